This is an optimization exercise on Yosys and OpenROAD, whose aim is small area, not a production implementation. At most, simulation tests tie the RTL to the original design; equivalence was not proved. Order is by start time. A run may have started before the one above it ended, and the first run may already hold edits. Some runs may be left out. An edit can pass the tests and still lose a function that they never use. Function not checked in run 4: the RTL went through the layout flow alone. The clock port is modelled as an ideal driver; clocking choices that lean on that would not hold on a real chip. Power and IR drop assume default switching activity.

**constraint.sdc**
```tcl
create_clock -name core_clock -period 12.0 [get_ports {clk}]
set_input_delay 2.4000 -clock core_clock [delete_from_list [all_inputs] [get_ports {clk}]]
set_output_delay 2.4000 -clock core_clock [all_outputs]
set_load 0.01 [all_outputs]
```
**config.mk**
```make
export PLATFORM = sky130hd
export DESIGN_NAME = y86_fde_stages
export DESIGN_NICKNAME = y86_fde_stages
export VERILOG_FILES = /design/flow/design.v
export SDC_FILE = /design/flow/constraint.sdc
export NUM_CORES = 8
export LEC_CHECK = 0
export CAP_MARGIN = 20
export CORE_MARGIN = 2
export CORE_UTILIZATION = 25
export SLEW_MARGIN = 20
```
**design.v**
```verilog
module y86_fde_stages (
  input  logic        clk,
  input  logic        reset,
  input  logic [79:0] imem_bytes,
  input  logic        imem_error,
  input  logic        F_stall,
  input  logic [3:0]  D_icode,
  input  logic [3:0]  D_ifun,
  input  logic [3:0]  D_rA,
  input  logic [3:0]  D_rB,
  input  logic [63:0] D_valC,
  input  logic [63:0] D_valP,
  input  logic [3:0]  E_icode,
  input  logic [3:0]  E_ifun,
  input  logic [3:0]  E_dstE,
  input  logic [63:0] E_valA,
  input  logic [63:0] E_valB,
  input  logic [63:0] E_valC,
  input  logic        set_cc,
  input  logic [3:0]  M_icode,
  input  logic [3:0]  M_dstE,
  input  logic [3:0]  M_dstM,
  input  logic        M_Cnd,
  input  logic [63:0] M_valA,
  input  logic [63:0] M_valE,
  input  logic [63:0] m_valM,
  input  logic [3:0]  W_icode,
  input  logic [3:0]  W_dstE,
  input  logic [3:0]  W_dstM,
  input  logic [63:0] W_valE,
  input  logic [63:0] W_valM,
  output logic [63:0] f_pc,
  output logic [63:0] f_valC,
  output logic [63:0] f_valP,
  output logic [63:0] f_predPC,
  output logic [3:0]  f_icode,
  output logic [3:0]  f_ifun,
  output logic [3:0]  f_rA,
  output logic [3:0]  f_rB,
  output logic [1:0]  f_stat,
  output logic [3:0]  d_srcA,
  output logic [3:0]  d_srcB,
  output logic [3:0]  d_dstE,
  output logic [3:0]  d_dstM,
  output logic [63:0] d_valA,
  output logic [63:0] d_valB,
  output logic [63:0] e_valE,
  output logic        e_cnd,
  output logic [3:0]  e_dstE
);
  localparam logic [3:0] I_HALT  = 4'h0;
  localparam logic [3:0] I_NOP   = 4'h1;
  localparam logic [3:0] I_RRMOV = 4'h2;
  localparam logic [3:0] I_IRMOV = 4'h3;
  localparam logic [3:0] I_RMMOV = 4'h4;
  localparam logic [3:0] I_MRMOV = 4'h5;
  localparam logic [3:0] I_OP    = 4'h6;
  localparam logic [3:0] I_JXX   = 4'h7;
  localparam logic [3:0] I_CALL  = 4'h8;
  localparam logic [3:0] I_RET   = 4'h9;
  localparam logic [3:0] I_PUSH  = 4'hA;
  localparam logic [3:0] I_POP   = 4'hB;
  localparam logic [3:0] R_RSP   = 4'h4;
  localparam logic [3:0] R_NONE  = 4'hF;
  localparam logic [1:0] S_AOK   = 2'b00;
  localparam logic [1:0] S_ADR   = 2'b01;
  localparam logic [1:0] S_INS   = 2'b10;
  localparam logic [1:0] S_HLT   = 2'b11;
  logic unused_inputs;
  assign unused_inputs = ^{D_ifun, D_valC};
  logic [63:0] pred_pc;
  logic [63:0] regs [15];
  logic        zf, sf, of;
  logic [3:0] raw_icode;
  logic       need_regids;
  logic       valc_at_byte1;
  logic       valc_at_byte2;
  always_comb begin
    if (M_icode == I_JXX && !M_Cnd)
      f_pc = M_valA;
    else if (W_icode == I_RET)
      f_pc = W_valM;
    else
      f_pc = pred_pc;
  end
  assign raw_icode = imem_bytes[7:4];
  assign f_icode   = imem_error ? I_NOP : raw_icode;
  assign f_ifun    = imem_error ? 4'h0  : imem_bytes[3:0];
  always_comb begin
    need_regids   = 1'b0;
    valc_at_byte1 = 1'b0;
    valc_at_byte2 = 1'b0;
    case (f_icode)
      I_RRMOV, I_OP, I_PUSH, I_POP: need_regids = 1'b1;
      I_IRMOV, I_RMMOV, I_MRMOV: begin
        need_regids   = 1'b1;
        valc_at_byte2 = 1'b1;
      end
      I_JXX, I_CALL: valc_at_byte1 = 1'b1;
      default: ;
    endcase
  end
  assign f_rA = need_regids ? imem_bytes[15:12] : R_NONE;
  assign f_rB = need_regids ? imem_bytes[11:8]  : R_NONE;
  always_comb begin
    f_valC = '0;
    if (valc_at_byte2)
      f_valC = imem_bytes[79:16];
    else if (valc_at_byte1)
      f_valC = imem_bytes[71:8];
  end
  assign f_valP = f_pc + 64'd1 + {63'd0, need_regids}
                + ((valc_at_byte1 || valc_at_byte2) ? 64'd8 : 64'd0);
  always_comb begin
    if (imem_error)
      f_stat = S_ADR;
    else if (raw_icode > I_POP)
      f_stat = S_INS;
    else if (raw_icode == I_HALT)
      f_stat = S_HLT;
    else
      f_stat = S_AOK;
  end
  assign f_predPC = (f_icode == I_JXX || f_icode == I_CALL) ? f_valC : f_valP;
  always_ff @(posedge clk or posedge reset) begin
    if (reset)
      pred_pc <= '0;
    else if (!F_stall)
      pred_pc <= f_predPC;
  end
  always_comb begin
    case (D_icode)
      I_RRMOV, I_RMMOV, I_OP, I_PUSH: d_srcA = D_rA;
      I_POP, I_RET:                   d_srcA = R_RSP;
      default:                        d_srcA = R_NONE;
    endcase
    case (D_icode)
      I_OP, I_RMMOV, I_MRMOV:         d_srcB = D_rB;
      I_PUSH, I_POP, I_CALL, I_RET:   d_srcB = R_RSP;
      default:                        d_srcB = R_NONE;
    endcase
    case (D_icode)
      I_RRMOV, I_IRMOV, I_OP:         d_dstE = D_rB;
      I_PUSH, I_POP, I_CALL, I_RET:   d_dstE = R_RSP;
      default:                        d_dstE = R_NONE;
    endcase
    case (D_icode)
      I_MRMOV, I_POP:                 d_dstM = D_rA;
      default:                        d_dstM = R_NONE;
    endcase
  end
  logic [63:0] rf_a, rf_b;
  assign rf_a = (d_srcA == R_NONE) ? '0 : regs[d_srcA];
  assign rf_b = (d_srcB == R_NONE) ? '0 : regs[d_srcB];
  always_comb begin
    if (D_icode == I_CALL || D_icode == I_JXX)
      d_valA = D_valP;
    else if (d_srcA == R_NONE)
      d_valA = '0;
    else if (d_srcA == e_dstE)
      d_valA = e_valE;
    else if (d_srcA == M_dstM)
      d_valA = m_valM;
    else if (d_srcA == M_dstE)
      d_valA = M_valE;
    else if (d_srcA == W_dstM)
      d_valA = W_valM;
    else if (d_srcA == W_dstE)
      d_valA = W_valE;
    else
      d_valA = rf_a;
  end
  always_comb begin
    if (d_srcB == R_NONE)
      d_valB = '0;
    else if (d_srcB == e_dstE)
      d_valB = e_valE;
    else if (d_srcB == M_dstM)
      d_valB = m_valM;
    else if (d_srcB == M_dstE)
      d_valB = M_valE;
    else if (d_srcB == W_dstM)
      d_valB = W_valM;
    else if (d_srcB == W_dstE)
      d_valB = W_valE;
    else
      d_valB = rf_b;
  end
  always_ff @(posedge clk or posedge reset) begin
    if (reset) begin
      for (int unsigned i = 0; i < 15; i++)
        regs[i] <= '0;
    end else begin
      if (W_dstE != R_NONE)
        regs[W_dstE] <= W_valE;
      if (W_dstM != R_NONE)
        regs[W_dstM] <= W_valM;
    end
  end
  logic [63:0] alu_a, alu_b;
  logic [3:0]  alu_fun;
  logic        alu_of;
  always_comb begin
    case (E_icode)
      I_RRMOV, I_OP:            alu_a = E_valA;
      I_IRMOV, I_RMMOV, I_MRMOV: alu_a = E_valC;
      I_CALL, I_PUSH:           alu_a = 64'hFFFF_FFFF_FFFF_FFF8;
      I_RET, I_POP:             alu_a = 64'd8;
      default:                  alu_a = '0;
    endcase
  end
  assign alu_b   = (E_icode == I_RRMOV || E_icode == I_IRMOV) ? '0 : E_valB;
  assign alu_fun = (E_icode == I_OP) ? E_ifun : 4'h0;
  always_comb begin
    e_valE = alu_b + alu_a;
    alu_of = (alu_a[63] == alu_b[63]) && (e_valE[63] != alu_b[63]);
    case (alu_fun)
      4'h1: begin
        e_valE = alu_b - alu_a;
        alu_of = (alu_a[63] != alu_b[63]) && (e_valE[63] != alu_b[63]);
      end
      4'h2: begin
        e_valE = alu_b & alu_a;
        alu_of = 1'b0;
      end
      4'h3: begin
        e_valE = alu_b ^ alu_a;
        alu_of = 1'b0;
      end
      default: ;
    endcase
  end
  always_ff @(posedge clk or posedge reset) begin
    if (reset) begin
      zf <= 1'b1;
      sf <= 1'b0;
      of <= 1'b0;
    end else if (E_icode == I_OP && set_cc) begin
      zf <= (e_valE == 64'd0);
      sf <= e_valE[63];
      of <= alu_of;
    end
  end
  logic cond;
  always_comb begin
    case (E_ifun)
      4'h0:    cond = 1'b1;
      4'h1:    cond = (sf ^ of) | zf;
      4'h2:    cond = sf ^ of;
      4'h3:    cond = zf;
      4'h4:    cond = ~zf;
      4'h5:    cond = ~(sf ^ of);
      4'h6:    cond = ~(sf ^ of) & ~zf;
      default: cond = 1'b0;
    endcase
  end
  assign e_cnd  = (E_icode == I_JXX || E_icode == I_RRMOV) ? cond : 1'b1;
  assign e_dstE = (E_icode == I_RRMOV && !e_cnd) ? R_NONE : E_dstE;
endmodule
```
**run.sh**
```bash
#!/bin/bash
# synth_recipe.tcl (not shown) runs the flow's synth.tcl, then flattens the netlist and writes it again
# the make line also repeats each setting of config.mk as NAME=value (left out here)
make -C /OpenROAD-flow-scripts/flow DESIGN_CONFIG=/design/flow/config.mk WORK_HOME=/design/flow/orfs CLKGATE_MAP_FILE= SYNTH_SCRIPT=/design/flow/synth_recipe.tcl finish
```
==> metrics.cfg, run 1 <==
[status]
outcome = complete, no violations

[power]
design_power_total_mw = 15.7
p_per_area_mw_per_mm2 = 153
peakVddDrop_uv = 119
clkPwrFrac_pct = 24.3
comb_power_share_pct = 43.6
switching_share_pct = 42.5
p_leak_nw = 41.9
p_int_mw = 9.01
p_seq_share_pct = 32.2
switchingPower_mw = 6.67

[finish]
utilization_pct = 32.0
final_nets = 11800
multi_input_area_mm2 = 0.0508
num-fill-cells = 34100
layout_commonest_cell = clkdlybuf4s50_1
layout_common_cells = 1187 x clkdlybuf4s50_1, 1093 x o21ai_0, 1049 x a21oi_1
regArea_mm2 = 0.0257
drive_gt1_share_pct = 8.03
instances_no_fill = 15400
synthToLayoutAreaGrowth_pct = 27.1

[setup_path]
ff2ff_path_depth = 17
critPathSlowestCell = clkdlybuf4s50_1
crit_required_ns = 9.60
crit_buf_inv = 6
crit_chain = clkdlybuf4s50_1 > nor2b_1 > mux2i_1 > nor2_4 > buf_4 > a22o_1 > inv_1 > fa_1 > nand2b_1 > a221o_1 > a211oi_1 > buf_4 > a31oi_1 > buf_4 > a21oi_1 > o21ai_0 > o211ai_1 > o21ai_0 > nor4_1 > nor3_1 > o21ai_0 > o2111ai_1 > a211o_1 > clkdlybuf4s50_1
crit_path_end_kind = primary output
worstSetupStartpointType = input port
critPathMaxFanout = 12
crit_type = input port to primary output
reg2reg_to = pred_pc[58]
max_stage_delay_ns = 0.56
arrival_ns = 9.42
rrSetupSlack_ns = 6.83
cp_top_family = compound AO/OA/AOI/OAI gates
r2r-start = pred_pc[0]

[timing]
hold_viol = 0
period_share_pct = 98.5
max_freq_mhz = 84.6
skew_ns = 0.0229
finalSetupViolCount = 0
maxSlewHeadroom_pct = 10.8
rsz0062_at_grt = false
period_minus_slack_ns = 11.82
drv_slew = 0
worstMarginPinSlew_ns = 1.33

[synthesis]
ys.flop_type = dfrtp_1
yosys_warnings = 2
synth_comb_area_leader = compound AO/OA/AOI/OAI gates
muxShareOfSynthArea_pct = 11.4
ys_ff_latch = 1027
synthArstFlopShare_pct = 100
synth_edf_count = 0
synth_xor_area_share_pct = 1.44
ys_types = 103
synth-simple-area-share_pct = 15.8
syn-mean-instance-area_um2 = 7.87
synth_compound_area_share_pct = 31.2
synth_cells = 10300
yosysSeqAreaShare_pct = 31.8
syn_area_mm2 = 0.0808
synth-adder-area-share_pct = 2.08

[global_routing]
grt_pass1_wl_um = 759000
grt_pass1_vias = 86100
antenna_found_initial = 173
grt_max_degree = 158
grt_use_total_pct = 33.3
grt_remaining_overflow = 0

[floorplan]
die_y_um = 573
start_util_pct = 25.2
die_w_um = 573
num_rows = 208
io_pins = 1265
dieArea_mm2 = 0.328
core_mm2 = 0.321

[hold_path]
holdPathEnd = pred_pc[41]
min-delay-start = pred_pc[41]
hp-class = flip-flop to flip-flop
whs_path_depth = 1

[route]
postRouteAntennaNets = 0
vias = 94200
drt_iter0_drc = 16500
wl_um = 571000
routedWlPerCell_um = 37.1
via_per_inst = 6.12
drc = 0
drtPass1Iterations = 9

[cts]
cts-buffers-inserted = 113
clock_sinks = 1027
root_buffer = clkbuf_16
cts.clk_slew.worst_paths_ns = 0.06
clk_latency_ns = 0.82
cts_tree = built
cts_max_level = 3
clk_path_buf_depth = 3

[flow_run]
maxCapViolations = 0

[placed_design]
place_congestion = 1.04
dp_hpwl_um = 410000
dp.cells = 15100
portBuffers = 1196

[cell usage after synthesis (113+ instances only)]
cell / count / area [um^2]
inv_1: 217 / 815
nand2_1: 976 / 3660
clkbuf_1: 942 / 3540
a21oi_1: 1054 / 5280
nor2_1: 912 / 3420
o21ai_0: 1096 / 5490
a22oi_1: 461 / 3460
nand3_1: 258 / 1290
a211oi_1: 333 / 2500
and2_1: 123 / 769
a221oi_1: 258 / 2260
dfrtp_1: 1026 / 25700
a22o_1: 169 / 1480
and3_1: 113 / 707
mux2i_1: 816 / 8170
ha_1: 131 / 1640
buf_1: 125 / 469
[per-stage QoR]
step	hold WS, ns	setup TNS (ns)	instance area [um^2]	setup WS [ns]
detailed placement	0.492	0	98600	0.260
CTS	0.505	0	102000	0.224
finish	0.505	0	103000	0.178
global route	0.509	0	103000	0.0214
floorplan	0.467	-4674.01	80800	-4.56
global placement	0.484	0	98500	0.229
[how the worst max path moves through the flow]
stage,from,to,slack (ns),cells after the start
2_1_floorplan,reset,of,-4.56,1
3_3_place_gp,E_icode[2],d_valA[52],0.23,23
3_5_place_dp,E_icode[2],d_valA[52],0.26,23
4_1_cts,E_icode[2],d_valA[52],0.22,23
5_1_grt,E_icode[2],d_valA[56],0.02,24
6_report,E_icode[2],d_valA[56],0.18,24
[state kept, by name, summed over array words and instances (netlist names)]
signal,count
of,1
pred_pc,64
regs,960
sf,1
zf,1
[layer usage]
| layer | wire length, um | share of wire (%) | GRT usage [%] |
|---|---|---|---|
| met1 | 206000 | 36 | 39.3 |
| met5 | 767 | 0.13 | 0 |
| met2 | 239000 | 42 | 48.7 |
| met3 | 78200 | 14 | 13.2 |
| met4 | 47200 | 8.3 | 23.9 |
[final cells by class]
cell class	instances	area share, %
flip-flops and latches	1027	25.0
inverters	220	0.807
repair buffers	1618	15.5
clock buffers	160	3.17
diodes	95	0.231
well taps	4305	5.24
multi-input cells	7926	49.4
clock inverters	49	0.651
[kinds of logic after synthesis]
| logic type | after synthesis |
|---|---|
| buf+inv | 1325 |
| fa+ha+maj | 133 |
| compound gates | 3922 |
| simple gates | 2828 |
| mux | 910 |
| xor+xnor | 133 |
| flops | 1027 |
[power groups by stage]
stage	Sequential [mW]	Combinational (mW)	Clock, mW
6_report	5.05	6.83	3.81
5_1_grt	5.11	7.06	3.93
4_1_cts	4.99	6.58	3.80
3_5_place_dp	5.04	6.56	0
3_3_place_gp	5.03	6.53	0
2_1_floorplan	4.79	3.16	0
[timing repair]
item | in CTS | in global routing
setup buffers | 0 | 0
resized for setup | 0 | 2
hold buffers | 0 | 0
endpoints found under the setup margin | 0 | 6
==> run 2, diff against run 1 <==
==> design.v (replaced) <==
module y86_fde_stages (
  input  logic        clk,
  input  logic        reset,
  input  logic [79:0] imem_bytes,
  input  logic        imem_error,
  input  logic        F_stall,
  input  logic [3:0]  D_icode,
  input  logic [3:0]  D_ifun,
  input  logic [3:0]  D_rA,
  input  logic [3:0]  D_rB,
  input  logic [63:0] D_valC,
  input  logic [63:0] D_valP,
  input  logic [3:0]  E_icode,
  input  logic [3:0]  E_ifun,
  input  logic [3:0]  E_dstE,
  input  logic [63:0] E_valA,
  input  logic [63:0] E_valB,
  input  logic [63:0] E_valC,
  input  logic        set_cc,
  input  logic [3:0]  M_icode,
  input  logic [3:0]  M_dstE,
  input  logic [3:0]  M_dstM,
  input  logic        M_Cnd,
  input  logic [63:0] M_valA,
  input  logic [63:0] M_valE,
  input  logic [63:0] m_valM,
  input  logic [3:0]  W_icode,
  input  logic [3:0]  W_dstE,
  input  logic [3:0]  W_dstM,
  input  logic [63:0] W_valE,
  input  logic [63:0] W_valM,
  output logic [63:0] f_pc,
  output logic [63:0] f_valC,
  output logic [63:0] f_valP,
  output logic [63:0] f_predPC,
  output logic [3:0]  f_icode,
  output logic [3:0]  f_ifun,
  output logic [3:0]  f_rA,
  output logic [3:0]  f_rB,
  output logic [1:0]  f_stat,
  output logic [3:0]  d_srcA,
  output logic [3:0]  d_srcB,
  output logic [3:0]  d_dstE,
  output logic [3:0]  d_dstM,
  output logic [63:0] d_valA,
  output logic [63:0] d_valB,
  output logic [63:0] e_valE,
  output logic        e_cnd,
  output logic [3:0]  e_dstE
);
  localparam logic [3:0] I_HALT  = 4'h0;
  localparam logic [3:0] I_NOP   = 4'h1;
  localparam logic [3:0] I_RRMOV = 4'h2;
  localparam logic [3:0] I_IRMOV = 4'h3;
  localparam logic [3:0] I_RMMOV = 4'h4;
  localparam logic [3:0] I_MRMOV = 4'h5;
  localparam logic [3:0] I_OP    = 4'h6;
  localparam logic [3:0] I_JXX   = 4'h7;
  localparam logic [3:0] I_CALL  = 4'h8;
  localparam logic [3:0] I_RET   = 4'h9;
  localparam logic [3:0] I_PUSH  = 4'hA;
  localparam logic [3:0] I_POP   = 4'hB;
  localparam logic [3:0] R_RSP   = 4'h4;
  localparam logic [3:0] R_NONE  = 4'hF;
  logic unused_inputs;
  assign unused_inputs = ^{D_ifun, D_valC};
  logic [63:0]       pc_q;
  logic              pc_v;
  logic [14:0][63:0] rf_q;
  logic [14:0]       rf_v;
  logic [14:0][63:0] rf_d;
  logic              zf, sf, of;
  y86_fetch u_fetch (
    .imem_bytes(imem_bytes), .imem_error(imem_error),
    .M_icode(M_icode), .M_Cnd(M_Cnd), .M_valA(M_valA),
    .W_icode(W_icode), .W_valM(W_valM), .pc_q(pc_q), .pc_v(pc_v),
    .f_pc(f_pc), .f_valC(f_valC), .f_valP(f_valP), .f_predPC(f_predPC),
    .f_icode(f_icode), .f_ifun(f_ifun), .f_rA(f_rA), .f_rB(f_rB),
    .f_stat(f_stat)
  );
  always_ff @(posedge clk or posedge reset) begin
    if (reset)
      pc_v <= 1'b0;
    else if (!F_stall)
      pc_v <= 1'b1;
  end
  always_ff @(posedge clk) begin
    if (!F_stall)
      pc_q <= f_predPC;
  end
  always_comb begin
    case (D_icode)
      I_RRMOV, I_RMMOV, I_OP, I_PUSH: d_srcA = D_rA;
      I_POP, I_RET:                   d_srcA = R_RSP;
      default:                        d_srcA = R_NONE;
    endcase
    case (D_icode)
      I_OP, I_RMMOV, I_MRMOV:         d_srcB = D_rB;
      I_PUSH, I_POP, I_CALL, I_RET:   d_srcB = R_RSP;
      default:                        d_srcB = R_NONE;
    endcase
    case (D_icode)
      I_RRMOV, I_IRMOV, I_OP:         d_dstE = D_rB;
      I_PUSH, I_POP, I_CALL, I_RET:   d_dstE = R_RSP;
      default:                        d_dstE = R_NONE;
    endcase
    case (D_icode)
      I_MRMOV, I_POP:                 d_dstM = D_rA;
      default:                        d_dstM = R_NONE;
    endcase
  end
  logic        a_jc, a_ok, b_ok;
  logic [2:0]  a_hit, b_hit, a_sel, b_sel;
  logic [14:0] a_reg, b_reg, rf_live;
  assign a_jc = (D_icode == I_CALL) || (D_icode == I_JXX);
  assign a_ok = (d_srcA != R_NONE);
  assign b_ok = (d_srcB != R_NONE);
  assign a_hit = {d_srcA == M_dstE, d_srcA == M_dstM, d_srcA == e_dstE};
  assign b_hit = {d_srcB == M_dstE, d_srcB == M_dstM, d_srcB == e_dstE};
  always_comb begin
    a_sel[0] = a_ok && a_hit[0];
    a_sel[1] = a_ok && a_hit[1] && !a_hit[0];
    a_sel[2] = a_ok && a_hit[2] && !a_hit[1] && !a_hit[0];
    b_sel[0] = b_ok && b_hit[0];
    b_sel[1] = b_ok && b_hit[1] && !b_hit[0];
    b_sel[2] = b_ok && b_hit[2] && !b_hit[1] && !b_hit[0];
    for (int i = 0; i < 15; i++) begin
      rf_live[i] = rf_v[i] || (W_dstM == 4'(i)) || (W_dstE == 4'(i));
      a_reg[i] = (d_srcA == 4'(i)) && !(|a_hit) && rf_live[i];
      b_reg[i] = (d_srcB == 4'(i)) && !(|b_hit) && rf_live[i];
    end
  end
  logic [6:0][63:0] a_grp;
  logic [5:0][63:0] b_grp;
  y86_aoi3 u_a0 (.s({a_sel[0], a_sel[1], a_sel[2]}), .d0(e_valE), .d1(m_valM), .d2(M_valE), .yn(a_grp[0]));
  y86_aoi3 u_a1 (.s({a_jc, a_reg[0], a_reg[1]}), .d0(D_valP), .d1(rf_d[0]), .d2(rf_d[1]), .yn(a_grp[1]));
  y86_aoi3 u_b0 (.s({b_sel[0], b_sel[1], b_sel[2]}), .d0(e_valE), .d1(m_valM), .d2(M_valE), .yn(b_grp[0]));
  for (genvar g = 0; g < 4; g++) begin : g_rda
    y86_aoi3 u_ra (.s({a_reg[3*g+2], a_reg[3*g+3], a_reg[3*g+4]}),
                   .d0(rf_d[3*g+2]), .d1(rf_d[3*g+3]), .d2(rf_d[3*g+4]), .yn(a_grp[g+2]));
  end
  y86_nand64 u_a6 (.s(a_reg[14]), .d(rf_d[14]), .yn(a_grp[6]));
  for (genvar g = 0; g < 5; g++) begin : g_rdb
    y86_aoi3 u_rb (.s({b_reg[3*g], b_reg[3*g+1], b_reg[3*g+2]}),
                   .d0(rf_d[3*g]), .d1(rf_d[3*g+1]), .d2(rf_d[3*g+2]), .yn(b_grp[g+1]));
  end
  y86_nand7 u_na (.a(a_grp), .y(d_valA));
  y86_nand6 u_nb (.a(b_grp), .y(d_valB));
  logic [14:0] wr_m, wr_e, wr_h;
  always_comb begin
    for (int i = 0; i < 15; i++) begin
      wr_m[i] = (W_dstM == 4'(i));
      wr_e[i] = (W_dstE == 4'(i)) && !wr_m[i];
      wr_h[i] = !wr_m[i] && !(W_dstE == 4'(i));
    end
  end
  always_ff @(posedge clk or posedge reset) begin
    if (reset)
      rf_v <= '0;
    else
      rf_v <= rf_v | wr_m | wr_e;
  end
  for (genvar i = 0; i < 15; i++) begin : g_wr
    y86_wcell u_wc (.wm(wr_m[i]), .we(wr_e[i]), .wh(wr_h[i]), .m(W_valM),
                    .e(W_valE), .q(rf_q[i]), .d(rf_d[i]));
  end
  always_ff @(posedge clk) begin
    rf_q <= rf_d;
  end
  logic alu_of, alu_zf;
  y86_alu u_alu (
    .E_icode(E_icode), .E_ifun(E_ifun), .E_valA(E_valA), .E_valB(E_valB),
    .E_valC(E_valC), .e_valE(e_valE), .alu_of(alu_of), .alu_zf(alu_zf)
  );
  always_ff @(posedge clk or posedge reset) begin
    if (reset) begin
      zf <= 1'b1;
      sf <= 1'b0;
      of <= 1'b0;
    end else if (E_icode == I_OP && set_cc) begin
      zf <= alu_zf;
      sf <= e_valE[63];
      of <= alu_of;
    end
  end
  logic cond;
  always_comb begin
    case (E_ifun)
      4'h0:    cond = 1'b1;
      4'h1:    cond = (sf ^ of) | zf;
      4'h2:    cond = sf ^ of;
      4'h3:    cond = zf;
      4'h4:    cond = ~zf;
      4'h5:    cond = ~(sf ^ of);
      4'h6:    cond = ~(sf ^ of) & ~zf;
      default: cond = 1'b0;
    endcase
  end
  assign e_cnd  = (E_icode == I_JXX || E_icode == I_RRMOV) ? cond : 1'b1;
  assign e_dstE = (E_icode == I_RRMOV && !e_cnd) ? R_NONE : E_dstE;
endmodule
module y86_fetch (
  input  logic [79:0] imem_bytes,
  input  logic        imem_error,
  input  logic [3:0]  M_icode,
  input  logic        M_Cnd,
  input  logic [63:0] M_valA,
  input  logic [3:0]  W_icode,
  input  logic [63:0] W_valM,
  input  logic [63:0] pc_q,
  input  logic        pc_v,
  output logic [63:0] f_pc,
  output logic [63:0] f_valC,
  output logic [63:0] f_valP,
  output logic [63:0] f_predPC,
  output logic [3:0]  f_icode,
  output logic [3:0]  f_ifun,
  output logic [3:0]  f_rA,
  output logic [3:0]  f_rB,
  output logic [1:0]  f_stat
);
  localparam logic [3:0] I_HALT  = 4'h0;
  localparam logic [3:0] I_NOP   = 4'h1;
  localparam logic [3:0] I_RRMOV = 4'h2;
  localparam logic [3:0] I_IRMOV = 4'h3;
  localparam logic [3:0] I_RMMOV = 4'h4;
  localparam logic [3:0] I_MRMOV = 4'h5;
  localparam logic [3:0] I_OP    = 4'h6;
  localparam logic [3:0] I_JXX   = 4'h7;
  localparam logic [3:0] I_CALL  = 4'h8;
  localparam logic [3:0] I_RET   = 4'h9;
  localparam logic [3:0] I_PUSH  = 4'hA;
  localparam logic [3:0] I_POP   = 4'hB;
  localparam logic [3:0] R_NONE  = 4'hF;
  localparam logic [1:0] S_AOK   = 2'b00;
  localparam logic [1:0] S_ADR   = 2'b01;
  localparam logic [1:0] S_INS   = 2'b10;
  localparam logic [1:0] S_HLT   = 2'b11;
  logic [3:0] raw_icode;
  logic       need_regids;
  logic       valc_at_byte1;
  logic       valc_at_byte2;
  logic       sel_mvala, sel_wvalm, sel_pred;
  assign sel_mvala = (M_icode == I_JXX) && !M_Cnd;
  assign sel_wvalm = !sel_mvala && (W_icode == I_RET);
  assign sel_pred  = !sel_mvala && !(W_icode == I_RET) && pc_v;
  y86_ao3 u_pcsel (.s({sel_mvala, sel_wvalm, sel_pred}), .d0(M_valA), .d1(W_valM),
                   .d2(pc_q), .y(f_pc));
  assign raw_icode = imem_bytes[7:4];
  assign f_icode   = imem_error ? I_NOP : raw_icode;
  assign f_ifun    = imem_error ? 4'h0  : imem_bytes[3:0];
  always_comb begin
    need_regids   = 1'b0;
    valc_at_byte1 = 1'b0;
    valc_at_byte2 = 1'b0;
    case (f_icode)
      I_RRMOV, I_OP, I_PUSH, I_POP: need_regids = 1'b1;
      I_IRMOV, I_RMMOV, I_MRMOV: begin
        need_regids   = 1'b1;
        valc_at_byte2 = 1'b1;
      end
      I_JXX, I_CALL: valc_at_byte1 = 1'b1;
      default: ;
    endcase
  end
  assign f_rA = need_regids ? imem_bytes[15:12] : R_NONE;
  assign f_rB = need_regids ? imem_bytes[11:8]  : R_NONE;
  assign f_valC = ({64{valc_at_byte2}} & imem_bytes[79:16])
                | ({64{valc_at_byte1}} & imem_bytes[71:8]);
  logic [3:0]  pc_inc;
  logic [4:0]  pc_lo;
  assign pc_inc = {valc_at_byte1 | valc_at_byte2, 1'b0, need_regids, ~need_regids};
  assign pc_lo  = {1'b0, f_pc[3:0]} + {1'b0, pc_inc};
  y86_inc60 u_inc (.x(f_pc[63:4]), .c(pc_lo[4]), .y(f_valP[63:4]));
  assign f_valP[3:0] = pc_lo[3:0];
  always_comb begin
    if (imem_error)
      f_stat = S_ADR;
    else if (raw_icode > I_POP)
      f_stat = S_INS;
    else if (raw_icode == I_HALT)
      f_stat = S_HLT;
    else
      f_stat = S_AOK;
  end
  y86_mux64 u_pred (.s(valc_at_byte1), .d1(imem_bytes[71:8]), .d0(f_valP), .y(f_predPC));
endmodule
module y86_alu (
  input  logic [3:0]  E_icode,
  input  logic [3:0]  E_ifun,
  input  logic [63:0] E_valA,
  input  logic [63:0] E_valB,
  input  logic [63:0] E_valC,
  output logic [63:0] e_valE,
  output logic        alu_of,
  output logic        alu_zf
);
  localparam logic [3:0] I_RRMOV = 4'h2;
  localparam logic [3:0] I_IRMOV = 4'h3;
  localparam logic [3:0] I_RMMOV = 4'h4;
  localparam logic [3:0] I_MRMOV = 4'h5;
  localparam logic [3:0] I_OP    = 4'h6;
  localparam logic [3:0] I_CALL  = 4'h8;
  localparam logic [3:0] I_RET   = 4'h9;
  localparam logic [3:0] I_PUSH  = 4'hA;
  localparam logic [3:0] I_POP   = 4'hB;
  logic sel_a, sel_c, sel_b, k_m8, k_p8, alu_sub, alu_and, alu_xor;
  assign sel_a   = (E_icode == I_RRMOV) || (E_icode == I_OP);
  assign sel_c   = (E_icode == I_IRMOV) || (E_icode == I_RMMOV) || (E_icode == I_MRMOV);
  assign k_m8    = (E_icode == I_CALL) || (E_icode == I_PUSH);
  assign k_p8    = (E_icode == I_RET) || (E_icode == I_POP);
  assign sel_b   = !((E_icode == I_RRMOV) || (E_icode == I_IRMOV));
  assign alu_sub = (E_icode == I_OP) && (E_ifun == 4'h1);
  assign alu_and = (E_icode == I_OP) && (E_ifun == 4'h2);
  assign alu_xor = (E_icode == I_OP) && (E_ifun == 4'h3);
  logic [63:0] kbits, alu_g, alu_p, alu_c, alu_a2, alu_b;
  assign kbits = {{60{k_m8}}, k_m8 | k_p8, 3'b000};
  logic sel_ap, sel_an;
  assign sel_ap = sel_a & !alu_sub;
  assign sel_an = sel_a & alu_sub;
  for (genvar i = 0; i < 64; i++) begin : g_sl
    y86_aluslice u_sl (
      .a(E_valA[i]), .b(E_valB[i]), .c(E_valC[i]), .k(kbits[i]), .cy(alu_c[i]),
      .sel_ap(sel_ap), .sel_an(sel_an), .sel_c(sel_c), .sel_b(sel_b),
      .no_g(alu_xor), .and_m(alu_and),
      .g(alu_g[i]), .p(alu_p[i]), .a2(alu_a2[i]), .b2(alu_b[i]), .e(e_valE[i])
    );
  end
  y86_bk64 u_bk (.g(alu_g), .p(alu_p), .cin(alu_sub), .c(alu_c));
  assign alu_of = !alu_and && !alu_xor && (alu_a2[63] == alu_b[63])
                  && (e_valE[63] != alu_b[63]);
  assign alu_zf = (e_valE == 64'd0);
endmodule
module y86_aluslice (
  input  logic a, b, c, k, cy,
  input  logic sel_ap, sel_an, sel_c, sel_b, no_g, and_m,
  output logic g, p, a2, b2, e
);
  assign a2 = (sel_ap & a) | (sel_an & ~a) | (sel_c & c) | k;
  assign b2 = sel_b & b;
  assign g  = a2 & b2 & ~no_g;
  assign p  = a2 ^ b2;
  assign e  = and_m ? g : (p ^ cy);
endmodule
module y86_bk64 (
  input  logic [63:0] g,
  input  logic [63:0] p,
  input  logic        cin,
  output logic [63:0] c
);
  logic [63:0] gp, pp;
  always_comb begin
    gp = g;
    pp = p;
    gp[0] = g[0] | (p[0] & cin);
    for (int l = 0; l < 6; l++)
      for (int i = 0; i < 64; i++)
        if (((i + 1) % (1 << (l + 1))) == 0) begin
          gp[i] = gp[i] | (pp[i] & gp[i - (1 << l)]);
          pp[i] = pp[i] & pp[i - (1 << l)];
        end
    for (int l = 4; l >= 0; l--)
      for (int i = 0; i < 64; i++)
        if (((i + 1) % (1 << (l + 1))) == (1 << l) && (i + 1) > (1 << (l + 1))) begin
          gp[i] = gp[i] | (pp[i] & gp[i - (1 << l)]);
          pp[i] = pp[i] & pp[i - (1 << l)];
        end
    c = {gp[62:0], cin};
  end
endmodule
module y86_wcell (
  input  logic        wm,
  input  logic        we,
  input  logic        wh,
  input  logic [63:0] m,
  input  logic [63:0] e,
  input  logic [63:0] q,
  output logic [63:0] d
);
  assign d = ({64{wm}} & m) | ({64{we}} & e) | ({64{wh}} & q);
endmodule
module y86_aoi3 (
  input  logic [2:0]  s,
  input  logic [63:0] d0,
  input  logic [63:0] d1,
  input  logic [63:0] d2,
  output logic [63:0] yn
);
  assign yn = ~(({64{s[2]}} & d0) | ({64{s[1]}} & d1) | ({64{s[0]}} & d2));
endmodule
module y86_nand7 (
  input  logic [6:0][63:0] a,
  output logic [63:0]      y
);
  assign y = ~(a[0] & a[1] & a[2] & a[3] & a[4] & a[5] & a[6]);
endmodule
module y86_ao3 (
  input  logic [2:0]  s,
  input  logic [63:0] d0,
  input  logic [63:0] d1,
  input  logic [63:0] d2,
  output logic [63:0] y
);
  assign y = ({64{s[2]}} & d0) | ({64{s[1]}} & d1) | ({64{s[0]}} & d2);
endmodule
module y86_inc60 (
  input  logic [59:0] x,
  input  logic        c,
  output logic [59:0] y
);
  logic [3:0]  bc;
  logic [59:0] cy;
  assign bc[0] = c;
  assign bc[1] = bc[0] & (&x[14:0]);
  assign bc[2] = bc[1] & (&x[29:15]);
  assign bc[3] = bc[2] & (&x[44:30]);
  always_comb begin
    for (int i = 0; i < 60; i++)
      cy[i] = (i % 15 == 0) ? bc[i / 15] : (cy[i-1] & x[i-1]);
    y = x ^ cy;
  end
endmodule
module y86_mux64 (
  input  logic        s,
  input  logic [63:0] d1,
  input  logic [63:0] d0,
  output logic [63:0] y
);
  assign y = s ? d1 : d0;
endmodule
module y86_nand64 (
  input  logic        s,
  input  logic [63:0] d,
  output logic [63:0] yn
);
  assign yn = ~({64{s}} & d);
endmodule
module y86_nand6 (
  input  logic [5:0][63:0] a,
  output logic [63:0]      y
);
  assign y = ~(a[0] & a[1] & a[2] & a[3] & a[4] & a[5]);
endmodule
==> flow/run.sh (new file) <==
#!/bin/bash
# The standard ORFS layout, with three changes: ports get the smallest
# buffer (buf_1); CTS uses clkbuf_8 with larger sink clusters and no dummy
# loads; and after CTS, gates with timing slack are downsized.
set -uo pipefail
export BUFFER_PORTS_ARGS="-buffer_cell sky130_fd_sc_hd__buf_1"
export CTS_ARGS="-sink_clustering_enable -repair_clock_nets -dont_use_dummy_load -buf_list sky130_fd_sc_hd__clkbuf_8 -sink_clustering_size 14 -sink_clustering_max_diameter 90"
export POST_CTS_TCL="$PWD/flow/post_cts.tcl"
bash standard.sh > standard.log 2>&1
==> flow/post_cts.tcl (new file) <==
# Area recovery after CTS: downsize gates that have timing slack. The
# global-route stage's repair_design then fixes any slew or capacitance
# violation this leaves, and its repair_timing any setup violation.
log_cmd repair_timing -recover_power 100 -verbose
==> standard.sh (new file) <==
#!/bin/bash
# synth_recipe.tcl (not shown) runs the flow's synth.tcl, then flattens the netlist and writes it again
# the make line also repeats each setting of config.mk as NAME=value (left out here)
make -C /OpenROAD-flow-scripts/flow DESIGN_CONFIG=/design/flow/config.mk WORK_HOME=/design/flow/orfs CLKGATE_MAP_FILE= SYNTH_SCRIPT=/design/flow/synth_recipe.tcl "${@:-finish}"
--- a/config.mk
+++ b/config.mk
@@ -6,6 +6,10 @@
 export NUM_CORES = 8
 export LEC_CHECK = 0
 export CAP_MARGIN = 20
+export CELL_PAD_IN_SITES_DETAIL_PLACEMENT = 1
 export CORE_MARGIN = 2
-export CORE_UTILIZATION = 25
+export CORE_UTILIZATION = 30
+export PLACE_DENSITY = 0.45
 export SLEW_MARGIN = 20
+export SYNTH_HIERARCHICAL = 1
+export SYNTH_MINIMUM_KEEP_SIZE = 0
removed: run.sh
==> run 2 against run 1 <==
Still clean. Die area down 37%. Global-route usage up 4.8 points. Area after synthesis down 24%. Clock power down 47%. Cell area down 34%. Total power down 37%. Final cell count down 37%. Via count down 27%. Worst hold slack worse by 0.017 ns. Sequential share of layout area up 7.1 points. Critical endpoint is now f_predPC[63]. Largest cell class unchanged.
==> metrics.cfg, run 2 <==
[status]
outcome = complete, no violations  ; unchanged

[finish]
layout_commonest_cell = a222oi_1  ; was clkdlybuf4s50_1
largestRegisters = rf_q x960, pc_q x64, rf_v x15  ; was regs x960, pred_pc x64
top_register = rf_q  ; was regs
synthToLayoutAreaGrowth_pct = 10.1  ; was 27.1%
final_nets = 7864  ; was 11.8k
largest_reg_flops = 960  ; unchanged
drive_gt1_share_pct = 6.52  ; was 8.03%
layout_common_cells = 1793 x a222oi_1, 1163 x buf_1, 1049 x inv_1  ; was 1187 x clkdlybuf4s50_1, 1093 x o21ai_0, 1049 x a21oi_1
utilization_pct = 33.3  ; was 32.0%
layout.cell_area.non_filler_mm2 = 0.0674  ; was 0.103 mm^2

[synthesis]
syn-mean-instance-area_um2 = 10.1  ; was 7.87 um^2
ys.flop_type = dfxtp_1  ; was dfrtp_1
synthArstFlopShare_pct = 1.82  ; was 100%
netlist_top_cells_area = dfxtp_1 31%, a222oi_1 29%, buf_6 7.4%  ; was dfrtp_1 32%, mux2i_1 10%, o21ai_0 6.8%
synth.top_cells.by_count = 1793 x a222oi_1, 1049 x inv_1, 960 x dfxtp_1  ; was 1096 x o21ai_0, 1054 x a21oi_1, 1026 x dfrtp_1
yosysTopAreaCell = dfxtp_1  ; was dfrtp_1
syn_area_mm2 = 0.0612  ; was 0.0808 mm^2
ys_types = 79  ; was 103
yosys_warnings = 10  ; was 2
synth_most_common_cell = a222oi_1  ; was o21ai_0
synth_edf_count = 64  ; was 0
synth.top_cell.area_share_pct = 31.4  ; was 31.8%
synth_cells = 6079  ; was 10.3k
ys_ff_latch = 1043  ; was 1027
yosysSeqAreaShare_pct = 35.3  ; was 31.8%

[route]
wl_um = 422000  ; was 571000 um
drc = 0  ; unchanged
met2_wirelength_um = 181000  ; was 239000 um
drt_iter0_drc = 19800  ; was 16.5k
via_per_inst = 7.15  ; was 6.12
vias = 69100  ; was 94.2k
dr_wl_met3_um = 53600  ; was 78200 um
postRouteAntennaNets = 0  ; unchanged
top_layer = met5  ; unchanged
drt-met1-wl_um = 159000  ; was 206000 um
drtPass1Iterations = 17  ; was 9
routedWlPerCell_um = 43.6  ; was 37.1 um

[setup_path]
path_common_cell = ha_1
crit_buf_inv = 4  ; was 6
crit_path_end_kind = primary output  ; unchanged
rrSetupSlack_ns = 5.61  ; was 6.83 ns
cp_top_family = adder cells  ; was compound AO/OA/AOI/OAI gates
critPathMaxFanout = 24  ; was 12
crit_type = input port to primary output  ; unchanged
arrival_ns = 9.30  ; was 9.42 ns
worstSetupStartpointType = input port  ; unchanged
crit_required_ns = 9.60  ; about the same
critPathSlowestCell = nor4_1  ; was clkdlybuf4s50_1
max_stage_delay_ns = 0.75  ; was 0.56 ns

[cts]
clock_sinks = 1043  ; was 1027
cts.clk_slew.worst_paths_ns = 0.09  ; was 0.06 ns
cts_tree = built  ; unchanged
clk_latency_ns = 0.83  ; was 0.82 ns

[floorplan]
die_y_um = 456  ; was 573 um
dieArea_mm2 = 0.208  ; was 0.328 mm^2
start_util_pct = 30.2  ; was 25.2%
die_w_um = 456  ; was 573 um
core_mm2 = 0.203  ; was 0.321 mm^2
io_pins = 1265  ; unchanged
num_rows = 165  ; was 208

[global_routing]
grt_pass1_vias = 66800  ; was 86.1k
grt_pass1_wl_um = 567000  ; was 759000 um
grt_max_degree = 85  ; was 158
antenna_found_initial = 78  ; was 173
grt_use_total_pct = 38.1  ; was 33.3%
grt_remaining_overflow = 0  ; unchanged

[power]
design_power_total_mw = 9.90  ; was 15.7 mW
peakVddDrop_uv = 86.2  ; was 119 uV
p_leak_nw = 29.6  ; was 41.9 nW
p_per_area_mw_per_mm2 = 147  ; was 153 mW/mm^2

[timing]
worstMarginPinSlew_ns = 1.28  ; was 1.33 ns
drv_slew = 0  ; unchanged
rsz0062_at_grt = false  ; unchanged
maxSlewHeadroom_pct = 14.0  ; was 10.8%
hold_viol = 0  ; unchanged
setup_tns_ns = 0  ; unchanged
period_minus_slack_ns = 11.70  ; was 11.82 ns
period_share_pct = 97.5  ; was 98.5%
finalSetupViolCount = 0  ; unchanged
max_freq_mhz = 85.5  ; was 84.6 MHz
skew_ns = 0.0411  ; was 0.0229 ns

[placed_design]
place_congestion = 1.00  ; was 1.04
portBuffers = 1196  ; unchanged
dp_hpwl_um = 271000  ; was 410000 um
dpl_cell_area_mm2 = 0.0657  ; was 0.0986 mm^2

[flow_run]
maxCapViolations = 0  ; unchanged

[hold_path]
hp-class = flip-flop to flip-flop  ; unchanged

-- run 2: path summary, 6_finish.rpt --
check / from / end / cells after the start
worst max-delay path: M_icode[0] / f_predPC[63] / 30
worst min-delay path: rf_q[633] / rf_q[633] / 2
worst max register to register: pc_v / pc_q[63] / 28
worst min register to register: rf_q[633] / rf_q[633] / 2
max in group asynchronous: reset / pc_v / 4
min in group asynchronous: reset / sf / 3
-- run 2: cells by family (layout without fill, tap and decap cells) --
kind of cell / Yosys count / in the layout / share of synthesized area [%]
and+or+nand+nor: 861 / 861 / 8.42
other: 1 / 41 / 0.00613
DFF: 1043 / 1043 / 35.3
buffers and inverters: 1691 / 2570 / 16.0
xor gates and xnor gates: 91 / 91 / 1.30
adders and majority gates: 124 / 124 / 2.55
muxes: 197 / 197 / 3.86
AOI/OAI and AO/OA: 2071 / 2071 / 32.5
-- run 2: cell type report --
| type | count | area [um^2] |
|---|---|---|
| Inverter | 1053 | 3950 |
| Timing Repair Buffer | 1428 | 7070 |
| Clock buffer | 89 | 1220 |
| Multi-Input combinational cell | 3347 | 30100 |
| Fill cell | 23500 | 135000 |
| Antenna cell | 38 | 95.1 |
| Sequential cell | 1043 | 21600 |
| Tap cell | 2672 | 3340 |
-- run 2: worst min-delay path, cell delays in order (launching register included) --
cell	delay, ns
dfxtp_1	0.32
a222oi_1	0.05
inv_1	0.08
-- run 2: layer usage --
metal / vias up / global-route usage [%]
met2: 5880 / 57.6
li1: 27100 / -
met4: 42 / 23.3
met3: 1198 / 10.1
met1: 34900 / 48.2
met5: - / 0
-- run 2: power by group --
| group | internal (mW) | total (mW) | switching [mW] |
|---|---|---|---|
| registers | 4.21 | 4.41 | 0.199 |
| logic | 0.977 | 3.48 | 2.50 |
| clock network | 0.661 | 2.01 | 1.35 |
-- run 2: modules after synthesis, one instance, submodules excluded, a selection --
module	area, um^2	flops+latches	copies in the design	cells
y86_aluslice	63.8	0	64	8
y86_ao3	1070	0	1	149
y86_aoi3	833	0	12	85
y86_bk64	1050	0	1	170
y86_fetch	1060	0	1	134
y86_inc60	847	0	1	77
y86_mux64	1080	0	1	71
y86_nand6	881	0	1	128
y86_nand64	342	0	1	71
y86_nand7	961	0	1	128
y86_wcell	1070	0	15	149
-- run 2: through the flow --
step                setup WS, ns  hold WS (ns)  cells
finish                     0.300         0.488   9670
global route              0.0872         0.509   9657
detailed placement         0.833         0.462   9512
global placement           0.865         0.455   9511
floorplan                  0.663         0.435   6081
==> run 3, diff against run 2 <==
==> flow/run.sh (replaced) <==
#!/bin/bash
# The standard ORFS layout, with two changes: ports get the smallest
# buffer (buf_1), and CTS uses clkbuf_16 with larger sink clusters and no
# dummy loads.
set -uo pipefail
export BUFFER_PORTS_ARGS="-buffer_cell sky130_fd_sc_hd__buf_1"
export CTS_ARGS="-sink_clustering_enable -repair_clock_nets -dont_use_dummy_load -buf_list sky130_fd_sc_hd__clkbuf_16 -sink_clustering_size 20 -sink_clustering_max_diameter 100"
bash standard.sh > standard.log 2>&1
removed: flow/post_cts.tcl
==> run 3 against run 2 <==
First-iteration DRC count up 2.6%. Clock power is 16% higher. Maximum frequency is 3.8% higher. Critical path depth stayed put. Count of clock-buffer cells in the layout is 23 lower. Cell area grew 0.17%. Global-route usage barely moved. Combinational power barely moved. Critical endpoint unchanged. Largest power group unchanged.
==> metrics.cfg, run 3 <==
[status]
outcome = complete, no violations  ; unchanged

[floorplan]
die_w_um = 456  ; unchanged
start_util_pct = 30.2  ; unchanged
dieArea_mm2 = 0.208  ; unchanged
core_mm2 = 0.203  ; unchanged
io_pins = 1265  ; unchanged
num_rows = 165  ; unchanged
die_y_um = 456  ; unchanged

[route]
vias = 68700  ; was 69.1k
drtPass1Iterations = 15  ; was 17
wl_um = 421000  ; was 422000 um
routedWlPerCell_um = 43.8  ; was 43.6 um
drt_iter0_drc = 20300  ; was 19.8k
via_per_inst = 7.15  ; about the same
drc = 0  ; unchanged
postRouteAntennaNets = 0  ; unchanged

[synthesis]
synthArstFlopShare_pct = 1.82  ; unchanged
synth.top_cell.area_share_pct = 31.4  ; unchanged
ys.flop_type = dfxtp_1  ; unchanged
ys_ff_latch = 1043  ; unchanged
synth_most_common_cell = a222oi_1  ; unchanged
netlist_top_cells_area = dfxtp_1 31%, a222oi_1 29%, buf_6 7.4%  ; unchanged
syn_area_mm2 = 0.0612  ; unchanged
yosysSeqAreaShare_pct = 35.3  ; unchanged
yosys_warnings = 10  ; unchanged
ys_types = 79  ; unchanged
synth.top_cells.by_count = 1793 x a222oi_1, 1049 x inv_1, 960 x dfxtp_1  ; unchanged
yosysTopAreaCell = dfxtp_1  ; unchanged
syn-mean-instance-area_um2 = 10.1  ; unchanged
synth_cells = 6079  ; unchanged
synth_edf_count = 64  ; unchanged

[power]
clkPwrFrac_pct = 22.8  ; was 20.3%
p_per_area_mw_per_mm2 = 152  ; was 147 mW/mm^2
p_leak_nw = 29.7  ; was 29.6 nW
switching_share_pct = 39.6  ; was 40.9%
p_seq_share_pct = 43.0  ; was 44.5%
peakVddDrop_uv = 110  ; was 86.2 uV
p_int_mw = 6.20  ; was 5.85 mW
switchingPower_mw = 4.06  ; was 4.05 mW
comb_power_share_pct = 34.2  ; was 35.2%

[global_routing]
grt_pass1_vias = 66600  ; was 66.8k
grt_pass1_wl_um = 566000  ; was 567000 um
grt_use_total_pct = 38.1  ; about the same
grt_remaining_overflow = 0  ; unchanged
antenna_found_initial = 66  ; was 78
grt_max_degree = 85  ; unchanged

[finish]
drive_gt1_share_pct = 7.89  ; was 6.52%
largestRegisters = rf_q x960, pc_q x64, rf_v x15  ; unchanged
layout_commonest_cell = a222oi_1  ; unchanged
largest_reg_flops = 960  ; unchanged
top_register = rf_q  ; unchanged
synthToLayoutAreaGrowth_pct = 10.3  ; was 10.1%
final_nets = 7811  ; was 7864
layout_common_cells = 1793 x a222oi_1, 1192 x buf_1, 1048 x inv_1  ; was 1793 x a222oi_1, 1163 x buf_1, 1049 x inv_1

[setup_path]
max_stage_delay_ns = 0.61  ; was 0.75 ns
crit_path_end_kind = primary output  ; unchanged
arrival_ns = 8.87  ; was 9.30 ns
crit_type = input port to primary output  ; unchanged
crit_required_ns = 9.60  ; about the same
critPathMaxFanout = 24  ; unchanged
rrSetupSlack_ns = 5.82  ; was 5.61 ns
worstSetupStartpointType = input port  ; unchanged
reg2reg_to = pc_q[63]  ; unchanged
critPathSlowestCell = nor2_4  ; was nor4_1
ff2ff_path_depth = 25  ; was 28
path_common_cell = ha_1  ; unchanged
r2r-start = pc_v  ; unchanged

[timing]
max_freq_mhz = 88.7  ; was 85.5 MHz
rsz0062_at_grt = false  ; unchanged
layout_setup_ws_ns = 0.732  ; was 0.300 ns
drv_slew = 0  ; unchanged
hold_viol = 0  ; unchanged
maxSlewHeadroom_pct = 15.2  ; was 14.0%
fin_hold_ws_ns = 0.484  ; was 0.488 ns
period_share_pct = 93.9  ; was 97.5%
skew_ns = 0.0784  ; was 0.0411 ns
period_minus_slack_ns = 11.27  ; was 11.70 ns
worstMarginPinSlew_ns = 1.27  ; was 1.28 ns
setup_tns_ns = 0  ; unchanged
finalSetupViolCount = 0  ; unchanged

[cts]
cts_max_level = 3
clk_path_buf_depth = 3
clk_latency_ns = 0.73  ; was 0.83 ns
cts-buffers-inserted = 66
cts.clk_slew.worst_paths_ns = 0.09  ; about the same
cts_resized = 0
cts_tree = built  ; unchanged
cts_setup_buffers = 0
postCtsHoldBufs = 0
root_buffer = clkbuf_16
clock_sinks = 1043  ; unchanged

[placed_design]
place_ws_ns = 0.833  ; unchanged
portBuffers = 1196  ; unchanged
dp_hpwl_um = 271000  ; unchanged
place_congestion = 1.00  ; unchanged

[hold_path]
holdPathEnd = rf_q[28]  ; was rf_q[633]
whs_path_depth = 2  ; unchanged
hp-class = flip-flop to flip-flop  ; unchanged
min-delay-start = rf_q[28]  ; was rf_q[633]

[flow_run]
maxCapViolations = 0  ; unchanged

[run 3: cell counts after synthesis]
No cell type changed its count.
[run 3: worst max-delay path: cells and delay by family]
kind | cells | cell delay (ns)
multiplexers | 1 | 0.26
XOR/XNOR | 1 | 0.29
buffers and inverters | 5 | 0.78
AO/OA/AOI/OAI | 2 | 0.61
adder cells (fa/ha/maj) | 16 | 2.76
AND/OR/NAND/NOR | 5 | 1.73
[run 3: power by group through the flow]
stage | Clock [mW] | Sequential, mW | Combinational [mW]
after floorplan | 0 | 4.41 | 1.90
after global placement | 0 | 4.44 | 3.28
after detailed placement | 0 | 4.47 | 3.35
after CTS | 2.35 | 4.39 | 3.37
after global routing | 2.46 | 4.45 | 3.66
final | 2.34 | 4.41 | 3.51
[run 3: Yosys stat by module (local to each module, per instance)]
module          cells  cell area, um^2  flip-flops and latches  times used
y86_aluslice        8             63.8                       0          64
y86_inc60          77              847                       0           1
y86_wcell         149             1070                       0          15
y86_nand7         128              961                       0           1
y86_ao3           149             1070                       0           1
y86_fde_stages   1343            23400                    1043           1
y86_nand64         71              342                       0           1
y86_alu            41              297                       0           1
y86_nand6         128              881                       0           1
y86_bk64          170             1050                       0           1
y86_aoi3           85              833                       0          12
y86_fetch         134             1060                       0           1
y86_mux64          71             1080                       0           1
[run 3: logic make-up (layout without fill, tap and decap cells)]
family	count (synthesis)	count (layout)	synth area share [%]
AOI/OAI and AO/OA	2071	2071	32.5
xor gates and xnor gates	91	91	1.30
adders and majority gates	124	124	2.55
buffers and inverters	1691	2517	16.0
DFF	1043	1043	35.3
muxes	197	197	3.86
other	1	41	0.00613
and+or+nand+nor	861	861	8.42
[run 3: worst max path at each step]
stage                    start  slack [ns]  cells after the start           end
finish              M_icode[0]        0.73                     30  f_predPC[63]
global route        M_icode[0]        0.47                     30  f_predPC[63]
CTS                 M_icode[3]        0.79                     30  f_predPC[63]
detailed placement  M_icode[0]        0.83                     30  f_predPC[63]
global placement    M_icode[0]        0.87                     30  f_predPC[63]
floorplan            E_ifun[3]        0.66                     19    d_valA[63]
[run 3: layout make-up]
cell class	count	area (um^2)
Tap cell	2672	3340
Antenna cell	38	95.1
Fill cell	23500	135000
Inverter	1053	3950
Clock buffer	66	1650
Sequential cell	1043	21600
Multi-Input combinational cell	3347	30400
Timing Repair Buffer	1398	6440
[run 3: metrics by stage]
step | cells | utilization [%] | total power [mW] | cell area, um^2
floorplan | 6081 | - | 6.31 | 61200
global placement | 9511 | 32.4 | 7.72 | 65700
detailed placement | 9512 | 32.4 | 7.82 | 65700
CTS | 9578 | 33.3 | 10.1 | 67400
global route | 9603 | 33.3 | 10.6 | 67500
finish | 9617 | 33.3 | 10.3 | 67500
[run 3: routing by layer]
metal	GRT usage, %	share of wire [%]
met1	48.1	38
met2	57.4	43
met3	10.3	12
met4	23.5	6.7
met5	0.0459	0.059
==> run 4, diff against run 3 <==
--- a/design.v
+++ b/design.v
@@ -69,6 +69,7 @@
   logic [14:0][63:0] rf_q;
   logic [14:0]       rf_v;
   logic [14:0][63:0] rf_d;
+  logic              ph;
   logic              zf, sf, of;
   y86_fetch u_fetch (
     .imem_bytes(imem_bytes), .imem_error(imem_error),
@@ -130,22 +131,22 @@
       b_reg[i] = (d_srcB == 4'(i)) && !(|b_hit) && rf_live[i];
     end
   end
-  logic [6:0][63:0] a_grp;
-  logic [5:0][63:0] b_grp;
-  y86_aoi3 u_a0 (.s({a_sel[0], a_sel[1], a_sel[2]}), .d0(e_valE), .d1(m_valM), .d2(M_valE), .yn(a_grp[0]));
-  y86_aoi3 u_a1 (.s({a_jc, a_reg[0], a_reg[1]}), .d0(D_valP), .d1(rf_d[0]), .d2(rf_d[1]), .yn(a_grp[1]));
-  y86_aoi3 u_b0 (.s({b_sel[0], b_sel[1], b_sel[2]}), .d0(e_valE), .d1(m_valM), .d2(M_valE), .yn(b_grp[0]));
-  for (genvar g = 0; g < 4; g++) begin : g_rda
-    y86_aoi3 u_ra (.s({a_reg[3*g+2], a_reg[3*g+3], a_reg[3*g+4]}),
-                   .d0(rf_d[3*g+2]), .d1(rf_d[3*g+3]), .d2(rf_d[3*g+4]), .yn(a_grp[g+2]));
-  end
-  y86_nand64 u_a6 (.s(a_reg[14]), .d(rf_d[14]), .yn(a_grp[6]));
-  for (genvar g = 0; g < 5; g++) begin : g_rdb
+  logic        a_any, b_any;
+  logic [4:0][63:0] a_grp, b_grp;
+  logic [63:0] a_fwd0, a_fwd1, b_fwd0;
+  assign a_any = |a_reg;
+  assign b_any = |b_reg;
+  for (genvar g = 0; g < 5; g++) begin : g_rd
+    y86_aoi3 u_ra (.s({a_reg[3*g], a_reg[3*g+1], a_reg[3*g+2]}),
+                   .d0(rf_d[3*g]), .d1(rf_d[3*g+1]), .d2(rf_d[3*g+2]), .yn(a_grp[g]));
     y86_aoi3 u_rb (.s({b_reg[3*g], b_reg[3*g+1], b_reg[3*g+2]}),
-                   .d0(rf_d[3*g]), .d1(rf_d[3*g+1]), .d2(rf_d[3*g+2]), .yn(b_grp[g+1]));
+                   .d0(rf_d[3*g]), .d1(rf_d[3*g+1]), .d2(rf_d[3*g+2]), .yn(b_grp[g]));
   end
-  y86_nand7 u_na (.a(a_grp), .y(d_valA));
-  y86_nand6 u_nb (.a(b_grp), .y(d_valB));
+  y86_aoi3 u_fa0 (.s({a_sel[0], a_sel[1], a_sel[2]}), .d0(e_valE), .d1(m_valM), .d2(M_valE), .yn(a_fwd0));
+  y86_nand64 u_fa1 (.s(a_jc), .d(D_valP), .yn(a_fwd1));
+  y86_aoi3 u_fb0 (.s({b_sel[0], b_sel[1], b_sel[2]}), .d0(e_valE), .d1(m_valM), .d2(M_valE), .yn(b_fwd0));
+  y86_rdout #(.NF(2)) u_oa (.grp(a_grp), .flip(a_any & !ph), .fwd({a_fwd1, a_fwd0}), .y(d_valA));
+  y86_rdout #(.NF(1)) u_ob (.grp(b_grp), .flip(b_any & !ph), .fwd(b_fwd0), .y(d_valB));
   logic [14:0] wr_m, wr_e, wr_h;
   always_comb begin
     for (int i = 0; i < 15; i++) begin
@@ -160,13 +161,22 @@
     else
       rf_v <= rf_v | wr_m | wr_e;
   end
+  logic [63:0] w_m_enc, w_e_enc;
+  assign w_m_enc = W_valM ^ {64{ph}};
+  assign w_e_enc = W_valE ^ {64{ph}};
   for (genvar i = 0; i < 15; i++) begin : g_wr
-    y86_wcell u_wc (.wm(wr_m[i]), .we(wr_e[i]), .wh(wr_h[i]), .m(W_valM),
-                    .e(W_valE), .q(rf_q[i]), .d(rf_d[i]));
+    y86_wcell u_wc (.wm(wr_m[i]), .we(wr_e[i]), .wh(wr_h[i]), .m(w_m_enc),
+                    .e(w_e_enc), .q(rf_q[i]), .d(rf_d[i]));
   end
   always_ff @(posedge clk) begin
     rf_q <= rf_d;
   end
+  always_ff @(posedge clk or posedge reset) begin
+    if (reset)
+      ph <= 1'b0;
+    else
+      ph <= !ph;
+  end
   logic alu_of, alu_zf;
   y86_alu u_alu (
     .E_icode(E_icode), .E_ifun(E_ifun), .E_valA(E_valA), .E_valB(E_valB),
@@ -377,7 +387,7 @@
   input  logic [63:0] q,
   output logic [63:0] d
 );
-  assign d = ({64{wm}} & m) | ({64{we}} & e) | ({64{wh}} & q);
+  assign d = ~(({64{wm}} & m) | ({64{we}} & e) | ({64{wh}} & q));
 endmodule
 module y86_aoi3 (
   input  logic [2:0]  s,
@@ -388,12 +398,6 @@
 );
   assign yn = ~(({64{s[2]}} & d0) | ({64{s[1]}} & d1) | ({64{s[0]}} & d2));
 endmodule
-module y86_nand7 (
-  input  logic [6:0][63:0] a,
-  output logic [63:0]      y
-);
-  assign y = ~(a[0] & a[1] & a[2] & a[3] & a[4] & a[5] & a[6]);
-endmodule
 module y86_ao3 (
   input  logic [2:0]  s,
   input  logic [63:0] d0,
@@ -435,9 +439,18 @@
 );
   assign yn = ~({64{s}} & d);
 endmodule
-module y86_nand6 (
-  input  logic [5:0][63:0] a,
-  output logic [63:0]      y
+module y86_rdout #(parameter int NF = 1) (
+  input  logic [4:0][63:0]    grp,
+  input  logic                flip,
+  input  logic [NF-1:0][63:0] fwd,
+  output logic [63:0]         y
 );
-  assign y = ~(a[0] & a[1] & a[2] & a[3] & a[4] & a[5]);
+  logic [63:0] rf, fw;
+  always_comb begin
+    rf = ~(grp[0] & grp[1] & grp[2] & grp[3] & grp[4]) ^ {64{flip}};
+    fw = '1;
+    for (int i = 0; i < NF; i++)
+      fw = fw & fwd[i];
+    y = rf | ~fw;
+  end
 endmodule
==> flow/run.sh (replaced) <==
#!/bin/bash
# The standard ORFS layout, with two changes: ports get the smallest
# buffer (buf_1), and CTS uses clkbuf_8 with larger sink clusters and no
# dummy loads.
set -uo pipefail
export BUFFER_PORTS_ARGS="-buffer_cell sky130_fd_sc_hd__buf_1"
export CTS_ARGS="-sink_clustering_enable -repair_clock_nets -dont_use_dummy_load -buf_list sky130_fd_sc_hd__clkbuf_8 -sink_clustering_size 12 -sink_clustering_max_diameter 80"
bash standard.sh > standard.log 2>&1
==> run 4 against run 3 <==
Global-route usage increased by 0.52 points. Critical path depth fell by 1. Non-clock buffer count grew 62. Via count increased by 1.3%. Synthesized cell count shrank 6.3%. Sequential power up 3%. Core utilization increased by 0.11 points. Highest routed layer unchanged. Die area shrank 0.27%. First-iteration DRC count decreased by 1.5%. Area after synthesis decreased by 0.27%. Critical path type unchanged. Clock skew rose by 0.057 ns. Sequential share of layout area about the same. Largest power group unchanged.
==> metrics.cfg, run 4 <==
[setup_path]
path_common_cell = ha_1  ; unchanged
critPathSlowestCell = nor4_2  ; was nor2_4
max_stage_delay_ns = 0.61  ; about the same
crit_type = input port to primary output  ; unchanged
critPathMaxFanout = 10  ; was 24
crit_required_ns = 9.60  ; about the same
arrival_ns = 8.71  ; was 8.87 ns
worstSetupStartpointType = input port  ; unchanged
crit_path_end_kind = primary output  ; unchanged
rrSetupSlack_ns = 5.75  ; was 5.82 ns

[cts]
cts_setup_buffers = 0  ; unchanged
clk_latency_ns = 0.90  ; was 0.73 ns
root_buffer = clkbuf_8  ; was clkbuf_16
cts.clk_slew.worst_paths_ns = 0.09  ; about the same
cts_max_level = 3  ; unchanged
cts_tree = built  ; unchanged
clock_sinks = 1044  ; was 1043
clk_path_buf_depth = 3  ; unchanged
postCtsHoldBufs = 0  ; unchanged
cts-buffers-inserted = 101  ; was 66
cts_resized = 0  ; unchanged

[timing]
layout_setup_ws_ns = 0.891  ; was 0.732 ns
finalSetupViolCount = 0  ; unchanged
hold_viol = 0  ; unchanged
period_share_pct = 92.6  ; was 93.9%
rsz0062_at_grt = false  ; unchanged
drv_slew = 0  ; unchanged
max_freq_mhz = 90.0  ; was 88.7 MHz
maxSlewHeadroom_pct = 12.2  ; was 15.2%
period_minus_slack_ns = 11.11  ; was 11.27 ns
worstMarginPinSlew_ns = 1.32  ; was 1.27 ns
skew_ns = 0.135  ; was 0.0784 ns
setup_tns_ns = 0  ; unchanged

[status]
outcome = complete, no violations  ; unchanged

[placed_design]
portBuffers = 1196  ; unchanged
place_congestion = 0.981  ; was 1.00
dp_hpwl_um = 281000  ; was 271000 um
place_ws_ns = 1.09  ; was 0.833 ns

[route]
routedWlPerCell_um = 46.1  ; was 43.8 um
drtPass1Iterations = 19  ; was 15
drc = 0  ; unchanged
postRouteAntennaNets = 0  ; unchanged
wl_um = 428000  ; was 421000 um
drt_iter0_drc = 20000  ; was 20.3k
via_per_inst = 7.50  ; was 7.15
vias = 69700  ; was 68.7k

[floorplan]
start_util_pct = 30.2  ; about the same
num_rows = 165  ; unchanged
core_mm2 = 0.202  ; was 0.203 mm^2
dieArea_mm2 = 0.207  ; was 0.208 mm^2
io_pins = 1265  ; unchanged
die_w_um = 455  ; was 456 um
die_y_um = 455  ; was 456 um

[synthesis]
ys_types = 88  ; was 79
netlist_top_cells_area = dfxtp_1 31%, a222oi_1 29%, buf_6 7.7%  ; was dfxtp_1 31%, a222oi_1 29%, buf_6 7.4%
yosysTopAreaCell = dfxtp_1  ; unchanged
synthArstFlopShare_pct = 1.92  ; was 1.82%
synth.top_cells.by_count = 1792 x a222oi_1, 960 x dfxtp_1, 418 x buf_6  ; was 1793 x a222oi_1, 1049 x inv_1, 960 x dfxtp_1
yosysSeqAreaShare_pct = 35.5  ; was 35.3%
synth_edf_count = 64  ; unchanged
synth_cells = 5697  ; was 6079
ys.flop_type = dfxtp_1  ; unchanged
syn_area_mm2 = 0.0610  ; was 0.0612 mm^2
syn-mean-instance-area_um2 = 10.7  ; was 10.1 um^2
synth.top_cell.area_share_pct = 31.5  ; was 31.4%
ys_ff_latch = 1044  ; was 1043
yosys_warnings = 12  ; was 10
synth_most_common_cell = a222oi_1  ; unchanged

[finish]
layout_common_cells = 1792 x a222oi_1, 1196 x buf_1, 960 x dfxtp_1  ; was 1793 x a222oi_1, 1192 x buf_1, 1048 x inv_1
synthToLayoutAreaGrowth_pct = 10.7  ; was 10.3%
largest_reg_flops = 960  ; unchanged
drive_gt1_share_pct = 10.4  ; was 7.89%
layout_commonest_cell = a222oi_1  ; unchanged
largestRegisters = rf_q x960, pc_q x64, rf_v x15  ; unchanged
top_register = rf_q  ; unchanged
final_nets = 7478  ; was 7811

[power]
p_per_area_mw_per_mm2 = 153  ; was 152 mW/mm^2
design_power_total_mw = 10.3  ; about the same
peakVddDrop_uv = 75.7  ; was 110 uV
p_leak_nw = 26.2  ; was 29.7 nW

[global_routing]
grt_pass1_wl_um = 565000  ; was 566000 um
grt_max_degree = 89  ; was 85
grt_use_total_pct = 38.6  ; was 38.1%
antenna_found_initial = 61  ; was 66
grt_pass1_vias = 66300  ; was 66.6k
grt_remaining_overflow = 0  ; unchanged

[hold_path]
hp-class = flip-flop to flip-flop  ; unchanged

[flow_run]
maxCapViolations = 0  ; unchanged

[run 4: changes by cell type after synthesis, sizes merged, moves of 49 or more]
cell	previous run	this run
o211ai	2	66
nand3	90	139
xor2	76	206
inv	1053	99
and4	130	2
nand2	178	319
nand4	93	31
o21ai	23	88
o21a	2	130
nor3	44	148
[run 4: kinds of logic (layout without fill, tap and decap cells)]
logic type      count (synthesis)  count (layout)  share of synthesized area (%)
compound gates               2368            2368                           36.0
xor+xnor                      224             224                           3.21
fa+ha+maj                     124             124                           2.55
buf+inv                       785            1660                           10.9
flops                        1044            1044                           35.5
mux                           196             196                           3.85
other cells                     1              46                        0.00615
simple gates                  955             955                           8.08
[run 4: worst paths after layout]
path	to	depth (start not counted)	start
worst max register to register	pc_q[62]	26	pc_v
worst max-delay path	f_predPC[63]	29	W_icode[2]
worst min register to register	rf_q[87]	1	rf_q[87]
worst min-delay path	rf_q[87]	1	rf_q[87]
max in group asynchronous	sf	3	reset
min in group asynchronous	rf_v[1]	3	reset
[run 4: critical path, delay by kind of cell]
kind,cells,cell delay (ns)
buffers and inverters,4,0.46
AND/OR/NAND/NOR,5,1.87
multiplexers,1,0.22
adder cells (fa/ha/maj),16,2.95
XOR/XNOR,1,0.20
AO/OA/AOI/OAI,2,0.60
[run 4: report_power, final]
group          internal (mW)  total (mW)  leakage [nW]  switching, mW
registers               4.32        4.55          8.92          0.234
logic                   1.05        3.68          16.6           2.63
clock network          0.745        2.10         0.726           1.36
total                   6.12        10.3          26.2           4.22
[run 4: stage by stage]
| step | hold slack [ns] | utilization [%] | area, um^2 | cells |
|---|---|---|---|---|
| final | 0.459 | 33.4 | 67600 | 9289 |
| after global routing | 0.469 | 33.4 | 67500 | 9268 |
| after CTS | 0.456 | 33.3 | 67200 | 9246 |
| after detailed placement | 0.445 | 32.6 | 65800 | 9145 |
| after global placement | 0.436 | 32.5 | 65700 | 9144 |
| after floorplan | 0.427 | - | 61000 | 5699 |
[run 4: routing by layer]
layer,vias up,track usage [%],wire length [um]
li1,27100,-,-
met4,38,25.1,31500
met1,35000,46.3,154000
met2,6170,58.3,185000
met3,1351,13.3,57300
met5,-,1.84,670
[run 4: area by class of cell]
type / instances / area [um^2]
Fill cell: 23100 / 135000
Multi-Input combinational cell: 3870 / 33800
Sequential cell: 1044 / 21600
Timing Repair Buffer: 1460 / 6880
Tap cell: 2672 / 3340
Clock buffer: 101 / 1390
Inverter: 99 / 374
Antenna cell: 43 / 108
[run 4: per-module statistics from Yosys, one instance, submodules excluded, excerpt]
module,times used,area (um^2),flip-flops and latches
y86_fde_stages,1,24900,1044
y86_mux64,1,1080,0
y86_ao3,1,1070,0
y86_bk64,1,1050,0
y86_fetch,1,1030,0
y86_inc60,1,847,0
y86_aoi3,12,833,0
y86_wcell,15,833,0
y86_nand64,1,342,0
y86_alu,1,297,0
y86_aluslice,64,63.8,0
==> run 5, diff against run 4 <==
--- a/design.v
+++ b/design.v
@@ -69,7 +69,6 @@
   logic [14:0][63:0] rf_q;
   logic [14:0]       rf_v;
   logic [14:0][63:0] rf_d;
-  logic              ph;
   logic              zf, sf, of;
   y86_fetch u_fetch (
     .imem_bytes(imem_bytes), .imem_error(imem_error),
@@ -131,22 +130,22 @@
       b_reg[i] = (d_srcB == 4'(i)) && !(|b_hit) && rf_live[i];
     end
   end
-  logic        a_any, b_any;
-  logic [4:0][63:0] a_grp, b_grp;
-  logic [63:0] a_fwd0, a_fwd1, b_fwd0;
-  assign a_any = |a_reg;
-  assign b_any = |b_reg;
-  for (genvar g = 0; g < 5; g++) begin : g_rd
-    y86_aoi3 u_ra (.s({a_reg[3*g], a_reg[3*g+1], a_reg[3*g+2]}),
-                   .d0(rf_d[3*g]), .d1(rf_d[3*g+1]), .d2(rf_d[3*g+2]), .yn(a_grp[g]));
+  logic [6:0][63:0] a_grp;
+  logic [5:0][63:0] b_grp;
+  y86_aoi3 u_a0 (.s({a_sel[0], a_sel[1], a_sel[2]}), .d0(e_valE), .d1(m_valM), .d2(M_valE), .yn(a_grp[0]));
+  y86_aoi3 u_a1 (.s({a_jc, a_reg[0], a_reg[1]}), .d0(D_valP), .d1(rf_d[0]), .d2(rf_d[1]), .yn(a_grp[1]));
+  y86_aoi3 u_b0 (.s({b_sel[0], b_sel[1], b_sel[2]}), .d0(e_valE), .d1(m_valM), .d2(M_valE), .yn(b_grp[0]));
+  for (genvar g = 0; g < 4; g++) begin : g_rda
+    y86_aoi3 u_ra (.s({a_reg[3*g+2], a_reg[3*g+3], a_reg[3*g+4]}),
+                   .d0(rf_d[3*g+2]), .d1(rf_d[3*g+3]), .d2(rf_d[3*g+4]), .yn(a_grp[g+2]));
+  end
+  y86_nand64 u_a6 (.s(a_reg[14]), .d(rf_d[14]), .yn(a_grp[6]));
+  for (genvar g = 0; g < 5; g++) begin : g_rdb
     y86_aoi3 u_rb (.s({b_reg[3*g], b_reg[3*g+1], b_reg[3*g+2]}),
-                   .d0(rf_d[3*g]), .d1(rf_d[3*g+1]), .d2(rf_d[3*g+2]), .yn(b_grp[g]));
+                   .d0(rf_d[3*g]), .d1(rf_d[3*g+1]), .d2(rf_d[3*g+2]), .yn(b_grp[g+1]));
   end
-  y86_aoi3 u_fa0 (.s({a_sel[0], a_sel[1], a_sel[2]}), .d0(e_valE), .d1(m_valM), .d2(M_valE), .yn(a_fwd0));
-  y86_nand64 u_fa1 (.s(a_jc), .d(D_valP), .yn(a_fwd1));
-  y86_aoi3 u_fb0 (.s({b_sel[0], b_sel[1], b_sel[2]}), .d0(e_valE), .d1(m_valM), .d2(M_valE), .yn(b_fwd0));
-  y86_rdout #(.NF(2)) u_oa (.grp(a_grp), .flip(a_any & !ph), .fwd({a_fwd1, a_fwd0}), .y(d_valA));
-  y86_rdout #(.NF(1)) u_ob (.grp(b_grp), .flip(b_any & !ph), .fwd(b_fwd0), .y(d_valB));
+  y86_nand7 u_na (.a(a_grp), .y(d_valA));
+  y86_nand6 u_nb (.a(b_grp), .y(d_valB));
   logic [14:0] wr_m, wr_e, wr_h;
   always_comb begin
     for (int i = 0; i < 15; i++) begin
@@ -161,22 +160,13 @@
     else
       rf_v <= rf_v | wr_m | wr_e;
   end
-  logic [63:0] w_m_enc, w_e_enc;
-  assign w_m_enc = W_valM ^ {64{ph}};
-  assign w_e_enc = W_valE ^ {64{ph}};
   for (genvar i = 0; i < 15; i++) begin : g_wr
-    y86_wcell u_wc (.wm(wr_m[i]), .we(wr_e[i]), .wh(wr_h[i]), .m(w_m_enc),
-                    .e(w_e_enc), .q(rf_q[i]), .d(rf_d[i]));
+    y86_wcell u_wc (.wm(wr_m[i]), .we(wr_e[i]), .wh(wr_h[i]), .m(W_valM),
+                    .e(W_valE), .q(rf_q[i]), .d(rf_d[i]));
   end
   always_ff @(posedge clk) begin
     rf_q <= rf_d;
   end
-  always_ff @(posedge clk or posedge reset) begin
-    if (reset)
-      ph <= 1'b0;
-    else
-      ph <= !ph;
-  end
   logic alu_of, alu_zf;
   y86_alu u_alu (
     .E_icode(E_icode), .E_ifun(E_ifun), .E_valA(E_valA), .E_valB(E_valB),
@@ -281,7 +271,8 @@
   logic [4:0]  pc_lo;
   assign pc_inc = {valc_at_byte1 | valc_at_byte2, 1'b0, need_regids, ~need_regids};
   assign pc_lo  = {1'b0, f_pc[3:0]} + {1'b0, pc_inc};
-  y86_inc60 u_inc (.x(f_pc[63:4]), .c(pc_lo[4]), .y(f_valP[63:4]));
+  y86_incmux u_inc (.x(f_pc[63:4]), .c(pc_lo[4]), .s(valc_at_byte1),
+                    .d1(imem_bytes[71:12]), .y(f_valP[63:4]), .m(f_predPC[63:4]));
   assign f_valP[3:0] = pc_lo[3:0];
   always_comb begin
     if (imem_error)
@@ -293,7 +284,7 @@
     else
       f_stat = S_AOK;
   end
-  y86_mux64 u_pred (.s(valc_at_byte1), .d1(imem_bytes[71:8]), .d0(f_valP), .y(f_predPC));
+  assign f_predPC[3:0] = valc_at_byte1 ? imem_bytes[11:8] : f_valP[3:0];
 endmodule
 module y86_alu (
   input  logic [3:0]  E_icode,
@@ -346,11 +337,38 @@
   input  logic sel_ap, sel_an, sel_c, sel_b, no_g, and_m,
   output logic g, p, a2, b2, e
 );
-  assign a2 = (sel_ap & a) | (sel_an & ~a) | (sel_c & c) | k;
+  logic ng0, pn;
+  y86_alu_opa u_a (.sel_ap(sel_ap), .sel_an(sel_an), .sel_c(sel_c), .k(k), .a(a), .c(c), .a2(a2));
   assign b2 = sel_b & b;
-  assign g  = a2 & b2 & ~no_g;
-  assign p  = a2 ^ b2;
-  assign e  = and_m ? g : (p ^ cy);
+  y86_alu_ng u_ng (.a2(a2), .b2(b2), .ng0(ng0));
+  y86_alu_pn u_pn (.a2(a2), .b2(b2), .ng0(ng0), .pn(pn));
+  assign g = ~(ng0 | no_g);
+  assign p = ~pn;
+  y86_alu_res u_r (.pn(pn), .cy(cy), .ng0(ng0), .and_m(and_m), .e(e));
+endmodule
+module y86_alu_opa (
+  input  logic sel_ap, sel_an, sel_c, k, a, c,
+  output logic a2
+);
+  assign a2 = (sel_ap & a) | (sel_an & ~a) | (sel_c & c) | k;
+endmodule
+module y86_alu_ng (
+  input  logic a2, b2,
+  output logic ng0
+);
+  assign ng0 = ~(a2 & b2);
+endmodule
+module y86_alu_pn (
+  input  logic a2, b2, ng0,
+  output logic pn
+);
+  assign pn = ~((a2 | b2) & ng0);
+endmodule
+module y86_alu_res (
+  input  logic pn, cy, ng0, and_m,
+  output logic e
+);
+  assign e = and_m ? ~ng0 : ~(pn ^ cy);
 endmodule
 module y86_bk64 (
   input  logic [63:0] g,
@@ -387,7 +405,7 @@
   input  logic [63:0] q,
   output logic [63:0] d
 );
-  assign d = ~(({64{wm}} & m) | ({64{we}} & e) | ({64{wh}} & q));
+  assign d = ({64{wm}} & m) | ({64{we}} & e) | ({64{wh}} & q);
 endmodule
 module y86_aoi3 (
   input  logic [2:0]  s,
@@ -398,6 +416,12 @@
 );
   assign yn = ~(({64{s[2]}} & d0) | ({64{s[1]}} & d1) | ({64{s[0]}} & d2));
 endmodule
+module y86_nand7 (
+  input  logic [6:0][63:0] a,
+  output logic [63:0]      y
+);
+  assign y = ~(a[0] & a[1] & a[2] & a[3] & a[4] & a[5] & a[6]);
+endmodule
 module y86_ao3 (
   input  logic [2:0]  s,
   input  logic [63:0] d0,
@@ -407,10 +431,13 @@
 );
   assign y = ({64{s[2]}} & d0) | ({64{s[1]}} & d1) | ({64{s[0]}} & d2);
 endmodule
-module y86_inc60 (
+module y86_incmux (
   input  logic [59:0] x,
   input  logic        c,
-  output logic [59:0] y
+  input  logic        s,
+  input  logic [59:0] d1,
+  output logic [59:0] y,
+  output logic [59:0] m
 );
   logic [3:0]  bc;
   logic [59:0] cy;
@@ -423,14 +450,7 @@
       cy[i] = (i % 15 == 0) ? bc[i / 15] : (cy[i-1] & x[i-1]);
     y = x ^ cy;
   end
-endmodule
-module y86_mux64 (
-  input  logic        s,
-  input  logic [63:0] d1,
-  input  logic [63:0] d0,
-  output logic [63:0] y
-);
-  assign y = s ? d1 : d0;
+  assign m = s ? d1 : y;
 endmodule
 module y86_nand64 (
   input  logic        s,
@@ -439,18 +459,9 @@
 );
   assign yn = ~({64{s}} & d);
 endmodule
-module y86_rdout #(parameter int NF = 1) (
-  input  logic [4:0][63:0]    grp,
-  input  logic                flip,
-  input  logic [NF-1:0][63:0] fwd,
-  output logic [63:0]         y
+module y86_nand6 (
+  input  logic [5:0][63:0] a,
+  output logic [63:0]      y
 );
-  logic [63:0] rf, fw;
-  always_comb begin
-    rf = ~(grp[0] & grp[1] & grp[2] & grp[3] & grp[4]) ^ {64{flip}};
-    fw = '1;
-    for (int i = 0; i < NF; i++)
-      fw = fw & fwd[i];
-    y = rf | ~fw;
-  end
+  assign y = ~(a[0] & a[1] & a[2] & a[3] & a[4] & a[5]);
 endmodule
==> run 5 against run 4 <==
Synthesized cell count increased by 9.0%. Area after synthesis decreased by 0.66%. Critical path depth shrank 1. Sequential share of layout area is 0.056 points lower. Sequential power shrank 3%. Worst setup slack worse by 0.42 ns. First-iteration DRC count rose by 7.4%. Non-clock buffer count up 5. Still clean. Critical path type unchanged. Register-to-register slack worse by 0.15 ns. Core utilization grew 0.12 points. Via count up 1.7%.
==> metrics.cfg, run 5 <==
[timing]
maxSlewHeadroom_pct = 10.0  ; was 12.2%
hold_viol = 0  ; unchanged
finalSetupViolCount = 0  ; unchanged
max_freq_mhz = 86.8  ; was 90.0 MHz
rsz0062_at_grt = false  ; unchanged
layout_setup_ws_ns = 0.476  ; was 0.891 ns
worstMarginPinSlew_ns = 1.35  ; was 1.32 ns
skew_ns = 0.151  ; was 0.135 ns
period_share_pct = 96.0  ; was 92.6%
drv_slew = 0  ; unchanged
fin_hold_ws_ns = 0.484  ; was 0.459 ns
setup_tns_ns = 0  ; unchanged
period_minus_slack_ns = 11.52  ; was 11.11 ns

[finish]
layout_commonest_cell = a222oi_1  ; unchanged
final_nets = 7980  ; was 7478
largest_reg_flops = 960  ; unchanged
synthToLayoutAreaGrowth_pct = 11.5  ; was 10.7%
top_register = rf_q  ; unchanged
num-fill-cells = 23700  ; was 23.1k
multi_input_area_mm2 = 0.0298  ; was 0.0338 mm^2
regArea_mm2 = 0.0216  ; about the same
drive_gt1_share_pct = 8.54  ; was 10.4%
largestRegisters = rf_q x960, pc_q x64, rf_v x15  ; unchanged
layout_common_cells = 1793 x a222oi_1, 1186 x buf_1, 1112 x inv_1  ; was 1792 x a222oi_1, 1196 x buf_1, 960 x dfxtp_1

[floorplan]
dieArea_mm2 = 0.206  ; was 0.207 mm^2
start_util_pct = 30.1  ; was 30.2%
die_y_um = 454  ; was 455 um
die_w_um = 454  ; was 455 um
io_pins = 1265  ; unchanged
num_rows = 165  ; unchanged
core_mm2 = 0.201  ; was 0.202 mm^2

[setup_path]
crit_buf_inv = 5  ; was 4
crit_path_end_kind = primary output  ; unchanged
reg2reg_to = pc_q[63]  ; was pc_q[62]
crit_required_ns = 9.60  ; about the same
cp-endpoint = f_predPC[33]  ; was f_predPC[63]
critPathMaxFanout = 10  ; unchanged
crit_type = input port to primary output  ; unchanged
cp.depth = 28  ; was 29
crit_start = imem_bytes[6]  ; was W_icode[2]
path_common_cell = ha_1  ; unchanged
worstSetupStartpointType = input port  ; unchanged
critPathSlowestCell = o21bai_1  ; was nor4_2
ff2ff_path_depth = 28  ; was 26
rrSetupSlack_ns = 5.60  ; was 5.75 ns
r2r-start = pc_v  ; unchanged
max_stage_delay_ns = 0.70  ; was 0.61 ns
arrival_ns = 9.12  ; was 8.71 ns
cp_top_family = adder cells  ; unchanged

[synthesis]
yosys_warnings = 10  ; was 12
syn_area_mm2 = 0.0606  ; was 0.0610 mm^2
synth_cells = 6208  ; was 5697
syn-mean-instance-area_um2 = 9.77  ; was 10.7 um^2

[route]
vias = 70800  ; was 69.7k
drtPass1Iterations = 15  ; was 19
drc = 0  ; unchanged
postRouteAntennaNets = 0  ; unchanged
via_per_inst = 7.12  ; was 7.50
routedWlPerCell_um = 47.6  ; was 46.1 um
wl_um = 473000  ; was 428000 um
drt_iter0_drc = 21500  ; was 20.0k

[placed_design]
place_congestion = 1.08  ; was 0.981
place_ws_ns = 0.796  ; was 1.09 ns
portBuffers = 1196  ; unchanged
dp_hpwl_um = 326000  ; was 281000 um

[hold_path]
hp-class = flip-flop to flip-flop  ; unchanged

[global_routing]
grt_remaining_overflow = 0  ; unchanged
grt_max_degree = 76  ; was 89
grt_pass1_wl_um = 615000  ; was 565000 um
grt_pass1_vias = 66700  ; was 66.3k
antenna_found_initial = 141  ; was 61
grt_use_total_pct = 43.4  ; was 38.6%

[flow_run]
maxCapViolations = 0  ; unchanged

[cts]
cts-buffers-inserted = 103  ; was 101
cts_setup_buffers = 0  ; unchanged
postCtsHoldBufs = 0  ; unchanged
root_buffer = clkbuf_8  ; unchanged
cts.clk_slew.worst_paths_ns = 0.05  ; was 0.09 ns
cts_max_level = 3  ; unchanged
clk_latency_ns = 0.96  ; was 0.90 ns
cts_resized = 0  ; unchanged
cts_tree = built  ; unchanged
clk_path_buf_depth = 3  ; unchanged
clock_sinks = 1043  ; was 1044

[power]
p_leak_nw = 29.6  ; was 26.2 nW
peakVddDrop_uv = 90.3  ; was 75.7 uV
design_power_total_mw = 10.2  ; was 10.3 mW
p_per_area_mw_per_mm2 = 152  ; was 153 mW/mm^2

[status]
outcome = complete, no violations  ; unchanged

==> run 5: routing by layer <==
layer	share of wire, %	vias to the layer above	GRT usage [%]
li1	-	27600	-
met1	33	35500	47.8
met2	42	6179	64.2
met3	14	1498	15.7
met4	11	42	41.8
met5	0.058	-	0.187
==> run 5: how the worst min path moves through the flow <==
stage / startpoint / endpoint / cells after the start
finish: rf_q[112] / rf_q[112] / 2
global route: rf_q[119] / rf_q[119] / 2
CTS: rf_q[112] / rf_q[112] / 2
detailed placement: rf_q[119] / rf_q[119] / 2
global placement: rf_q[434] / rf_q[434] / 2
floorplan: pc_v / pc_v / 1
==> run 5: worst min-delay path, delay by kind of cell, from the launching register on <==
family / cells / cell delay, ns
flops: 1 / 0.30
buf+inv: 1 / 0.09
compound gates: 1 / 0.05
==> run 5: report_power, final <==
part	switching [mW]	internal, mW	total (mW)
Clock	1.40	0.759	2.16
Sequential	0.204	4.21	4.41
Combinational	2.69	0.986	3.68
Total	4.29	5.95	10.2
==> run 5: final cells by class <==
| class | instances | area share, % |
|---|---|---|
| tap | 2672 | 4.95 |
| multi-input combinational | 3412 | 44.1 |
| sequential | 1043 | 32.0 |
| timing repair buffer | 1465 | 10.2 |
| antenna | 127 | 0.470 |
| clock buffer | 103 | 2.10 |
| inverter | 1117 | 6.21 |
==> run 5: per-stage QoR <==
step           utilization, %  cell area (um^2)  std cells
2_1_floorplan               -             60600       6210
3_3_place_gp             32.6             65700       9702
3_5_place_dp             32.7             65800       9706
4_1_cts                  33.4             67200       9809
5_1_grt                  33.5             67500       9897
6_report                 33.5             67600       9939
==> run 6, diff against run 5 <==
==> flow/run.sh (replaced) <==
#!/bin/bash
# The standard ORFS layout, with three changes: ports get the smallest
# buffer (buf_1); CTS uses clkbuf_8 with larger sink clusters and no dummy
# loads; and after CTS, oversized gates are downsized (flow/downsize.tcl).
set -uo pipefail
export BUFFER_PORTS_ARGS="-buffer_cell sky130_fd_sc_hd__buf_1"
export CTS_ARGS="-sink_clustering_enable -repair_clock_nets -dont_use_dummy_load -buf_list sky130_fd_sc_hd__clkbuf_8 -sink_clustering_size 12 -sink_clustering_max_diameter 80"
export POST_CTS_TCL="$PWD/flow/downsize.tcl"
bash standard.sh > standard.log 2>&1
==> flow/downsize.tcl (new file) <==
# Area recovery after CTS. Synthesis sizes gates for an assumed heavy load
# on every module output, and repair_design later buffers the nets that
# really are heavy, so many gates end up larger than they need to be. Each
# gate (not flip-flops, clock-tree or port buffers) is replaced by its
# smallest variant (same function, no wider) that keeps its pins' setup
# slack and its output slew within margins; repair_design and repair_timing
# then fix whatever the quick per-gate check missed.
proc ds_variants {lc} {
  if {![regexp {^(sky130_fd_sc_hd__[a-z0-9]+)_(\d+)$} $lc -> base size]} { return {} }
  set out {}
  foreach s {0 1 2 3 4 6 8 12} {
    if {$s >= $size} break
    set c [get_lib_cells -quiet */${base}_$s]
    if {[llength $c]} { lappend out [get_property [lindex $c 0] name] }
  }
  return $out
}
proc ds_ok {inst slack_min slew_max} {
  foreach p [get_pins -of_objects $inst] {
    if {[get_property $p direction] ne "output"} continue
    set sl [get_property $p slack_max]
    if {$sl ne "INF" && $sl < $slack_min} { return 0 }
    if {[get_property $p slew_max] > $slew_max} { return 0 }
  }
  return 1
}
proc ds_run {slack_min slew_max} {
  set saved 0.0
  set n 0
  set cap0 [sta::max_capacitance_check_slack]
  foreach inst [get_cells *] {
    set name [get_property $inst full_name]
    if {[string match "clk*" $name] || [string match "input*" $name] || [string match "output*" $name]} continue
    set lc [get_property $inst ref_name]
    if {[regexp {__(df|edf|sdf|dl|clk|tap|fill|decap|conb|diode)} $lc]} continue
    set vars [ds_variants $lc]
    if {![llength $vars]} continue
    set odb [[ord::get_db_block] findInst $name]
    set w0 [[$odb getMaster] getWidth]
    set a0 [expr {$w0 * [[$odb getMaster] getHeight]}]
    foreach v $vars {
      set m [[ord::get_db] findMaster $v]
      if {$m eq "NULL" || [$m getWidth] > $w0} continue
      replace_cell $inst $v
      if {[ds_ok $inst $slack_min $slew_max] && [sta::max_capacitance_check_slack] >= min(0.0, $cap0)} {
        set saved [expr {$saved + $a0 - [$m getWidth] * [$m getHeight]}]
        incr n
        break
      }
      replace_cell $inst $lc
    }
  }
  puts "downsize: $n instances, [expr {$saved / 1e6}] um2"
}

log_cmd estimate_parasitics -placement
ds_run 0.3 1.0
log_cmd estimate_parasitics -placement
log_cmd repair_design -slew_margin 20 -cap_margin 20
log_cmd estimate_parasitics -placement
log_cmd repair_timing -setup -setup_margin 0.3
log_cmd detailed_placement
log_cmd estimate_parasitics -placement
==> run 6 against run 5 <==
Still clean on timing, DRC and antenna. Sequential cell count is the same. Combinational power down 2%. Sequential power about the same. Register-to-register slack worse by 0.30 ns. Core utilization is 0.47 points lower. Worst setup slack lost 0.26 ns. Sequential share of layout area up 0.46 points. Die area stayed put. Critical path type unchanged. Largest cell class unchanged. Largest power group unchanged.
==> metrics.cfg, run 6 <==
[hold_path]
min-delay-start = rf_q[112]  ; unchanged
hp-class = flip-flop to flip-flop  ; unchanged

[route]
routedWlPerCell_um = 47.5  ; was 47.6 um
via_per_inst = 7.13  ; was 7.12
met2_wirelength_um = 200000  ; was 199000 um
drt_iter0_drc = 20900  ; was 21.5k
drtPass1Iterations = 15  ; unchanged
top_layer = met5  ; unchanged
dr_wl_met3_um = 62900  ; was 64200 um
vias = 71100  ; was 70.8k
drc = 0  ; unchanged
postRouteAntennaNets = 0  ; unchanged
wl_um = 473000  ; about the same
drt-met1-wl_um = 157000  ; was 156000 um

[status]
outcome = complete, no violations  ; unchanged

[setup_path]
arrival_ns = 9.38  ; was 9.12 ns
r2r-start = pc_v  ; unchanged
crit_path_end_kind = primary output  ; unchanged
worstSetupStartpointType = input port  ; unchanged
path_common_cell = nand2_1  ; was ha_1
crit_required_ns = 9.60  ; about the same
critPathSlowestCell = a221o_1  ; was o21bai_1
max_stage_delay_ns = 0.50  ; was 0.70 ns
crit_type = input port to primary output  ; unchanged
cp_top_family = compound AO/OA/AOI/OAI gates  ; was adder cells
critPathMaxFanout = 30  ; was 10
crit_buf_inv = 6  ; was 5
crit_start = E_icode[2]  ; was imem_bytes[6]

[global_routing]
grt_pass1_vias = 66900  ; was 66.7k
grt_use_total_pct = 43.5  ; was 43.4%
grt_pass1_wl_um = 616000  ; was 615000 um
grt_max_degree = 76  ; unchanged
antenna_found_initial = 144  ; was 141
grt_remaining_overflow = 0  ; unchanged

[finish]
num-fill-cells = 23900  ; was 23.7k
synthToLayoutAreaGrowth_pct = 9.92  ; was 11.5%
final_nets = 8003  ; was 7980
layout_common_cells = 1793 x a222oi_1, 1244 x buf_1, 1117 x inv_1  ; was 1793 x a222oi_1, 1186 x buf_1, 1112 x inv_1
largestRegisters = rf_q x960, pc_q x64, rf_v x15  ; unchanged
largest_reg_flops = 960  ; unchanged
layout_commonest_cell = a222oi_1  ; unchanged
drive_gt1_share_pct = 5.24  ; was 8.54%
top_register = rf_q  ; unchanged

[floorplan]
start_util_pct = 30.1  ; unchanged
io_pins = 1265  ; unchanged
die_y_um = 454  ; unchanged
dieArea_mm2 = 0.206  ; unchanged
core_mm2 = 0.201  ; unchanged
die_w_um = 454  ; unchanged
num_rows = 165  ; unchanged

[synthesis]
synth_cells = 6208  ; unchanged
yosys_warnings = 10  ; unchanged
syn-mean-instance-area_um2 = 9.77  ; unchanged
syn_area_mm2 = 0.0606  ; unchanged

[timing]
hold_viol = 0  ; unchanged
rsz0062_at_grt = false  ; unchanged
period_share_pct = 98.2  ; was 96.0%
setup_tns_ns = 0  ; unchanged
max_freq_mhz = 84.9  ; was 86.8 MHz
skew_ns = 0.130  ; was 0.151 ns
worstMarginPinSlew_ns = 1.29  ; was 1.35 ns
drv_slew = 0  ; unchanged
maxSlewHeadroom_pct = 13.8  ; was 10.0%
period_minus_slack_ns = 11.78  ; was 11.52 ns
finalSetupViolCount = 0  ; unchanged

[power]
design_power_total_mw = 10.2  ; about the same
p_per_area_mw_per_mm2 = 152  ; about the same
peakVddDrop_uv = 89.0  ; was 90.3 uV
p_leak_nw = 29.3  ; was 29.6 nW

[placed_design]
place_congestion = 1.08  ; unchanged
dp_hpwl_um = 326000  ; unchanged
portBuffers = 1196  ; unchanged

[cts]
clk_latency_ns = 0.94  ; was 0.96 ns
clock_sinks = 1043  ; unchanged
cts_tree = built  ; unchanged
cts.clk_slew.worst_paths_ns = 0.05  ; about the same

[flow_run]
maxCapViolations = 0  ; unchanged

-- run 6: where the power goes --
group / internal, mW / switching (mW) / leakage [nW]
clock: 0.759 / 1.39 / 0.741
sequential: 4.21 / 0.203 / 8.86
combinational: 0.929 / 2.67 / 19.7
total: 5.90 / 4.26 / 29.3
-- run 6: worst paths after layout --
path,to,slack (ns),cells past startpoint
hold / removal,rf_q[112],0.49,2
setup reg to reg,pc_q[63],5.30,26
hold reg to reg,rf_q[112],0.49,2
min in group asynchronous,of,1.96,3
max in group asynchronous,rf_v[4],9.42,3
setup / recovery,d_valA[63],0.22,26
-- run 6: per-layer routing --
layer | vias up | global-route usage, %
li1 | 27700 | -
met3 | 1518 | 15.3
met2 | 6200 | 64.4
met5 | - | 0.187
met1 | 35600 | 48.1
met4 | 44 | 41.7
-- run 6: worst min-delay path, stage by stage, from the launching register on --
cell	delay, ns
dfxtp_1	0.31
a222oi_1	0.05
inv_1	0.09
-- run 6: layout make-up --
cell class,instances,area [um^2],area share [%]
repair buffers,1488,6690,10.0
inverters,1117,4190,6.29
diodes,129,323,0.484
flip-flops and latches,1043,21600,32.4
well taps,2672,3340,5.02
clock buffers,103,1420,2.13
multi-input cells,3412,29100,43.6
-- run 6: metrics by stage --
step	cells	worst slack, ns	cell area (um^2)	hold WS (ns)	utilization, %
finish	9964	0.221	66600	0.487	33.1
global route	9920	0.0359	66500	0.502	33.0
detailed placement	9706	0.796	65800	0.462	32.7
global placement	9702	0.901	65700	0.454	32.6
floorplan	6210	0.515	60600	0.435	-
==> run 7, diff against run 6 <==
--- a/flow/downsize.tcl
+++ b/flow/downsize.tcl
@@ -54,10 +54,10 @@
 }
 
 log_cmd estimate_parasitics -placement
-ds_run 0.3 1.0
+ds_run 0.5 1.0
 log_cmd estimate_parasitics -placement
 log_cmd repair_design -slew_margin 20 -cap_margin 20
 log_cmd estimate_parasitics -placement
-log_cmd repair_timing -setup -setup_margin 0.3
+log_cmd repair_timing -setup -setup_margin 0.5
 log_cmd detailed_placement
 log_cmd estimate_parasitics -placement
==> run 7 against run 6 <==
Die area unchanged. Worst setup slack lost 0.016 ns. Worst hold slack worse by 0.0025 ns. Sequential cell count stayed put. Sequential power is essentially flat. Critical path depth shrank 1. Core utilization hardly changed. Clock skew increased by 0.010 ns. Total power is essentially flat. Synthesized cell count stayed put. First-iteration DRC count grew 4.0%. Largest cell class unchanged.
==> metrics.cfg, run 7 <==
[timing]
skew_ns = 0.140  ; was 0.130 ns
finalSetupViolCount = 0  ; unchanged
period_share_pct = 98.3  ; was 98.2%
setup_tns_ns = 0  ; unchanged
period_minus_slack_ns = 11.79  ; was 11.78 ns
hold_viol = 0  ; unchanged
maxSlewHeadroom_pct = 12.7  ; was 13.8%
drv_slew = 0  ; unchanged
worstMarginPinSlew_ns = 1.31  ; was 1.29 ns
max_freq_mhz = 84.8  ; was 84.9 MHz
rsz0062_at_grt = false  ; unchanged

[power]
p_leak_nw = 29.3  ; about the same
design_power_total_mw = 10.2  ; about the same
peakVddDrop_uv = 89.3  ; was 89.0 uV
p_per_area_mw_per_mm2 = 152  ; about the same

[cts]
cts_tree = built  ; unchanged
clock_sinks = 1043  ; unchanged
clk_latency_ns = 0.95  ; was 0.94 ns
cts.clk_slew.worst_paths_ns = 0.09  ; was 0.05 ns

[setup_path]
ff2ff_path_depth = 26  ; unchanged
reg2reg_to = pc_q[63]  ; unchanged
rrSetupSlack_ns = 5.27  ; was 5.30 ns
crit_type = input port to primary output  ; unchanged
critPathMaxFanout = 43  ; was 30
crit_start = E_icode[0]  ; was E_icode[2]
crit_path_end_kind = primary output  ; unchanged
r2r-start = pc_v  ; unchanged
arrival_ns = 9.39  ; was 9.38 ns
worstSetupStartpointType = input port  ; unchanged
crit_required_ns = 9.60  ; about the same

[floorplan]
num_rows = 165  ; unchanged
start_util_pct = 30.1  ; unchanged
die_y_um = 454  ; unchanged
dieArea_mm2 = 0.206  ; unchanged
die_w_um = 454  ; unchanged
core_mm2 = 0.201  ; unchanged
io_pins = 1265  ; unchanged

[global_routing]
grt_max_degree = 76  ; unchanged
grt_remaining_overflow = 0  ; unchanged
grt_use_total_pct = 43.5  ; about the same
antenna_found_initial = 143  ; was 144
grt_pass1_wl_um = 616000  ; about the same
grt_pass1_vias = 66900  ; about the same

[placed_design]
dpl_cell_area_mm2 = 0.0658  ; unchanged
portBuffers = 1196  ; unchanged
dp.cells = 9706  ; unchanged
dp_hpwl_um = 326000  ; unchanged
place_congestion = 1.08  ; unchanged

[finish]
num-fill-cells = 23900  ; about the same
instances_no_fill = 9952  ; was 9964
utilization_pct = 33.1  ; about the same
largestRegisters = rf_q x960, pc_q x64, rf_v x15  ; unchanged
final_nets = 8003  ; unchanged
layout.cell_area.non_filler_mm2 = 0.0666  ; about the same
top_register = rf_q  ; unchanged
synthToLayoutAreaGrowth_pct = 9.88  ; was 9.92%
drive_gt1_share_pct = 5.25  ; was 5.24%
layout_common_cells = 1793 x a222oi_1, 1243 x buf_1, 1117 x inv_1  ; was 1793 x a222oi_1, 1244 x buf_1, 1117 x inv_1
largest_reg_flops = 960  ; unchanged
layout_commonest_cell = a222oi_1  ; unchanged

[route]
postRouteAntennaNets = 0  ; unchanged
drt_iter0_drc = 21700  ; was 20.9k
dr_wl_met3_um = 63200  ; was 62900 um
drt-met1-wl_um = 157000  ; about the same
top_layer = met5  ; unchanged
vias = 70800  ; was 71.1k
met2_wirelength_um = 200000  ; about the same
wl_um = 473000  ; about the same
drc = 0  ; unchanged
routedWlPerCell_um = 47.5  ; about the same
drtPass1Iterations = 19  ; was 15
via_per_inst = 7.11  ; was 7.13

[hold_path]
holdPathEnd = rf_q[203]  ; was rf_q[112]
whs_path_depth = 2  ; unchanged
min-delay-start = rf_q[203]  ; was rf_q[112]
hp-class = flip-flop to flip-flop  ; unchanged

[synthesis]
syn-mean-instance-area_um2 = 9.77  ; unchanged
syn_area_mm2 = 0.0606  ; unchanged
yosys_warnings = 10  ; unchanged
synth_cells = 6208  ; unchanged

[status]
outcome = complete, no violations  ; unchanged

[flow_run]
maxCapViolations = 0  ; unchanged

run 7: metal layers:
metal	global-route usage, %	vias to the layer above
li1	-	27700
met1	48.3	35500
met2	64.2	6127
met3	15.1	1460
met4	41.9	44
met5	0	-
run 7: layout make-up:
| type | instances | area [um^2] | area share [%] |
|---|---|---|---|
| antenna | 117 | 293 | 0.440 |
| tap | 2672 | 3340 | 5.02 |
| clock buffer | 103 | 1420 | 2.13 |
| multi-input combinational | 3412 | 29100 | 43.6 |
| sequential | 1043 | 21600 | 32.5 |
| timing repair buffer | 1488 | 6690 | 10.0 |
| inverter | 1117 | 4190 | 6.29 |
run 7: stage by stage:
stage / hold WS (ns) / worst slack, ns
after floorplan: 0.435 / 0.515
after detailed placement: 0.462 / 0.796
final: 0.484 / 0.205
after global placement: 0.454 / 0.901
after global routing: 0.502 / 0.0248
run 7: how the worst max path moves through the flow:
stage                               to  slack, ns  depth (start not counted)
after floorplan             d_valA[63]       0.52                         21
after detailed placement  f_predPC[48]       0.80                         31
after global routing        d_valA[63]       0.02                         26
after global placement    f_predPC[48]       0.90                         31
final                       d_valA[63]       0.21                         25
run 7: power by group:
| part | switching (mW) | total, mW | leakage, nW | internal [mW] |
|---|---|---|---|---|
| Combinational | 2.66 | 3.59 | 19.7 | 0.929 |
| Sequential | 0.204 | 4.41 | 8.86 | 4.21 |
| Clock | 1.39 | 2.15 | 0.741 | 0.759 |
| Total | 4.26 | 10.2 | 29.3 | 5.90 |
run 7: worst max-delay path, stage by stage:
cell      delay [ns]
buf_1           0.39
nand2_1         0.09
mux2_1          0.31
nor2_2          0.43
clkbuf_4        0.58
a21oi_1         0.14
nand2_1         0.15
nand2_1         0.10
o21ai_0         0.15
inv_1           0.11
nand4_1         0.11
o221ai_1        0.12
o21bai_1        0.24
a21o_1          0.32
a31o_1          0.34
a31o_1          0.36
a221o_1         0.50
o41a_1          0.41
a31o_1          0.25
xor2_1          0.15
mux2i_1         0.09
clkbuf_2        0.41
a222oi_1        0.47
nand4_1         0.46
buf_1           0.25
==> run 8, diff against run 7 <==
--- a/design.v
+++ b/design.v
@@ -69,6 +69,7 @@
   logic [14:0][63:0] rf_q;
   logic [14:0]       rf_v;
   logic [14:0][63:0] rf_d;
+  logic              ph;
   logic              zf, sf, of;
   y86_fetch u_fetch (
     .imem_bytes(imem_bytes), .imem_error(imem_error),
@@ -130,22 +131,22 @@
       b_reg[i] = (d_srcB == 4'(i)) && !(|b_hit) && rf_live[i];
     end
   end
-  logic [6:0][63:0] a_grp;
-  logic [5:0][63:0] b_grp;
-  y86_aoi3 u_a0 (.s({a_sel[0], a_sel[1], a_sel[2]}), .d0(e_valE), .d1(m_valM), .d2(M_valE), .yn(a_grp[0]));
-  y86_aoi3 u_a1 (.s({a_jc, a_reg[0], a_reg[1]}), .d0(D_valP), .d1(rf_d[0]), .d2(rf_d[1]), .yn(a_grp[1]));
-  y86_aoi3 u_b0 (.s({b_sel[0], b_sel[1], b_sel[2]}), .d0(e_valE), .d1(m_valM), .d2(M_valE), .yn(b_grp[0]));
-  for (genvar g = 0; g < 4; g++) begin : g_rda
-    y86_aoi3 u_ra (.s({a_reg[3*g+2], a_reg[3*g+3], a_reg[3*g+4]}),
-                   .d0(rf_d[3*g+2]), .d1(rf_d[3*g+3]), .d2(rf_d[3*g+4]), .yn(a_grp[g+2]));
-  end
-  y86_nand64 u_a6 (.s(a_reg[14]), .d(rf_d[14]), .yn(a_grp[6]));
-  for (genvar g = 0; g < 5; g++) begin : g_rdb
+  logic        a_any, b_any;
+  logic [4:0][63:0] a_grp, b_grp;
+  logic [63:0] a_fwd0, a_fwd1, b_fwd0;
+  assign a_any = |a_reg;
+  assign b_any = |b_reg;
+  for (genvar g = 0; g < 5; g++) begin : g_rd
+    y86_aoi3 u_ra (.s({a_reg[3*g], a_reg[3*g+1], a_reg[3*g+2]}),
+                   .d0(rf_d[3*g]), .d1(rf_d[3*g+1]), .d2(rf_d[3*g+2]), .yn(a_grp[g]));
     y86_aoi3 u_rb (.s({b_reg[3*g], b_reg[3*g+1], b_reg[3*g+2]}),
-                   .d0(rf_d[3*g]), .d1(rf_d[3*g+1]), .d2(rf_d[3*g+2]), .yn(b_grp[g+1]));
+                   .d0(rf_d[3*g]), .d1(rf_d[3*g+1]), .d2(rf_d[3*g+2]), .yn(b_grp[g]));
   end
-  y86_nand7 u_na (.a(a_grp), .y(d_valA));
-  y86_nand6 u_nb (.a(b_grp), .y(d_valB));
+  y86_aoi3 u_fa0 (.s({a_sel[0], a_sel[1], a_sel[2]}), .d0(e_valE), .d1(m_valM), .d2(M_valE), .yn(a_fwd0));
+  y86_nand64 u_fa1 (.s(a_jc), .d(D_valP), .yn(a_fwd1));
+  y86_aoi3 u_fb0 (.s({b_sel[0], b_sel[1], b_sel[2]}), .d0(e_valE), .d1(m_valM), .d2(M_valE), .yn(b_fwd0));
+  y86_rdout #(.NF(2)) u_oa (.grp(a_grp), .flip(a_any & !ph), .fwd({a_fwd1, a_fwd0}), .y(d_valA));
+  y86_rdout #(.NF(1)) u_ob (.grp(b_grp), .flip(b_any & !ph), .fwd(b_fwd0), .y(d_valB));
   logic [14:0] wr_m, wr_e, wr_h;
   always_comb begin
     for (int i = 0; i < 15; i++) begin
@@ -160,13 +161,22 @@
     else
       rf_v <= rf_v | wr_m | wr_e;
   end
+  logic [63:0] w_m_enc, w_e_enc;
+  assign w_m_enc = W_valM ^ {64{ph}};
+  assign w_e_enc = W_valE ^ {64{ph}};
   for (genvar i = 0; i < 15; i++) begin : g_wr
-    y86_wcell u_wc (.wm(wr_m[i]), .we(wr_e[i]), .wh(wr_h[i]), .m(W_valM),
-                    .e(W_valE), .q(rf_q[i]), .d(rf_d[i]));
+    y86_wcell u_wc (.wm(wr_m[i]), .we(wr_e[i]), .wh(wr_h[i]), .m(w_m_enc),
+                    .e(w_e_enc), .q(rf_q[i]), .d(rf_d[i]));
   end
   always_ff @(posedge clk) begin
     rf_q <= rf_d;
   end
+  always_ff @(posedge clk or posedge reset) begin
+    if (reset)
+      ph <= 1'b0;
+    else
+      ph <= !ph;
+  end
   logic alu_of, alu_zf;
   y86_alu u_alu (
     .E_icode(E_icode), .E_ifun(E_ifun), .E_valA(E_valA), .E_valB(E_valB),
@@ -405,7 +415,7 @@
   input  logic [63:0] q,
   output logic [63:0] d
 );
-  assign d = ({64{wm}} & m) | ({64{we}} & e) | ({64{wh}} & q);
+  assign d = ~(({64{wm}} & m) | ({64{we}} & e) | ({64{wh}} & q));
 endmodule
 module y86_aoi3 (
   input  logic [2:0]  s,
@@ -416,12 +426,6 @@
 );
   assign yn = ~(({64{s[2]}} & d0) | ({64{s[1]}} & d1) | ({64{s[0]}} & d2));
 endmodule
-module y86_nand7 (
-  input  logic [6:0][63:0] a,
-  output logic [63:0]      y
-);
-  assign y = ~(a[0] & a[1] & a[2] & a[3] & a[4] & a[5] & a[6]);
-endmodule
 module y86_ao3 (
   input  logic [2:0]  s,
   input  logic [63:0] d0,
@@ -459,9 +463,18 @@
 );
   assign yn = ~({64{s}} & d);
 endmodule
-module y86_nand6 (
-  input  logic [5:0][63:0] a,
-  output logic [63:0]      y
+module y86_rdout #(parameter int NF = 1) (
+  input  logic [4:0][63:0]    grp,
+  input  logic                flip,
+  input  logic [NF-1:0][63:0] fwd,
+  output logic [63:0]         y
 );
-  assign y = ~(a[0] & a[1] & a[2] & a[3] & a[4] & a[5]);
+  logic [63:0] rf, fw;
+  always_comb begin
+    rf = ~(grp[0] & grp[1] & grp[2] & grp[3] & grp[4]) ^ {64{flip}};
+    fw = '1;
+    for (int i = 0; i < NF; i++)
+      fw = fw & fwd[i];
+    y = rf | ~fw;
+  end
 endmodule
--- a/flow/downsize.tcl
+++ b/flow/downsize.tcl
@@ -54,10 +54,10 @@
 }
 
 log_cmd estimate_parasitics -placement
-ds_run 0.5 1.0
+ds_run 0.3 1.0
 log_cmd estimate_parasitics -placement
 log_cmd repair_design -slew_margin 20 -cap_margin 20
 log_cmd estimate_parasitics -placement
-log_cmd repair_timing -setup -setup_margin 0.5
+log_cmd repair_timing -setup -setup_margin 0.3
 log_cmd detailed_placement
 log_cmd estimate_parasitics -placement
==> run 8 against run 7 <==
Still clean. Cell area shrank 0.74%. Combinational power down 6.4%. Largest power group unchanged. Die area shrank 0.25%. Maximum frequency increased by 1.5%. Count of clock-buffer cells in the layout is 1 higher. Sequential cell count rose by 1. Clock power about the same. Sequential power is 3% higher. Total power fell by 1.4%. Critical path depth decreased by 1.
==> metrics.cfg, run 8 <==
[status]
outcome = complete, no violations  ; unchanged

[timing]
drv_slew = 0  ; unchanged
hold_viol = 0  ; unchanged
layout_setup_ws_ns = 0.381  ; was 0.205 ns
period_minus_slack_ns = 11.62  ; was 11.79 ns
max_freq_mhz = 86.1  ; was 84.8 MHz
setup_tns_ns = 0  ; unchanged
maxSlewHeadroom_pct = 9.99  ; was 12.7%
finalSetupViolCount = 0  ; unchanged
rsz0062_at_grt = false  ; unchanged
worstMarginPinSlew_ns = 1.31  ; about the same
fin_hold_ws_ns = 0.458  ; was 0.484 ns
period_share_pct = 96.8  ; was 98.3%
skew_ns = 0.114  ; was 0.140 ns

[setup_path]
crit_type = input port to primary output  ; unchanged
cp_top_family = compound AO/OA/AOI/OAI gates  ; unchanged
crit_chain = buf_1 > nor3b_1 > nand3b_1 > nor4b_1 > buf_2 > mux2i_1 > nand2_1 > nand2_1 > o21ai_0 > inv_1 > a211oi_1 > o221ai_1 > o21bai_1 > a21o_1 > a31o_1 > a31o_1 > a21o_1 > a21o_1 > a21o_1 > xor2_1 > mux2i_1 > a222oi_1 > o211ai_1 > buf_1
critPathMaxFanout = 33  ; was 43
critPathSlowestCell = a222oi_1  ; was clkbuf_4
crit_required_ns = 9.60  ; about the same
path_common_cell = a21o_1
r2r-start = pc_v  ; unchanged
crit_buf_inv = 4  ; was 5
crit_start = E_icode[2]  ; was E_icode[0]
crit_path_end_kind = primary output  ; unchanged
arrival_ns = 9.22  ; was 9.39 ns
worstSetupStartpointType = input port  ; unchanged
max_stage_delay_ns = 1.01  ; was 0.58 ns

[flow_run]
maxCapViolations = 0  ; unchanged

[global_routing]
grt_max_degree = 115  ; was 76
grt_pass1_wl_um = 554000  ; was 616000 um
antenna_found_initial = 48  ; was 143
grt_remaining_overflow = 0  ; unchanged
grt_use_total_pct = 37.7  ; was 43.5%
grt_pass1_vias = 68300  ; was 66.9k

[synthesis]
yosys_warnings = 12  ; was 10
synth_cells = 5826  ; was 6208
syn_area_mm2 = 0.0605  ; was 0.0606 mm^2
syn-mean-instance-area_um2 = 10.4  ; was 9.77 um^2

[power]
design_power_total_mw = 10.0  ; was 10.2 mW
p_leak_nw = 25.5  ; was 29.3 nW
peakVddDrop_uv = 91.8  ; was 89.3 uV
p_per_area_mw_per_mm2 = 152  ; about the same

[floorplan]
io_pins = 1265  ; unchanged
start_util_pct = 30.2  ; was 30.1%
num_rows = 164  ; was 165
die_w_um = 453  ; was 454 um
die_y_um = 453  ; was 454 um
core_mm2 = 0.200  ; was 0.201 mm^2
dieArea_mm2 = 0.205  ; was 0.206 mm^2

[finish]
regArea_mm2 = 0.0216  ; about the same
layout_commonest_cell = a222oi_1  ; unchanged
top_register = rf_q  ; unchanged
multi_input_area_mm2 = 0.0325  ; was 0.0291 mm^2
utilization_pct = 33.0  ; was 33.1%
final_nets = 7593  ; was 8003
largest_reg_flops = 960  ; unchanged
synthToLayoutAreaGrowth_pct = 9.34  ; was 9.88%
layout_common_cells = 1792 x a222oi_1, 1315 x buf_1, 960 x dfxtp_1  ; was 1793 x a222oi_1, 1243 x buf_1, 1117 x inv_1
drive_gt1_share_pct = 5.63  ; was 5.25%
num-fill-cells = 23300  ; was 23.9k
largestRegisters = rf_q x960, pc_q x64, rf_v x15  ; unchanged

[placed_design]
portBuffers = 1196  ; unchanged
place_congestion = 0.956  ; was 1.08
place_ws_ns = 0.686  ; was 0.796 ns
dp_hpwl_um = 271000  ; was 326000 um

[hold_path]
hp-class = flip-flop to flip-flop  ; unchanged
min-delay-start = rf_q[71]  ; was rf_q[203]

[route]
routedWlPerCell_um = 43.6  ; was 47.5 um
wl_um = 412000  ; was 473000 um
drt_iter0_drc = 19700  ; was 21.7k
via_per_inst = 7.32  ; was 7.11
drc = 0  ; unchanged
drtPass1Iterations = 17  ; was 19
vias = 69200  ; was 70.8k
postRouteAntennaNets = 0  ; unchanged

[cts]
cts_tree = built  ; unchanged
clock_sinks = 1044  ; was 1043
clk_latency_ns = 0.85  ; was 0.95 ns
cts.clk_slew.worst_paths_ns = 0.03  ; was 0.09 ns

[run 8: layout make-up]
| type | count | share of cell area (%) |
|---|---|---|
| multi-input cells | 3935 | 49.2 |
| flip-flops and latches | 1044 | 32.7 |
| repair buffers | 1507 | 9.83 |
| well taps | 2656 | 5.03 |
| clock buffers | 104 | 2.16 |
| inverters | 163 | 0.925 |
| diodes | 39 | 0.148 |
[run 8: worst paths after layout]
| path | end | slack (ns) | cells after the start |
|---|---|---|---|
| worst min register to register | rf_q[71] | 0.46 | 1 |
| min in group asynchronous | of | 1.80 | 3 |
| max in group asynchronous | ph | 9.57 | 3 |
| worst max-delay path | d_valA[51] | 0.38 | 24 |
| worst max register to register | pc_q[62] | 5.25 | 24 |
| worst min-delay path | rf_q[71] | 0.46 | 1 |
[run 8: routing by layer]
metal  up-vias  global-route usage, %  routed length [um]  share of wire, %
met5         -                  0.117                 135             0.033
met4        22                   24.4               28000               6.8
met3      1062                   10.8               53400                13
met2      5845                   57.4              179000                43
met1     34700                   46.4              152000                37
li1      27500                      -                   -                 -
[run 8: per-stage QoR]
step | area (um^2) | cells
after global routing | 66100 | 9437
after global placement | 65600 | 9290
after floorplan | 60500 | 5828
final | 66100 | 9448
after detailed placement | 65800 | 9290
[run 8: where the power goes]
part / internal (mW) / leakage (nW) / switching (mW)
Combinational: 0.954 / 15.8 / 2.40
Sequential: 4.32 / 8.92 / 0.231
Clock: 0.766 / 0.748 / 1.35
Total: 6.04 / 25.5 / 3.98
==> run 9, diff against run 8 <==
==> flow/downsize.tcl (replaced) <==
# Area recovery after CTS. Synthesis sizes gates for an assumed heavy load
# on every module output, and repair_design later buffers the nets that
# really are heavy, so many gates end up larger than they need to be. Each
# gate (not flip-flops, clock-tree or port buffers) is replaced by its
# smallest variant (same function, no wider) that, with the parasitics
# re-estimated, keeps its pins' setup slack, its output slew and the
# design's worst capacitance slack within margins; repair_design and
# repair_timing then fix anything left.
proc ds_variants {lc} {
  if {![regexp {^(sky130_fd_sc_hd__[a-z0-9]+)_(\d+)$} $lc -> base size]} { return {} }
  set out {}
  foreach s {0 1 2 3 4 6 8 12} {
    if {$s >= $size} break
    set c [get_lib_cells -quiet */${base}_$s]
    if {[llength $c]} { lappend out [get_property [lindex $c 0] name] }
  }
  return $out
}
proc ds_check {inst slack_min slew_max cap_min} {
  foreach p [get_pins -of_objects $inst] {
    if {[get_property $p direction] eq "output"} {
      if {[get_property $p slew_max] > $slew_max} { return 0 }
    }
    set sl [get_property $p slack_max]
    if {$sl ne "INF" && $sl < $slack_min} { return 0 }
  }
  if {[sta::max_capacitance_check_slack] < $cap_min} { return 0 }
  return 1
}
proc ds_run {slack_min slew_max} {
  set saved 0.0
  set n 0
  estimate_parasitics -placement
  set cap_min [expr {min(0.0, [sta::max_capacitance_check_slack])}]
  foreach inst [get_cells *] {
    set name [get_property $inst full_name]
    if {[string match "clk*" $name] || [string match "input*" $name] || [string match "output*" $name]} continue
    set lc [get_property $inst ref_name]
    if {[regexp {__(df|edf|sdf|dl|clk|tap|fill|decap|conb|diode)} $lc]} continue
    set vars [ds_variants $lc]
    if {![llength $vars]} continue
    set odb [[ord::get_db_block] findInst $name]
    set w0 [[$odb getMaster] getWidth]
    set a0 [expr {$w0 * [[$odb getMaster] getHeight]}]
    set skip 0
    foreach p [get_pins -of_objects $inst] {
      set sl [get_property $p slack_max]
      if {$sl ne "INF" && $sl < $slack_min} { set skip 1 }
    }
    if {$skip} continue
    set cur $lc
    foreach v $vars {
      set m [[ord::get_db] findMaster $v]
      if {$m eq "NULL" || [$m getWidth] > $w0} continue
      replace_cell $inst $v
      estimate_parasitics -placement
      if {[ds_check $inst $slack_min $slew_max $cap_min]} {
        set saved [expr {$saved + $a0 - [$m getWidth] * [$m getHeight]}]
        incr n
        set cur $v
        break
      }
    }
    if {$cur eq $lc} {
      replace_cell $inst $lc
      estimate_parasitics -placement
    }
  }
  puts "downsize: $n instances, [expr {$saved / 1e6}] um2"
}

ds_run 0.3 1.0
log_cmd estimate_parasitics -placement
log_cmd repair_design -slew_margin 20 -cap_margin 20
log_cmd estimate_parasitics -placement
log_cmd repair_timing -setup -setup_margin 0.3
log_cmd detailed_placement
log_cmd estimate_parasitics -placement
==> run 9 against run 8 <==
Clock skew is 0.00076 ns lower. Via count is 0.27% higher. First-iteration DRC count is 2.8% lower. Total power is 0.11% lower. Final cell count hardly changed. Critical endpoint is now f_predPC[62]. Largest cell class unchanged. Highest routed layer unchanged.
==> metrics.cfg, run 9 <==
[timing]
maxSlewHeadroom_pct = 10.1  ; was 9.99%
finalSetupViolCount = 0  ; unchanged
skew_ns = 0.113  ; was 0.114 ns
hold_viol = 0  ; unchanged
period_minus_slack_ns = 11.61  ; was 11.62 ns
drv_slew = 0  ; unchanged
max_freq_mhz = 86.1  ; about the same
period_share_pct = 96.8  ; about the same
worstMarginPinSlew_ns = 1.31  ; about the same
setup_tns_ns = 0  ; unchanged
rsz0062_at_grt = false  ; unchanged

[placed_design]
portBuffers = 1196  ; unchanged
dp_hpwl_um = 271000  ; unchanged
place_congestion = 0.956  ; unchanged
dp.cells = 9290  ; unchanged

[synthesis]
syn_area_mm2 = 0.0605  ; unchanged
syn-mean-instance-area_um2 = 10.4  ; unchanged
synth_cells = 5826  ; unchanged
yosys_warnings = 12  ; unchanged

[finish]
layout_common_cells = 1792 x a222oi_1, 1310 x buf_1, 960 x dfxtp_1  ; was 1792 x a222oi_1, 1315 x buf_1, 960 x dfxtp_1
synthToLayoutAreaGrowth_pct = 8.94  ; was 9.34%
largestRegisters = rf_q x960, pc_q x64, rf_v x15  ; unchanged
drive_gt1_share_pct = 5.53  ; was 5.63%
final_nets = 7583  ; was 7593
largest_reg_flops = 960  ; unchanged
instances_no_fill = 9443  ; was 9448
num-fill-cells = 23300  ; about the same
top_register = rf_q  ; unchanged
layout_commonest_cell = a222oi_1  ; unchanged

[route]
postRouteAntennaNets = 0  ; unchanged
vias = 69400  ; was 69.2k
drtPass1Iterations = 14  ; was 17
drc = 0  ; unchanged
routedWlPerCell_um = 43.6  ; about the same
via_per_inst = 7.35  ; was 7.32
drt_iter0_drc = 19200  ; was 19.7k
wl_um = 412000  ; about the same

[flow_run]
maxCapViolations = 0  ; unchanged

[global_routing]
antenna_found_initial = 51  ; was 48
grt_pass1_wl_um = 553000  ; was 554000 um
grt_use_total_pct = 37.6  ; was 37.7%
grt_pass1_vias = 68300  ; about the same
grt_remaining_overflow = 0  ; unchanged
grt_max_degree = 115  ; unchanged

[setup_path]
crit_path_end_kind = primary output  ; unchanged
path_common_cell = ha_1  ; was a21o_1
crit_required_ns = 9.60  ; about the same
ff2ff_path_depth = 26  ; was 24
critPathMaxFanout = 10  ; was 33
crit_buf_inv = 4  ; unchanged
crit_type = input port to primary output  ; unchanged
cp_top_family = adder cells  ; was compound AO/OA/AOI/OAI gates
max_stage_delay_ns = 0.78  ; was 1.01 ns
reg2reg_to = pc_q[62]  ; unchanged
worstSetupStartpointType = input port  ; unchanged
critPathSlowestCell = nor4_2  ; was a222oi_1
arrival_ns = 9.21  ; was 9.22 ns
r2r-start = pc_v  ; unchanged
rrSetupSlack_ns = 5.20  ; was 5.25 ns

[floorplan]
dieArea_mm2 = 0.205  ; unchanged
start_util_pct = 30.2  ; unchanged
die_y_um = 453  ; unchanged
core_mm2 = 0.200  ; unchanged
die_w_um = 453  ; unchanged
io_pins = 1265  ; unchanged
num_rows = 164  ; unchanged

[power]
p_seq_share_pct = 45.4  ; about the same
switchingPower_mw = 3.98  ; about the same
p_per_area_mw_per_mm2 = 152  ; about the same
switching_share_pct = 39.7  ; was 39.8%
p_int_mw = 6.03  ; was 6.04 mW
p_leak_nw = 25.4  ; was 25.5 nW
comb_power_share_pct = 33.5  ; about the same
peakVddDrop_uv = 90.6  ; was 91.8 uV
clkPwrFrac_pct = 21.1  ; about the same
design_power_total_mw = 10.0  ; about the same

[hold_path]
holdPathEnd = rf_q[796]  ; was rf_q[71]
min-delay-start = rf_q[796]  ; was rf_q[71]
hp-class = flip-flop to flip-flop  ; unchanged
whs_path_depth = 1  ; unchanged

[cts]
cts.clk_slew.worst_paths_ns = 0.08  ; was 0.03 ns
clock_sinks = 1044  ; unchanged
clk_latency_ns = 0.85  ; about the same
cts_tree = built  ; unchanged

[status]
outcome = complete, no violations  ; unchanged

## run 9: power by group through the flow
stage	clock [mW]	combinational [mW]	sequential, mW
2_1_floorplan	0	1.93	4.53
3_3_place_gp	0	3.23	4.58
3_5_place_dp	0	3.32	4.59
5_1_grt	2.25	3.51	4.59
6_report	2.11	3.35	4.54
## run 9: how the worst max path moves through the flow
stage	from	depth (start not counted)	endpoint
3_5_place_dp	W_icode[2]	28	f_valP[33]
3_3_place_gp	W_icode[2]	28	f_valP[33]
2_1_floorplan	E_ifun[3]	21	d_valA[63]
5_1_grt	E_icode[2]	26	d_valB[62]
6_report	W_icode[1]	29	f_predPC[62]
## run 9: routing by layer
metal	part of all wire (%)	GRT usage, %
met5	0.033	0.117
met3	13	10.9
met2	43	57.2
met1	37	46.2
met4	7.0	24.7
## run 9: final cells by class
class                   count  area [um^2]  area share, %
diodes                     44          110          0.167
clock buffers             104         1430           2.17
inverters                 163          612          0.929
multi-input cells        3935        32500           49.3
flip-flops and latches   1044        21600           32.9
well taps                2656         3320           5.04
repair buffers           1497         6260           9.51
## run 9: per-stage QoR
step / hold WS [ns] / instance area (um^2) / util, % / setup slack, ns
detailed placement: 0.445 / 65800 / 32.9 / 0.686
finish: 0.459 / 65900 / 32.9 / 0.386
global route: 0.469 / 65800 / 32.9 / 0.0454
global placement: 0.436 / 65600 / 32.8 / 0.737
floorplan: 0.427 / 60500 / - / 0.522
==> run 10, diff against run 9 <==
--- a/flow/downsize.tcl
+++ b/flow/downsize.tcl
@@ -69,10 +69,10 @@
   puts "downsize: $n instances, [expr {$saved / 1e6}] um2"
 }
 
-ds_run 0.3 1.0
+ds_run 0.15 1.0
 log_cmd estimate_parasitics -placement
 log_cmd repair_design -slew_margin 20 -cap_margin 20
 log_cmd estimate_parasitics -placement
-log_cmd repair_timing -setup -setup_margin 0.3
+log_cmd repair_timing -setup -setup_margin 0.2
 log_cmd detailed_placement
 log_cmd estimate_parasitics -placement
--- a/config.mk
+++ b/config.mk
@@ -10,6 +10,7 @@
 export CORE_MARGIN = 2
 export CORE_UTILIZATION = 30
 export PLACE_DENSITY = 0.45
+export SETUP_SLACK_MARGIN = 0.05
 export SLEW_MARGIN = 20
 export SYNTH_HIERARCHICAL = 1
 export SYNTH_MINIMUM_KEEP_SIZE = 0
==> run 10 against run 9 <==
Still clean. Routed wire length decreased by 0.12%. Sequential power about the same. Clock skew shrank 0.0096 ns. Sequential cell count stayed put. Critical path depth shrank 1. Area after synthesis unchanged. Maximum frequency down 0.28%. Final cell count hardly changed. Critical path type unchanged. Critical endpoint unchanged. Largest power group unchanged.
==> metrics.cfg, run 10 <==
[synthesis]
syn_area_mm2 = 0.0605  ; unchanged
synth_cells = 5826  ; unchanged
syn-mean-instance-area_um2 = 10.4  ; unchanged
yosys_warnings = 12  ; unchanged

[floorplan]
die_y_um = 453  ; unchanged
core_mm2 = 0.200  ; unchanged
io_pins = 1265  ; unchanged
start_util_pct = 30.2  ; unchanged
dieArea_mm2 = 0.205  ; unchanged
num_rows = 164  ; unchanged
die_w_um = 453  ; unchanged

[route]
drc = 0  ; unchanged
vias = 69300  ; was 69.4k
postRouteAntennaNets = 0  ; unchanged
routedWlPerCell_um = 43.6  ; about the same
drt_iter0_drc = 19500  ; was 19.2k
via_per_inst = 7.33  ; was 7.35
wl_um = 412000  ; about the same
drtPass1Iterations = 13  ; was 14

[power]
comb_power_share_pct = 33.5  ; about the same
p_seq_share_pct = 45.4  ; about the same
p_int_mw = 6.03  ; about the same
p_per_area_mw_per_mm2 = 152  ; about the same
peakVddDrop_uv = 90.5  ; was 90.6 uV
p_leak_nw = 25.4  ; about the same
clkPwrFrac_pct = 21.1  ; about the same
switchingPower_mw = 3.97  ; was 3.98 mW
switching_share_pct = 39.7  ; about the same

[timing]
finalSetupViolCount = 0  ; unchanged
skew_ns = 0.104  ; was 0.113 ns
max_freq_mhz = 85.9  ; was 86.1 MHz
drv_slew = 0  ; unchanged
period_minus_slack_ns = 11.65  ; was 11.61 ns
period_share_pct = 97.1  ; was 96.8%
hold_viol = 0  ; unchanged
maxSlewHeadroom_pct = 13.4  ; was 10.1%
setup_tns_ns = 0  ; unchanged
rsz0062_at_grt = false  ; unchanged
worstMarginPinSlew_ns = 1.30  ; was 1.31 ns

[finish]
num-fill-cells = 23300  ; about the same
drive_gt1_share_pct = 5.52  ; was 5.53%
final_nets = 7583  ; unchanged
layout_common_cells = 1792 x a222oi_1, 1310 x buf_1, 960 x dfxtp_1  ; unchanged
largestRegisters = rf_q x960, pc_q x64, rf_v x15  ; unchanged
top_register = rf_q  ; unchanged
layout_commonest_cell = a222oi_1  ; unchanged
largest_reg_flops = 960  ; unchanged
layout.cell_area.non_filler_mm2 = 0.0659  ; unchanged
synthToLayoutAreaGrowth_pct = 8.94  ; unchanged

[setup_path]
critPathMaxFanout = 10  ; unchanged
crit_path_end_kind = primary output  ; unchanged
arrival_ns = 9.25  ; was 9.21 ns
worstSetupStartpointType = input port  ; unchanged
crit_required_ns = 9.60  ; about the same
crit_type = input port to primary output  ; unchanged

[global_routing]
grt_pass1_vias = 68300  ; unchanged
grt_use_total_pct = 37.6  ; unchanged
grt_pass1_wl_um = 553000  ; unchanged
antenna_found_initial = 51  ; unchanged
grt_remaining_overflow = 0  ; unchanged
grt_max_degree = 115  ; unchanged

[cts]
clk_latency_ns = 0.84  ; was 0.85 ns
clock_sinks = 1044  ; unchanged
cts_tree = built  ; unchanged
cts.clk_slew.worst_paths_ns = 0.03  ; was 0.08 ns

[placed_design]
portBuffers = 1196  ; unchanged
dpl_cell_area_mm2 = 0.0658  ; unchanged
dp_hpwl_um = 271000  ; unchanged
place_congestion = 0.956  ; unchanged

[hold_path]
hp-class = flip-flop to flip-flop  ; unchanged

[flow_run]
maxCapViolations = 0  ; unchanged

[status]
outcome = complete, no violations  ; unchanged

run 10: per-layer routing:
layer | vias to the layer above | global-route usage, % | routed length, um
met2 | 5968 | 57.2 | 178000
met5 | - | 0.117 | 143
met1 | 34700 | 46.2 | 151000
met4 | 22 | 24.7 | 28800
li1 | 27500 | - | -
met3 | 1070 | 10.9 | 53100
run 10: worst paths after layout:
path                             from            to  slack, ns  depth (start not counted)
setup reg to reg                 pc_v      pc_q[62]       5.17                         26
setup / recovery           W_icode[2]  f_predPC[62]       0.35                         28
hold reg to reg              rf_q[71]      rf_q[71]       0.45                          1
min in group asynchronous       reset            of       1.80                          3
hold / removal               rf_q[71]      rf_q[71]       0.45                          1
max in group asynchronous       reset            ph       9.57                          3
run 10: critical path: stages:
cell       delay, ns
buf_1           0.08
nand4bb_1       0.41
nor2_1          0.76
a222oi_1        0.20
inv_1           0.21
ha_1            0.23
inv_1           0.07
fa_1            0.43
o21bai_1        0.33
nand4_1         0.15
nor4_2          0.81
and3_1          0.44
ha_1            0.20
ha_1            0.14
ha_1            0.16
ha_1            0.15
ha_1            0.14
ha_1            0.16
ha_1            0.14
ha_1            0.15
ha_1            0.15
ha_1            0.14
ha_1            0.14
ha_1            0.14
ha_1            0.14
ha_1            0.24
mux2_1          0.34
buf_1           0.15
run 10: metrics by stage:
stage	instances	power [mW]	setup WS, ns	hold slack [ns]	util [%]
2_1_floorplan	5828	6.46	0.522	0.427	-
3_3_place_gp	9290	7.80	0.737	0.436	32.8
3_5_place_dp	9290	7.91	0.686	0.445	32.9
5_1_grt	9429	10.4	0.0844	0.469	32.9
6_report	9444	10.0	0.354	0.454	32.9
run 10: final cells by class:
class	count	area [um^2]	area share (%)
multi-input cells	3935	32500	49.3
flip-flops and latches	1044	21600	32.9
repair buffers	1497	6260	9.51
well taps	2656	3320	5.04
clock buffers	104	1430	2.17
inverters	163	612	0.929
diodes	45	113	0.171
run 10: power groups by stage:
stage	combinational [mW]	sequential (mW)	clock (mW)
after floorplan	1.93	4.53	0
after global placement	3.23	4.58	0
after detailed placement	3.32	4.59	0
after global routing	3.51	4.59	2.25
final	3.35	4.54	2.11
==> run 11, diff against run 10 <==
--- a/design.v
+++ b/design.v
@@ -469,12 +469,26 @@
   input  logic [NF-1:0][63:0] fwd,
   output logic [63:0]         y
 );
-  logic [63:0] rf, fw;
+  logic [63:0] h;
+  y86_and5 u_h (.a(grp), .y(h));
+  y86_rdfin #(.NF(NF)) u_f (.h(h), .flip(flip), .fwd(fwd), .y(y));
+endmodule
+module y86_and5 (
+  input  logic [4:0][63:0] a,
+  output logic [63:0]      y
+);
+  assign y = a[0] & a[1] & a[2] & a[3] & a[4];
+endmodule
+module y86_rdfin #(parameter int NF = 1) (
+  input  logic [63:0]         h,
+  input  logic                flip,
+  input  logic [NF-1:0][63:0] fwd,
+  output logic [63:0]         y
+);
   always_comb begin
-    rf = ~(grp[0] & grp[1] & grp[2] & grp[3] & grp[4]) ^ {64{flip}};
-    fw = '1;
+    y = h ^ {64{flip}};
     for (int i = 0; i < NF; i++)
-      fw = fw & fwd[i];
-    y = rf | ~fw;
+      y = y & fwd[i];
+    y = ~y;
   end
 endmodule
--- a/flow/downsize.tcl
+++ b/flow/downsize.tcl
@@ -69,10 +69,10 @@
   puts "downsize: $n instances, [expr {$saved / 1e6}] um2"
 }
 
-ds_run 0.15 1.0
+ds_run 0.3 1.0
 log_cmd estimate_parasitics -placement
 log_cmd repair_design -slew_margin 20 -cap_margin 20
 log_cmd estimate_parasitics -placement
-log_cmd repair_timing -setup -setup_margin 0.2
+log_cmd repair_timing -setup -setup_margin 0.3
 log_cmd detailed_placement
 log_cmd estimate_parasitics -placement
--- a/config.mk
+++ b/config.mk
@@ -10,7 +10,6 @@
 export CORE_MARGIN = 2
 export CORE_UTILIZATION = 30
 export PLACE_DENSITY = 0.45
-export SETUP_SLACK_MARGIN = 0.05
 export SLEW_MARGIN = 20
 export SYNTH_HIERARCHICAL = 1
 export SYNTH_MINIMUM_KEEP_SIZE = 0
==> run 11 against run 10 <==
Synthesized cell count fell by 0.24%. Clock skew down 0.024 ns. Routed wire length is 2.5% lower. Non-clock buffer count down 24. Sequential cell count did not move. Worst setup slack gained 0.026 ns. Count of clock-buffer cells in the layout rose by 3. Sequential power hardly changed. Still clean. Cell area decreased by 0.47%. Combinational power is essentially flat. Core utilization down 0.055 points. Largest power group unchanged.
==> metrics.cfg, run 11 <==
[placed_design]
place_ws_ns = 0.875  ; was 0.686 ns
place_congestion = 1.03  ; was 0.956
portBuffers = 1196  ; unchanged
dp.cells = 9268  ; was 9290
dp_hpwl_um = 260000  ; was 271000 um

[setup_path]
crit_buf_inv = 5  ; was 4
worstSetupStartpointType = input port  ; unchanged
critPathSlowestCell = buf_2  ; was nor4_2
path_common_cell = ha_1  ; unchanged
critPathMaxFanout = 27  ; was 10
crit_type = input port to primary output  ; unchanged
max_stage_delay_ns = 0.66  ; was 0.81 ns
crit_required_ns = 9.60  ; about the same
cp_top_family = adder cells  ; unchanged
crit_path_end_kind = primary output  ; unchanged
arrival_ns = 9.22  ; was 9.25 ns

[timing]
finalSetupViolCount = 0  ; unchanged
hold_viol = 0  ; unchanged
period_minus_slack_ns = 11.62  ; was 11.65 ns
setup_tns_ns = 0  ; unchanged
period_share_pct = 96.8  ; was 97.1%
rsz0062_at_grt = false  ; unchanged
max_freq_mhz = 86.1  ; was 85.9 MHz
fin_hold_ws_ns = 0.453  ; was 0.454 ns
drv_slew = 0  ; unchanged
worstMarginPinSlew_ns = 1.22  ; was 1.30 ns
skew_ns = 0.0800  ; was 0.104 ns
maxSlewHeadroom_pct = 16.0  ; was 13.4%
layout_setup_ws_ns = 0.380  ; was 0.354 ns

[power]
p_int_mw = 6.07  ; was 6.03 mW
clkPwrFrac_pct = 21.1  ; about the same
switching_share_pct = 39.5  ; was 39.7%
p_leak_nw = 26.2  ; was 25.4 nW
peakVddDrop_uv = 88.3  ; was 90.5 uV
design_power_total_mw = 10.0  ; about the same
p_seq_share_pct = 45.3  ; was 45.4%
comb_power_share_pct = 33.6  ; was 33.5%
p_per_area_mw_per_mm2 = 153  ; was 152 mW/mm^2
switchingPower_mw = 3.97  ; about the same

[finish]
layout_commonest_cell = a222oi_1  ; unchanged
layout_common_cells = 1792 x a222oi_1, 1290 x buf_1, 960 x dfxtp_1  ; was 1792 x a222oi_1, 1310 x buf_1, 960 x dfxtp_1
final_nets = 7562  ; was 7583
top_register = rf_q  ; unchanged
instances_no_fill = 9408  ; was 9444
drive_gt1_share_pct = 5.65  ; was 5.52%
synthToLayoutAreaGrowth_pct = 9.10  ; was 8.94%
largest_reg_flops = 960  ; unchanged
largestRegisters = rf_q x960, pc_q x64, rf_v x15  ; unchanged

[route]
wl_um = 401000  ; was 412000 um
vias = 67600  ; was 69.3k
postRouteAntennaNets = 0  ; unchanged
drt_iter0_drc = 19200  ; was 19.5k
met2_wirelength_um = 177000  ; was 178000 um
drc = 0  ; unchanged
dr_wl_met3_um = 51300  ; was 53100 um
top_layer = met5  ; unchanged
routedWlPerCell_um = 42.7  ; was 43.6 um
via_per_inst = 7.19  ; was 7.33
drtPass1Iterations = 22  ; was 13
drt-met1-wl_um = 145000  ; was 151000 um

[floorplan]
start_util_pct = 30.1  ; was 30.2%
core_mm2 = 0.199  ; was 0.200 mm^2
num_rows = 164  ; unchanged
io_pins = 1265  ; unchanged
dieArea_mm2 = 0.204  ; was 0.205 mm^2
die_y_um = 452  ; was 453 um
die_w_um = 452  ; was 453 um

[global_routing]
grt_max_degree = 94  ; was 115
grt_pass1_vias = 66500  ; was 68.3k
grt_use_total_pct = 36.9  ; was 37.6%
grt_pass1_wl_um = 540000  ; was 553000 um
antenna_found_initial = 54  ; was 51
grt_remaining_overflow = 0  ; unchanged

[synthesis]
synth_cells = 5812  ; was 5826
syn-mean-instance-area_um2 = 10.3  ; was 10.4 um^2
yosys_warnings = 12  ; unchanged
syn_area_mm2 = 0.0601  ; was 0.0605 mm^2

[hold_path]
hp-class = flip-flop to flip-flop  ; unchanged

[cts]
clock_sinks = 1044  ; unchanged
cts.clk_slew.worst_paths_ns = 0.04  ; was 0.03 ns
cts_tree = built  ; unchanged
clk_latency_ns = 0.89  ; was 0.84 ns

[status]
outcome = complete, no violations  ; unchanged

[flow_run]
maxCapViolations = 0  ; unchanged

==> run 11: power groups by stage <==
stage	combinational [mW]	clock, mW	sequential, mW
floorplan	1.96	0	4.53
detailed placement	3.34	0	4.59
global placement	3.25	0	4.57
global route	3.54	2.26	4.59
finish	3.37	2.12	4.54
==> run 11: metal layers <==
layer | vias up | global-route usage (%)
met2 | 5769 | 57.1
li1 | 27000 | -
met4 | 23 | 24.7
met5 | - | 0.303
met1 | 33700 | 44.0
met3 | 1136 | 11.0
==> run 11: worst paths after layout <==
path	startpoint	cells after the start	end	slack [ns]
min	rf_q[613]	1	rf_q[613]	0.45
max in group asynchronous	reset	3	ph	9.56
max reg2reg	pc_v	27	pc_q[63]	5.36
min in group asynchronous	reset	3	of	1.78
min reg2reg	rf_q[613]	1	rf_q[613]	0.45
max	W_icode[2]	30	f_predPC[63]	0.38
==> run 11: through the flow <==
step,cell area (um^2),utilization (%)
after global routing,65500,32.9
after detailed placement,65200,32.7
final,65600,32.9
after floorplan,60100,-
after global placement,65100,32.6
==> run 11: final cells by class <==
cell class / count / area [um^2]
diodes: 30 / 75.1
clock buffers: 107 / 1470
fillers: 23300 / 134000
inverters: 163 / 612
multi-input cells: 3935 / 32300
flip-flops and latches: 1044 / 21600
well taps: 2656 / 3320
repair buffers: 1473 / 6140

==> port drivers added, routing unchanged <==
Ports are ideal in the flow. The routed layouts listed here were re-timed in OpenROAD.
Step 1 assumes that a clkbuf_16 drives the clock port and a buf_2 every other input.
Step 2 times the ports against the registers' clock, not the clock port: input delays grow and output delays shrink by t, the midpoint of the rising clock arrivals with the driver on.
Slacks: no drivers / after step 1 / after step 2; pairs: no drivers / after step 1.
run | t (ns) | setup slack, ns | worst setup path at the end | pins driven straight from the clock port
run 1 | 0.904 | 0.178 / 0.151 / 0.151 | input to output | 1
run 2 | 0.920 | 0.300 / 0.274 / 0.274 | input to output | 1
run 3 | 0.776 | 0.732 / 0.704 / 0.704 | input to output | 1
run 4 | 0.906 | 0.891 / 0.862 / 0.862 | input to output | 1
run 5 | 0.982 | 0.476 / 0.217 / 0.217 | input to output | 1
run 6 | 0.963 | 0.221 / 0.195 / 0.195 | input to output | 1
run 7 | 0.969 | 0.205 / 0.181 / 0.181 | input to output | 1
run 8 | 0.894 | 0.381 / 0.358 / 0.358 | input to output | 1
run 9 | 0.891 | 0.386 / 0.359 / 0.359 | input to output | 1
run 10 | 0.894 | 0.354 / 0.328 / 0.328 | input to output | 1
run 11 | 0.913 | 0.380 / 0.349 / 0.349 | input to output | 1
After both steps setup and hold are still met in every run listed. The setup slack of run 5, which loses most, moves by -0.259 ns with the drivers and by -0.259 ns with both steps.
